This design comes from an exercise in tuning for small area on the open sky130 flow, not from production work.
The RTL was checked by simulation tests, not by an equivalence proof against the original design.
The runs stand in the order in which they began. Some may have run side by side, so a run need not build on the results above it, and the first need not be the original design.
The series may have gaps, and a smaller design here may also do less where the tests do not look.

<file path="flow/config.mk">
export PLATFORM = sky130hd
export DESIGN_NAME = cap_pipe_top
export DESIGN_NICKNAME = cap_pipe_top
export VERILOG_FILES = /design/flow/design.v
export SDC_FILE = /design/flow/constraint.sdc
export NUM_CORES = 4
export LEC_CHECK = 0
export CAP_MARGIN = 20
export CORE_MARGIN = 2
export CORE_UTILIZATION = 40
export SLEW_MARGIN = 20
</file>
<file path="flow/constraint.sdc">
create_clock -name core_clock -period 6.0 [get_ports {CLK}]
set_input_delay 1.2000 -clock core_clock [delete_from_list [all_inputs] [get_ports {CLK}]]
set_output_delay 1.2000 -clock core_clock [all_outputs]
set_load 0.01 [all_outputs]
</file>
<file path="flow/design.v">
`timescale 1ns/100ps
`default_nettype none
package pipe_types_pkg;
    typedef struct packed {
        logic                tag;
        logic [32-1:0] addr;
    } cap_t;
    localparam cap_t CAP_ALMIGHTY = {1'b1, 32'(0)};
    localparam cap_t CAP_NULL = {1'b0, 32'(0)};
    typedef enum logic [2:0] {
        OP_ADDI,
        OP_CINCOFFSET,
        OP_CSUB,
        OP_CMOVE,
        OP_CCLEARTAG,
        OP_CGETTAG,
        OP_ILLEGAL
    } op_e;
    typedef struct packed {
        op_e                  op;
        logic [5-1:0] rd;
        logic [5-1:0] r1;
        logic [5-1:0] r2;
        logic [32-1:0]  imm;    
    } dec_insn_t;
    typedef struct packed {
        op_e                  op;
        logic [5-1:0] rd;
        logic [32-1:0]  imm;
        cap_t                 c1;
        cap_t                 c2;
    } exec_req_t;
    typedef struct packed {
        logic [5-1:0] rd;
        cap_t                 value;
        logic                 exc;    
    } retire_t;
endpackage
`default_nettype wire
`timescale 1ns/100ps
`default_nettype none
import pipe_types_pkg::*;
module insn_decoder (
    input  wire logic                    CLK,
    input  wire logic                    rst_n,
    input  wire logic                    insn_valid,
    input  wire logic [32-1:0]   insn,
    output logic                         dec_valid,
    output pipe_types_pkg::dec_insn_t    dec
);
    logic [6:0]           opcode;
    logic [2:0]           funct3;
    logic [6:0]           funct7;
    logic [5-1:0] rd;
    logic [5-1:0] rs1;
    logic [5-1:0] rs2;
    pipe_types_pkg::op_e                  op;
    assign opcode = insn[6:0];
    assign rd     = insn[11:7];
    assign funct3 = insn[14:12];
    assign rs1    = insn[19:15];
    assign rs2    = insn[24:20];
    assign funct7 = insn[31:25];
    always_comb begin
        op = OP_ILLEGAL;
        if (opcode == 7'b0010011 && funct3 == 3'b000) begin
            op = OP_ADDI;
        end else if (opcode == 7'b1011011 && funct3 == 3'b000) begin
            case (funct7)
                7'b0010001: op = OP_CINCOFFSET;
                7'b0010100:       op = OP_CSUB;
                7'b1111111: begin
                    case (rs2)    
                        5'h0a:     op = OP_CMOVE;
                        5'h0b: op = OP_CCLEARTAG;
                        5'h04:   op = OP_CGETTAG;
                        default:          op = OP_ILLEGAL;
                    endcase
                end
                default: op = OP_ILLEGAL;
            endcase
        end
    end
    always_ff @(posedge CLK or negedge rst_n) begin
        if (!rst_n) begin
            dec_valid <= 1'b0;
        end else begin
            dec_valid <= insn_valid;
        end
    end
    always_ff @(posedge CLK) begin
        if (insn_valid) begin
            dec.op  <= op;
            dec.rd  <= rd;
            dec.r1  <= rs1;
            dec.r2  <= rs2;
            dec.imm <= {{(32-12){insn[31]}}, insn[31:20]};
        end
    end
endmodule
`default_nettype wire
`timescale 1ns/100ps
`default_nettype none
import pipe_types_pkg::*;
module operand_stage (
    input  wire logic                      CLK,
    input  wire logic                      rst_n,
    input  wire logic                      dec_valid,
    input  wire pipe_types_pkg::dec_insn_t dec,
    input  wire logic                      pend_valid,
    input  wire pipe_types_pkg::retire_t   pend,
    input  wire logic                      retire_valid,
    input  wire pipe_types_pkg::retire_t   retire,
    output logic                           req_valid,
    output pipe_types_pkg::exec_req_t      req
);
    localparam int CAP_W = 32 + 1;    
    logic [32*CAP_W-1:0] regs;    
    pipe_types_pkg::cap_t c1;
    pipe_types_pkg::cap_t c2;
    for (genvar i = 0; i < 32; i++) begin : g_reg
        always_ff @(posedge CLK or negedge rst_n) begin
            if (!rst_n) begin
                regs[i*CAP_W +: CAP_W] <= CAP_ALMIGHTY;
            end else if (retire_valid && !retire.exc && retire.rd != '0 && retire.rd == i) begin
                regs[i*CAP_W +: CAP_W] <= retire.value;
            end
        end
    end
    function automatic pipe_types_pkg::cap_t read_src(input logic [5-1:0] r);
        if (r == '0) begin
            read_src = CAP_NULL;
        end else if (pend_valid && !pend.exc && pend.rd == r) begin
            read_src = pend.value;
        end else if (retire_valid && !retire.exc && retire.rd == r) begin
            read_src = retire.value;    
        end else begin
            read_src = regs[r*CAP_W +: CAP_W];
        end
    endfunction
    always_comb begin
        c1 = read_src(dec.r1);
        c2 = read_src(dec.r2);
    end
    always_ff @(posedge CLK or negedge rst_n) begin
        if (!rst_n) begin
            req_valid <= 1'b0;
        end else begin
            req_valid <= dec_valid;
        end
    end
    always_ff @(posedge CLK) begin
        if (dec_valid) begin
            req.op  <= dec.op;
            req.rd  <= dec.rd;
            req.imm <= dec.imm;
            req.c1  <= c1;
            req.c2  <= c2;
        end
    end
endmodule
`default_nettype wire
`timescale 1ns/100ps
`default_nettype none
import pipe_types_pkg::*;
module cap_alu_stage (
    input  wire logic                      CLK,
    input  wire logic                      rst_n,
    input  wire logic                      req_valid,
    input  wire pipe_types_pkg::exec_req_t req,
    output logic                           pend_valid,
    output pipe_types_pkg::retire_t        pend,
    output logic                           retire_valid,
    output pipe_types_pkg::retire_t        retire
);
    pipe_types_pkg::retire_t res;
    always_comb begin
        res.rd    = req.rd;
        res.value = CAP_NULL;    
        res.exc   = 1'b0;
        case (req.op)
            OP_ADDI: begin
                res.value.addr = req.c1.addr + req.imm;
            end
            OP_CINCOFFSET: begin
                res.value.tag  = req.c1.tag;
                res.value.addr = req.c1.addr + req.c2.addr;
            end
            OP_CSUB: begin
                res.value.addr = req.c1.addr - req.c2.addr;
            end
            OP_CMOVE: begin
                res.value = req.c1;
            end
            OP_CCLEARTAG: begin
                res.value.addr = req.c1.addr;
            end
            OP_CGETTAG: begin
                res.value.addr = 32'(req.c1.tag);
            end
            default: begin
                res.exc = 1'b1;    
            end
        endcase
    end
    assign pend_valid = req_valid;
    assign pend       = res;
    always_ff @(posedge CLK or negedge rst_n) begin
        if (!rst_n) begin
            retire_valid <= 1'b0;
        end else begin
            retire_valid <= req_valid;
        end
    end
    always_ff @(posedge CLK) begin
        if (req_valid) begin
            retire <= res;
        end
    end
endmodule
`default_nettype wire
`timescale 1ns/100ps
`default_nettype none
import pipe_types_pkg::*;
module cap_pipe_top (
    input  wire logic                CLK,
    input  wire logic                rst_n,
    input  wire logic                insn_valid,
    input  wire logic [31:0]         insn,
    output logic                     retire_valid,
    output logic [38:0]              retire    
);
    logic      dec_valid;
    pipe_types_pkg::dec_insn_t dec;
    logic      req_valid;
    pipe_types_pkg::exec_req_t req;
    logic      pend_valid;
    pipe_types_pkg::retire_t   pend;
    pipe_types_pkg::retire_t   retire_s;
    assign retire = retire_s;
    insn_decoder decoder_i (
        .CLK        (CLK),
        .rst_n      (rst_n),
        .insn_valid (insn_valid),
        .insn       (insn),
        .dec_valid  (dec_valid),
        .dec        (dec)
    );
    operand_stage operand_i (
        .CLK          (CLK),
        .rst_n        (rst_n),
        .dec_valid    (dec_valid),
        .dec          (dec),
        .pend_valid   (pend_valid),
        .pend         (pend),
        .retire_valid (retire_valid),    
        .retire       (retire_s),
        .req_valid    (req_valid),
        .req          (req)
    );
    cap_alu_stage alu_i (
        .CLK          (CLK),
        .rst_n        (rst_n),
        .req_valid    (req_valid),
        .req          (req),
        .pend_valid   (pend_valid),
        .pend         (pend),
        .retire_valid (retire_valid),
        .retire       (retire_s)
    );
endmodule
`default_nettype wire
</file>
<file path="flow/run.sh">
#!/bin/bash
# synth_recipe.tcl (not shown) runs the flow's synth.tcl, then flattens the netlist and writes it again
# the make line also repeats each setting of config.mk as NAME=value (left out here)
make -C /OpenROAD-flow-scripts/flow DESIGN_CONFIG=/design/flow/config.mk WORK_HOME=/design/flow/orfs CLKGATE_MAP_FILE= SYNTH_SCRIPT=/design/flow/synth_recipe.tcl finish
</file>
==> metrics.yaml, run 1 <==
sta:
  hold_viol: 0
  whs_ns: 0.372
  tightest_slew_ns: 1.17
  clock_skew_ns: 0.0295
  setup_slack_ns: 0.683
  tns_ns: 0
  timing.fmax_mhz: 188
  final-setup-viol-count: 0
  final-max-slew-violation-count: 0
  relSlewSlack_pct: 22.0
  grt_setup_unrepaired: "no"
  period_share_pct: 88.6
  period_minus_slack_ns: 5.32
floorplan:
  dieWidth_um: 409
  die_h_um: 409
  initial_core_util_pct: 40.3
  io_pins: 75
  die-area_mm2: 0.167
  rows: 148
  core_area_mm2: 0.163
route:
  drt-initial-drc-count: 3942
  post_drt_wl_per_cell_um: 29.8
  via_per_inst: 6.20
  wirelength_mm: 197
  vias: 40900
  antenna_left: 0
  drc: 0
  drtPass1Iterations: 5
worst_setup_path:
  crit_type: "reg2reg"
  cp_cell_sequence: "inv_1 -> ha_1 -> nor3b_1 -> nand3_1 -> nand2b_1 -> or3_1 -> xor2_1 -> o22a_1 -> o21ai_1 -> ha_1 -> a21o_1 -> a221o_1 -> a221o_1 -> a41oi_1 -> xnor2_1 -> a22oi_1 -> mux2_2 -> nor2_1"
  cp_slowest_cell: "nor3b_1"
  worst_setup_path_start_kind: "flop"
  cpPeakStageDelay_ns: 0.59
  end_kind: "flop"
  crit_arrival_ns: 5.85
  r2r_slack_ns: 0.68
  cp_num_buf_inv: 1
  crit_path_max_fanout: 8
  crit_family: "compound AO/OA/AOI/OAI gates"
  cp_data_required_time_ns: 6.53
logic_synthesis:
  synth_top_area_share_pct: 39.2
  synthTopCellsByArea: "dfrtp_1, mux4_2, mux2_2"
  synth_nets: 4503
  yosysMostFrequentCell: "mux2_2"
  netlist_area_mm2: 0.0656
  synth_edf_count: 149
  ys_warn_count: 3
  synth_top_area_cell: "dfrtp_1"
  synth-seq-cells: 1208
  synthCells: 4429
  netlist_top_cells_count: "mux2_2, dfrtp_1, mux4_2, clkbuf_1, nor2_1"
  synth_cell_types: 77
  synthFlopType: "dfrtp_1"
  avgSynthCellArea_um2: 14.8
  ys_seq_area_share_pct: 47.3
  async_flop_share_pct: 87.7
place:
  place_congestion: 0.945
  portBuffers: 74
  place_ws_ns: 0.780
  dp_hpwl_mm: 111
clock_network:
  cts_buffer_depth: 3
  cts_made_buffers: 136
  postCtsHoldBufs: 0
  cts.sinks: 1208
  clk_pin_slew_ns: 0.06
  post_cts_buffers: 0
  tritoncts: "built"
  h-tree-depth: 4
  root_buffer: "clkbuf_16"
  worstSkewPairLatency_ns: 0.80
  cts-resized-gates: 0
finish:
  diodes: 0
  layout-drive-gt1-share_pct: 47.8
  fillers: 14200
  final_nets: 4391
  areaGrowthSynthToFinish_pct: 11.8
global_routing:
  antenna_found_initial: 11
  grt-ovfl-total: 0
  grt_start_max_net_pins: 161
  grt_pass1_vias: 41600
  grt_use_total_pct: 23.7
  grt_pass1_wl_mm: 293
flow_run:
  maxCapViolations: 0
hold_path:
  hold_path.class: "in2async"
run_status:
  outcome: "timing/DRC/antenna clean"
## final timing paths
check	start	cells after the start	end
setup reg to reg	operand_i.req[1]	18	operand_i.req[21]
hold reg to reg	operand_i.regs[32]	0	operand_i.regs[32]
max in group asynchronous	rst_n	3	operand_i.regs[127]
min in group core_clock	operand_i.regs[32]	0	operand_i.regs[32]
hold / removal	rst_n	1	operand_i.regs[730]
setup / recovery	operand_i.req[1]	18	operand_i.req[21]
## sequential cells by signal (all words and copies together), names as in the netlist
signal and cells:
alu_i.retire 39, alu_i.retire_valid 1, decoder_i.dec 25, decoder_i.dec_valid 1, operand_i.regs 1056, operand_i.req 85, operand_i.req_valid 1
## area by class of cell
class / instances / area [µm²] / share of cell area, %
clock buffers: 207 / 3990 / 5.45
clock inverters: 42 / 420 / 0.574
inverters: 37 / 139 / 0.189
multi-input cells: 2719 / 32900 / 44.9
flip-flops and latches: 1208 / 31000 / 42.3
well taps: 2175 / 2720 / 3.71
repair buffers: 215 / 2070 / 2.83
## layout by cell type (no fill, tap or decap), types with 7 or more instances in the layout
cell type,synthesis,routed
nor2_4,1,11
buf_12,0,20
nand3_1,22,17
mux2i_1,65,65
nor2b_1,15,13
clkdlybuf4s50_1,0,72
buf_4,1,118
a21o_1,24,24
dfrtp_1,1027,1025
xor2_1,31,31
clkbuf_1,340,41
or4_1,10,10
nand2_1,132,121
or3_1,12,12
nand2_4,0,11
a31oi_1,18,18
clkbuf_16,0,138
nand4_1,13,13
mux4_2,650,650
o21ai_1,50,50
edfxtp_1,149,149
clkinv_8,0,7
inv_1,35,35
a22o_1,15,15
nand2b_1,27,27
o22ai_1,11,10
nor4_1,9,9
a22oi_1,20,20
mux2_2,1030,1030
a21oi_1,135,134
ha_1,38,38
xnor2_1,39,39
clkinv_2,0,19
o21ai_0,49,49
nor3_1,21,15
o22a_1,9,9
nor2_1,170,158
clkbuf_8,0,28
dfstp_2,32,32
o21a_1,13,13
## layer usage
| layer | global-route usage [%] | part of all wire (%) | vias to the layer above |
|---|---|---|---|
| met1 | 34.2 | 44 | 22200 |
| met2 | 36.7 | 46 | 1509 |
| met4 | 6.42 | 2.5 | 2 |
| met5 | 0 | 0.0066 | - |
| li1 | - | - | 16900 |
| met3 | 4.38 | 7.3 | 271 |
## stage by stage
step	util, %	cells	instance area, µm²
after global placement	42.3	6351	68800
after detailed placement	42.3	6352	68900
after floorplan	-	4429	65600
after global routing	45.0	6603	73300
after CTS	45.0	6601	73300
final	45.0	6603	73300
## cells by family (layout without fill, tap and decap cells)
logic type      Yosys count  in the layout  share of synthesized area, %
compound gates          398            398                          3.75
fa+ha+maj                39             39                         0.755
mux                    1746           1746                          41.0
buf+inv                 502            501                          2.93
xor+xnor                 70             70                         0.935
simple gates            466            466                          3.31
flops                  1208           1208                          47.3
## worst register-to-register path, cell delays in order (launching register included)
cell      delay, ns
edfxtp_1       0.43
inv_1          0.10
ha_1           0.17
nor3b_1        0.59
nand3_1        0.29
nand2b_1       0.27
or3_1          0.34
xor2_1         0.15
o22a_1         0.18
o21ai_1        0.15
ha_1           0.36
a21o_1         0.23
a221o_1        0.34
a221o_1        0.34
a41oi_1        0.47
xnor2_1        0.13
a22oi_1        0.28
mux2_2         0.21
nor2_1         0.04
Power of run 1 is not shown: the default activity estimate is doubtful for this run.
==> run 2, diff against run 1 <==
==> flow/design.v (replaced) <==
`timescale 1ns/100ps
`default_nettype none
package pipe_types_pkg;
    typedef enum logic [2:0] {
        OP_ADDI,
        OP_CINCOFFSET,
        OP_CSUB,
        OP_CMOVE,
        OP_CCLEARTAG,
        OP_CGETTAG,
        OP_ILLEGAL
    } op_e;
endpackage
`default_nettype wire
`timescale 1ns/100ps
`default_nettype none
module insn_decoder (
    input  wire logic [32-1:0] insn,
    output logic [2:0]                  op
);
    logic [6:0] opcode;
    logic [2:0] funct3;
    logic [6:0] funct7;
    logic [4:0] rs2;
    assign opcode = insn[6:0];
    assign funct3 = insn[14:12];
    assign rs2    = insn[24:20];
    assign funct7 = insn[31:25];
    always_comb begin
        op = pipe_types_pkg::OP_ILLEGAL;
        if (opcode == 7'b0010011 && funct3 == 3'b000) begin
            op = pipe_types_pkg::OP_ADDI;
        end else if (opcode == 7'b1011011 && funct3 == 3'b000) begin
            case (funct7)
                7'b0010001: op = pipe_types_pkg::OP_CINCOFFSET;
                7'b0010100:       op = pipe_types_pkg::OP_CSUB;
                7'b1111111: begin
                    case (rs2)
                        5'h0a:     op = pipe_types_pkg::OP_CMOVE;
                        5'h0b: op = pipe_types_pkg::OP_CCLEARTAG;
                        5'h04:   op = pipe_types_pkg::OP_CGETTAG;
                        default:          op = pipe_types_pkg::OP_ILLEGAL;
                    endcase
                end
                default: op = pipe_types_pkg::OP_ILLEGAL;
            endcase
        end
    end
endmodule
`default_nettype wire
`timescale 1ns/100ps
`default_nettype none
module operand_stage (
    input  wire logic                 CLK,
    input  wire logic                 rst_n,
    input  wire logic                 we,
    input  wire logic [4:0]           wr,
    input  wire logic                 wtag,
    input  wire logic [32-1:0]  waddr,
    input  wire logic [4:0]           r1,
    input  wire logic                 r1_en,
    output logic [32-1:0]       r1_addr,
    output logic                      r1_tag,
    input  wire logic [4:0]           r2,
    input  wire logic                 r2_en,
    output logic [32-1:0]       r2_addr
);
    logic [31:1]         vld;
    logic [31:1]         tags;
    logic [32-1:0] addrs [1:31];
    for (genvar i = 1; i < 32; i++) begin : g_reg
        always_ff @(posedge CLK or negedge rst_n) begin
            if (!rst_n) begin
                vld[i] <= 1'b0;
            end else if (we && wr == i) begin
                vld[i] <= 1'b1;
            end
        end
        always_ff @(posedge CLK) begin
            if (we && wr == i) begin
                tags[i]  <= wtag;
                addrs[i] <= waddr;
            end
        end
    end
    always_comb begin
        r1_addr = '0;
        r2_addr = '0;
        r1_tag  = 1'b0;
        for (int i = 1; i < 32; i++) begin
            if (r1 == i && vld[i] && r1_en) r1_addr = r1_addr | addrs[i];
            if (r2 == i && vld[i] && r2_en) r2_addr = r2_addr | addrs[i];
            if (r1 == i && (!vld[i] || tags[i])) r1_tag = 1'b1;
        end
    end
endmodule
`default_nettype wire
`timescale 1ns/100ps
`default_nettype none
module cap_alu_stage (
    input  wire logic [2:0]           op,
    input  wire logic [11:0]          imm,
    input  wire logic [32-1:0]  c1_addr,    
    input  wire logic                 c1_tag,
    input  wire logic [32-1:0]  c2_addr,    
    output logic                      a_en,
    output logic                      b_en,
    output logic                      res_tag,
    output logic [32-1:0]       res_addr,
    output logic                      exc
);
    logic                is_addi, is_sub, is_get;
    logic [32-1:0] a, b;
    assign is_addi = (op == pipe_types_pkg::OP_ADDI);
    assign is_sub  = (op == pipe_types_pkg::OP_CSUB);
    assign is_get  = (op == pipe_types_pkg::OP_CGETTAG);
    assign exc     = (op == pipe_types_pkg::OP_ILLEGAL) || (op == 3'd7);
    assign a_en    = !exc && !is_get;
    assign b_en    = (op == pipe_types_pkg::OP_CINCOFFSET) || is_sub;
    assign res_tag = c1_tag && ((op == pipe_types_pkg::OP_CINCOFFSET) ||
                                (op == pipe_types_pkg::OP_CMOVE));
    assign a = c1_addr | {{(32-1){1'b0}}, is_get & c1_tag};
    assign b = (c2_addr | ({32{is_addi}} & {{(32-12){imm[11]}}, imm}))
               ^ {32{is_sub}};
    assign res_addr = a + b + {{(32-1){1'b0}}, is_sub};
endmodule
`default_nettype wire
`timescale 1ns/100ps
`default_nettype none
module cap_pipe_top (
    input  wire logic                CLK,
    input  wire logic                rst_n,
    input  wire logic                insn_valid,
    input  wire logic [31:0]         insn,
    output logic                     retire_valid,
    output logic [38:0]              retire    
);
    logic [2:0]  op0;
    logic [2:0]  op1;
    logic [2:0]  op2;
    logic        v1, v2;
    logic [4:0]  rd1, rd2, rs1_1, rs1_2;
    logic [11:0] imm1, imm2;    
    logic        a_en, b_en, c1_tag, res_tag, exc;
    logic [31:0] c1_addr, c2_addr, res_addr;
    logic        we;
    assign we = v2 && !exc && rd2 != 5'd0;
    insn_decoder decoder_i (
        .insn (insn),
        .op   (op0)
    );
    always_ff @(posedge CLK or negedge rst_n) begin
        if (!rst_n) begin
            v1           <= 1'b0;
            v2           <= 1'b0;
            retire_valid <= 1'b0;
        end else begin
            v1           <= insn_valid;
            v2           <= v1;
            retire_valid <= v2;
        end
    end
    always_ff @(posedge CLK) begin
        op1   <= op0;
        rd1   <= insn[11:7];
        rs1_1 <= insn[19:15];
        imm1  <= insn[31:20];
        op2   <= op1;
        rd2   <= rd1;
        rs1_2 <= rs1_1;
        imm2  <= imm1;
        retire <= {rd2, res_tag, res_addr, exc};
    end
    operand_stage operand_i (
        .CLK     (CLK),
        .rst_n   (rst_n),
        .we      (we),
        .wr      (rd2),
        .wtag    (res_tag),
        .waddr   (res_addr),
        .r1      (rs1_2),
        .r1_en   (a_en),
        .r1_addr (c1_addr),
        .r1_tag  (c1_tag),
        .r2      (imm2[4:0]),
        .r2_en   (b_en),
        .r2_addr (c2_addr)
    );
    cap_alu_stage alu_i (
        .op       (op2),
        .imm      (imm2),
        .c1_addr  (c1_addr),
        .c1_tag   (c1_tag),
        .c2_addr  (c2_addr),
        .a_en     (a_en),
        .b_en     (b_en),
        .res_tag  (res_tag),
        .res_addr (res_addr),
        .exc      (exc)
    );
endmodule
`default_nettype wire
==> run 2 against run 1 <==
Compared with the run above: worst hold slack worse by 0.049 ns; sequential share of layout area grew 16 points; utilization up 2.8 points; highest routed layer unchanged; non-clock buffer count increased by 156; largest cell class is now sequential cells.
==> metrics.yaml, run 2 <==
sta:
  final-max-slew-violation-count: 0
  period_minus_slack_ns: 5.82
  period_share_pct: 97.0
  relSlewSlack_pct: 19.1
  clock_skew_ns: 0.0468
  tightest_slew_ns: 1.21
  setup_slack_ns: 0.179
  whs_ns: 0.322
  final-setup-viol-count: 0
  hold_viol: 0
  timing.fmax_mhz: 172
run_status:
  outcome: "timing/DRC/antenna clean"
route:
  antenna_left: 0
  wirelength_mm: 227
  post_drt_wl_per_cell_um: 42.5
  vias: 39700
  drtPass1Iterations: 10
  via_per_inst: 7.43
  drt-initial-drc-count: 8859
  drc: 0
worst_setup_path:
  rr_worst_depth: 21
  crit_arrival_ns: 6.29
  crit_path_max_fanout: 32
  end_kind: "flop"
  worst_setup_path_start_kind: "flop"
  cp_data_required_time_ns: 6.47
  crit_type: "reg2reg"
clock_network:
  root_buffer: "clkbuf_16"
  worstSkewPairLatency_ns: 0.74
  cts_made_buffers: 115
  cts.sinks: 1146
  tritoncts: "built"
  h-tree-depth: 3
  clk_pin_slew_ns: 0.06
  cts_buffer_depth: 3
floorplan:
  initial_core_util_pct: 40.2
  die_h_um: 351
  core_area_mm2: 0.120
  rows: 127
  io_pins: 75
  die-area_mm2: 0.123
  dieWidth_um: 351
place:
  dp_hpwl_mm: 136
  place_congestion: 1.03
  portBuffers: 74
  place_ws_ns: -0.128
  place_inst: 5109
  place_area_mm2: 0.0533
flow_run:
  maxCapViolations: 0
hold_path:
  holdPathStages: 0
  hold_path.class: "reg2reg"
global_routing:
  grt_pass1_vias: 36800
  grt_use_total_pct: 36.0
  grt-ovfl-total: 0
  antenna_found_initial: 3
  grt_start_max_net_pins: 35
  grt_pass1_wl_mm: 305
logic_synthesis:
  netlist_top_cells_count: "edfxtp_1, a22oi_1, nand2_1, clkbuf_1, a22o_1"
  synth-seq-cells: 1146
  netlist_area_mm2: 0.0482
  synthTopCellsByArea: "edfxtp_1, a22oi_1, dfxtp_1"
  synth_top_area_cell: "edfxtp_1"
  synth_top_area_share_pct: 63.7
  synthFlopType: "edfxtp_1"
  synth_nets: 3415
  ys_warn_count: 4
  synth_edf_count: 1023
  synthCells: 3349
  avgSynthCellArea_um2: 14.4
  synth_cell_types: 88
  yosysMostFrequentCell: "edfxtp_1"
  ys_seq_area_share_pct: 69.2
  async_flop_share_pct: 2.97
finish:
  fin_area_mm2: 0.0573
  final_nets: 3685
  mostFrequentLayoutCells: "edfxtp_1, a22oi_1, buf_4"
  layout-drive-gt1-share_pct: 18.1
  largest_register: "operand_i.addrs"
  fin_cells: 5338
  areaGrowthSynthToFinish_pct: 18.9
  largest_reg_flops: 992
  final_common_cell: "edfxtp_1"
  reg_top3: "operand_i.addrs: 992 flops, retire: 39 flops"
==> run 2: changes by cell type after synthesis, sizes merged, moves of 121 or more <==
cell / change
clkbuf: -180
edfxtp: +874
mux2: -1029
mux4: -649
dfrtp: -993
a221oi: +121
a22oi: +577
==> run 2: critical path, stage by stage, from the launching register on <==
cell and delay [ns]:
dfxtp_1 0.49, buf_4 0.28, nand2_1 0.27, nor4b_4 0.57, buf_4 0.65, a221o_1 0.27
nor3_1 0.05, nand4_1 0.14, xor2_1 0.18, ha_1 0.32, o21ai_1 0.19, a31oi_1 0.13
o311a_1 0.42, o211ai_1 0.26, a21oi_2 0.15, a311o_1 0.35, nand2_1 0.07, o21ai_0 0.11
a21oi_2 0.24, buf_4 0.16, xnor2_2 0.07, buf_12 0.17
==> run 2: stage by stage <==
step	TNS, ns	utilization, %
after floorplan	0	-
after global placement	-5.55	44.4
after detailed placement	-3.94	44.5
after CTS	0	47.8
after global routing	-0.0607	47.8
final	0	47.8
==> run 2: path summary, 6_finish.rpt <==
kind / from / endpoint / slack [ns]
max in group asynchronous: rst_n / operand_i.vld[21] / 4.83
worst min-delay path: imm1[6] / imm2[6] / 0.32
min in group asynchronous: rst_n / operand_i.vld[24] / 0.61
worst max-delay path: imm2[0] / operand_i.addrs[7][30] / 0.18
worst min register to register: imm1[6] / imm2[6] / 0.32
worst max register to register: imm2[0] / operand_i.addrs[7][30] / 0.18
==> run 2: cells by family after synthesis <==
group / synth area share (%)
DFF: 69.2
muxes: 0.112
adders and majority gates: 0.820
xor gates and xnor gates: 1.17
AOI/OAI and AO/OA: 17.9
buffers and inverters: 2.19
and+or+nand+nor: 8.59
==> run 2: layout make-up <==
| cell class | instances | area, µm² |
|---|---|---|
| fill | 10400 | 62500 |
| inverter | 29 | 109 |
| clock buffer | 158 | 3240 |
| multi-input combinational | 1956 | 14400 |
| tap | 1612 | 2020 |
| sequential | 1146 | 33400 |
| antenna | 6 | 15.0 |
| timing repair buffer | 371 | 3480 |
| clock inverter | 60 | 662 |
==> run 2: what timing repair did <==
item                                    CTS  global route
endpoints found under the setup margin   63           126
resized for setup                         2            16
pin swaps                                 0             1
hold buffers                              0             0
setup buffers                             0             5
gates cloned                              0             0
==> run 2: per-layer routing <==
layer / wire, µm / global-route usage (%) / vias up
li1: - / - / 14600
met1: 77800 / 45.8 / 19400
met2: 95000 / 52.8 / 4504
met3: 35300 / 12.0 / 1201
met4: 18400 / 22.7 / 6
met5: 88 / 0 / -
Power of run 2 is not shown: the default activity estimate is doubtful for this run.
==> run 3, diff against run 2 <==
--- a/flow/design.v
+++ b/flow/design.v
@@ -52,2 +52,47 @@
 `default_nettype none
+module rf_ao3n (
+    input  wire logic [2:0] a,
+    input  wire logic [2:0] s,
+    output logic            y_n
+);
+    assign y_n = ~|(a & s);
+endmodule
+module rf_ao2n (
+    input  wire logic [1:0] a,
+    input  wire logic [1:0] s,
+    output logic            y_n
+);
+    assign y_n = ~|(a & s);
+endmodule
+module rf_ao1n (
+    input  wire logic a,
+    input  wire logic s,
+    output logic      y_n
+);
+    assign y_n = ~(a & s);
+endmodule
+module rf_or11n (
+    input  wire logic [10:0] t_n,
+    output logic             y
+);
+    assign y = ~&t_n;
+endmodule
+module rf_rdbit #(
+    parameter int W = 31
+) (
+    input  wire logic [W-1:0] a,
+    input  wire logic [W-1:0] s,
+    output logic              y
+);
+    logic [10:0] t_n;
+    for (genvar g = 0; g < 10; g++) begin : g_ao3
+        rf_ao3n u (.a(a[3*g +: 3]), .s(s[3*g +: 3]), .y_n(t_n[g]));
+    end
+    if (W == 32) begin : g_last2
+        rf_ao2n u (.a(a[31:30]), .s(s[31:30]), .y_n(t_n[10]));
+    end else begin : g_last1
+        rf_ao1n u (.a(a[30]), .s(s[30]), .y_n(t_n[10]));
+    end
+    rf_or11n u_or (.t_n(t_n), .y(y));
+endmodule
 module operand_stage (
@@ -61,2 +106,3 @@
     input  wire logic                 r1_en,
+    input  wire logic                 x1_sel,
     output logic [32-1:0]       r1_addr,
@@ -65,2 +111,4 @@
     input  wire logic                 r2_en,
+    input  wire logic                 imm_sel,
+    input  wire logic [11:0]          imm,
     output logic [32-1:0]       r2_addr
@@ -70,3 +118,5 @@
     logic [32-1:0] addrs [1:31];
+    logic [31:1]         wen;
     for (genvar i = 1; i < 32; i++) begin : g_reg
+        assign wen[i] = we && wr == i;
         always_ff @(posedge CLK or negedge rst_n) begin
@@ -74,3 +124,3 @@
                 vld[i] <= 1'b0;
-            end else if (we && wr == i) begin
+            end else if (wen[i]) begin
                 vld[i] <= 1'b1;
@@ -79,3 +129,3 @@
         always_ff @(posedge CLK) begin
-            if (we && wr == i) begin
+            if (wen[i]) begin
                 tags[i]  <= wtag;
@@ -85,42 +135,80 @@
     end
+    logic [31:1] sel1, sel2, dec1;
+    for (genvar i = 1; i < 32; i++) begin : g_sel
+        assign dec1[i] = (r1 == i);
+        assign sel1[i] = dec1[i] && vld[i] && r1_en;
+        assign sel2[i] = (r2 == i) && vld[i] && r2_en;
+    end
     always_comb begin
-        r1_addr = '0;
-        r2_addr = '0;
-        r1_tag  = 1'b0;
+        r1_tag = 1'b0;
         for (int i = 1; i < 32; i++) begin
-            if (r1 == i && vld[i] && r1_en) r1_addr = r1_addr | addrs[i];
-            if (r2 == i && vld[i] && r2_en) r2_addr = r2_addr | addrs[i];
-            if (r1 == i && (!vld[i] || tags[i])) r1_tag = 1'b1;
-        end
-    end
-endmodule
-`default_nettype wire
-`timescale 1ns/100ps
-`default_nettype none
+            if (dec1[i] && (!vld[i] || tags[i])) r1_tag = 1'b1;
+        end
+    end
+    logic [32-1:0] immx;
+    assign immx = {{(32-12){imm[11]}}, imm};
+    for (genvar b = 0; b < 32; b++) begin : g_bit
+        logic [30:0] d;
+        for (genvar i = 1; i < 32; i++) begin : g_d
+            assign d[i-1] = addrs[i][b];
+        end
+        if (b == 0) begin : g_p1x
+            rf_rdbit #(.W(32)) u1 (.a({r1_tag, d}), .s({x1_sel, sel1}), .y(r1_addr[b]));
+        end else begin : g_p1
+            rf_rdbit #(.W(31)) u1 (.a(d), .s(sel1), .y(r1_addr[b]));
+        end
+        rf_rdbit #(.W(32)) u2 (.a({immx[b], d}), .s({imm_sel, sel2}), .y(r2_addr[b]));
+    end
+endmodule
+`default_nettype wire
+`timescale 1ns/100ps
+`default_nettype none
+module cap_alu_ctl (
+    input  wire logic [2:0] op,
+    output logic            a_en,
+    output logic            x1_sel,
+    output logic            b_en,
+    output logic            imm_sel,
+    output logic            sub,
+    output logic            keep_tag,
+    output logic            exc
+);
+    assign exc     = (op == pipe_types_pkg::OP_ILLEGAL) || (op == 3'd7);
+    assign sub     = (op == pipe_types_pkg::OP_CSUB);
+    assign x1_sel  = (op == pipe_types_pkg::OP_CGETTAG);
+    assign imm_sel = (op == pipe_types_pkg::OP_ADDI);
+    assign a_en    = !exc && !x1_sel;
+    assign b_en    = (op == pipe_types_pkg::OP_CINCOFFSET) || sub;
+    assign keep_tag = (op == pipe_types_pkg::OP_CINCOFFSET) ||
+                      (op == pipe_types_pkg::OP_CMOVE);
+endmodule
 module cap_alu_stage (
-    input  wire logic [2:0]           op,
-    input  wire logic [11:0]          imm,
-    input  wire logic [32-1:0]  c1_addr,    
-    input  wire logic                 c1_tag,
-    input  wire logic [32-1:0]  c2_addr,    
-    output logic                      a_en,
-    output logic                      b_en,
-    output logic                      res_tag,
-    output logic [32-1:0]       res_addr,
-    output logic                      exc
-);
-    logic                is_addi, is_sub, is_get;
-    logic [32-1:0] a, b;
-    assign is_addi = (op == pipe_types_pkg::OP_ADDI);
-    assign is_sub  = (op == pipe_types_pkg::OP_CSUB);
-    assign is_get  = (op == pipe_types_pkg::OP_CGETTAG);
-    assign exc     = (op == pipe_types_pkg::OP_ILLEGAL) || (op == 3'd7);
-    assign a_en    = !exc && !is_get;
-    assign b_en    = (op == pipe_types_pkg::OP_CINCOFFSET) || is_sub;
-    assign res_tag = c1_tag && ((op == pipe_types_pkg::OP_CINCOFFSET) ||
-                                (op == pipe_types_pkg::OP_CMOVE));
-    assign a = c1_addr | {{(32-1){1'b0}}, is_get & c1_tag};
-    assign b = (c2_addr | ({32{is_addi}} & {{(32-12){imm[11]}}, imm}))
-               ^ {32{is_sub}};
-    assign res_addr = a + b + {{(32-1){1'b0}}, is_sub};
+    input  wire logic                 sub,
+    input  wire logic [32-1:0]  a,
+    input  wire logic [32-1:0]  b,
+    output logic [32-1:0]       res_addr
+);
+    logic [32-1:0] bx, p, g, gg, pp, c;
+    assign bx = b ^ {32{sub}};
+    assign p  = a ^ bx;
+    assign g  = a & bx;
+    always_comb begin
+        gg = g;
+        pp = p;
+        gg[0] = g[0] | (p[0] & sub);
+        for (int l = 0; l < 5; l++) begin
+            for (int i = (2 << l) - 1; i < 32; i += (2 << l)) begin
+                gg[i] = gg[i] | (pp[i] & gg[i - (1 << l)]);
+                pp[i] = pp[i] & pp[i - (1 << l)];
+            end
+        end
+        for (int l = 3; l >= 0; l--) begin
+            for (int i = (3 << l) - 1; i < 32; i += (2 << l)) begin
+                gg[i] = gg[i] | (pp[i] & gg[i - (1 << l)]);
+                pp[i] = pp[i] & pp[i - (1 << l)];
+            end
+        end
+    end
+    assign c        = {gg[32-2:0], sub};
+    assign res_addr = p ^ c;
 endmodule
@@ -139,3 +227,2 @@
     logic [2:0]  op1;
-    logic [2:0]  op2;
     logic        v1, v2;
@@ -143,6 +230,9 @@
     logic [11:0] imm1, imm2;    
-    logic        a_en, b_en, c1_tag, res_tag, exc;
+    logic        a_en1, x1_sel1, b_en1, imm_sel1, sub1, keep1, exc1;
+    logic        a_en, x1_sel, b_en, imm_sel, sub, keep, exc;
+    logic        c1_tag, res_tag;
     logic [31:0] c1_addr, c2_addr, res_addr;
     logic        we;
-    assign we = v2 && !exc && rd2 != 5'd0;
+    assign we      = v2 && !exc && rd2 != 5'd0;
+    assign res_tag = c1_tag && keep;
     insn_decoder decoder_i (
@@ -167,3 +257,9 @@
         imm1  <= insn[31:20];
-        op2   <= op1;
+        a_en    <= a_en1;
+        x1_sel  <= x1_sel1;
+        b_en    <= b_en1;
+        imm_sel <= imm_sel1;
+        sub     <= sub1;
+        keep    <= keep1;
+        exc     <= exc1;
         rd2   <= rd1;
@@ -173,2 +269,12 @@
     end
+    cap_alu_ctl ctl_i (
+        .op       (op1),
+        .a_en     (a_en1),
+        .x1_sel   (x1_sel1),
+        .b_en     (b_en1),
+        .imm_sel  (imm_sel1),
+        .sub      (sub1),
+        .keep_tag (keep1),
+        .exc      (exc1)
+    );
     operand_stage operand_i (
@@ -182,2 +288,3 @@
         .r1_en   (a_en),
+        .x1_sel  (x1_sel),
         .r1_addr (c1_addr),
@@ -186,2 +293,4 @@
         .r2_en   (b_en),
+        .imm_sel (imm_sel),
+        .imm     (imm2),
         .r2_addr (c2_addr)
@@ -189,12 +298,6 @@
     cap_alu_stage alu_i (
-        .op       (op2),
-        .imm      (imm2),
-        .c1_addr  (c1_addr),
-        .c1_tag   (c1_tag),
-        .c2_addr  (c2_addr),
-        .a_en     (a_en),
-        .b_en     (b_en),
-        .res_tag  (res_tag),
-        .res_addr (res_addr),
-        .exc      (exc)
+        .sub      (sub),
+        .a        (c1_addr),
+        .b        (c2_addr),
+        .res_addr (res_addr)
     );
==> flow/flow/run.sh (new file) <==
#!/bin/bash
# The standard ORFS layout (standard.sh, standard synthesis unchanged) with
# two changes: 1x port buffers, and a clock tree of 16x leaf buffers that
# each take up to 30 sinks within 60 um, without dummy loads.
# make's output goes to standard.log here; each ORFS step keeps its own
# log under orfs/logs.
set -euo pipefail
cd "$(dirname "$0")/.."
export BUFFER_PORTS_ARGS="-buffer_cell sky130_fd_sc_hd__buf_1"
export CTS_ARGS="-sink_clustering_enable -repair_clock_nets -dont_use_dummy_load -sink_clustering_size 30 -sink_clustering_max_diameter 60 -buf_list sky130_fd_sc_hd__clkbuf_16"
bash standard.sh > standard.log 2>&1
==> flow/standard.sh (new file) <==
#!/bin/bash
# synth_recipe.tcl (not shown) runs the flow's synth.tcl, then flattens the netlist and writes it again
# the make line also repeats each setting of config.mk as NAME=value (left out here)
make -C /OpenROAD-flow-scripts/flow DESIGN_CONFIG=/design/flow/config.mk WORK_HOME=/design/flow/orfs CLKGATE_MAP_FILE= SYNTH_SCRIPT=/design/flow/synth_recipe.tcl "${@:-finish}"
--- a/flow/config.mk
+++ b/flow/config.mk
@@ -9,3 +9,5 @@
 export CORE_MARGIN = 2
-export CORE_UTILIZATION = 40
+export CORE_UTILIZATION = 55
+export PLACE_DENSITY = 0.65
 export SLEW_MARGIN = 20
+export SYNTH_HIERARCHICAL = 1
removed: flow/run.sh
==> run 3 against run 2 <==
Compared with the run above: cell count fell by 24%; critical path depth did not move; routed wire length fell by 28%; setup slack got worse by 0.012 ns; sequential share of layout area rose by 6.7 points; synthesized cell count fell by 23%; utilization rose by 15 points; via count fell by 17%; register-to-register slack barely moved; clock-buffer cell count fell by 80; design area fell by 10%; critical path type unchanged; largest cell class unchanged.
==> metrics.yaml, run 3 <==
floorplan:
  dieWidth_um: 291
  core_area_mm2: 0.0817
  io_pins: 75
  initial_core_util_pct: 55.3
  die_h_um: 291
  rows: 105
  die-area_mm2: 0.0845
sta:
  tightest_slew_ns: 1.16
  tns_ns: 0
  timing.fmax_mhz: 171
  relSlewSlack_pct: 22.5
  clock_skew_ns: 0.101
  hold_viol: 0
  final-setup-viol-count: 0
  final-max-slew-violation-count: 0
  period_minus_slack_ns: 5.83
  period_share_pct: 97.2
logic_synthesis:
  synthCells: 2582
  async_flop_share_pct: 2.96
  netlist_top_cells_count: "edfxtp_1, a222oi_1, nand4_1, dfxtp_1, nand3_1"
  synth_edf_count: 1023
  synth_cell_types: 71
  synthSimpleGateAreaFrac_pct: 7.01
  synth_nets: 2661
  synthFlopType: "edfxtp_1"
  synthAdderAreaFrac_pct: 1.48
  yosysMostFrequentCell: "edfxtp_1"
  synth_top_area_cell: "edfxtp_1"
  synthTopCellsByArea: "edfxtp_1, a222oi_1, dfxtp_1"
  synth-seq-cells: 1150
  avgSynthCellArea_um2: 17.5
  synth_comb_area_leader: "compound AO/OA/AOI/OAI gates"
  synth_top_area_share_pct: 68.0
  ys_seq_area_share_pct: 74.0
  ys_warn_count: 11
  yosys.area_share.xor_xnor_pct: 0.950
  muxShareOfSynthArea_pct: 0.0221
  synth-compound-area-share_pct: 16.2
  netlist_area_mm2: 0.0452
finish:
  layout-drive-gt1-share_pct: 15.8
  reg_top3: "operand_i.addrs: 992 flops, retire: 39 flops"
  mostFrequentLayoutCells: "edfxtp_1, a222oi_1, buf_4"
  areaGrowthSynthToFinish_pct: 13.9
  fillers: 5894
  final_nets: 3054
  multi_input_area_mm2: 0.0120
  largest_register: "operand_i.addrs"
  regArea_mm2: 0.0334
  final_common_cell: "edfxtp_1"
  largest_reg_flops: 992
global_routing:
  grt_start_max_net_pins: 35
  grt_pass1_wl_mm: 229
  antenna_found_initial: 2
  grt_pass1_vias: 32700
  grt-ovfl-total: 0
  grt_use_total_pct: 37.8
route:
  drt-initial-drc-count: 8816
  drc: 0
  antenna_left: 0
  post_drt_wl_per_cell_um: 40.4
  vias: 32800
  drt-met1-wl_mm: 54.2
  wirelength_mm: 163
  drtPass1Iterations: 17
  top_layer: "met5"
  dr_wl_met3_mm: 23.3
  met2_length_mm: 73.1
  via_per_inst: 8.11
hold_path:
  hold_path.class: "reg2reg"
  min_from: "imm1[8]"
clock_network:
  tritoncts: "built"
  postCtsHoldBufs: 0
  cts.sinks: 1150
  cts_buffer_depth: 3
  cts_made_buffers: 78
  h-tree-depth: 3
  root_buffer: "clkbuf_16"
  worstSkewPairLatency_ns: 0.67
  clk_pin_slew_ns: 0.08
worst_setup_path:
  crit_arrival_ns: 6.18
  critPathLaunch: "imm2[0]"
  crit_type: "reg2reg"
  reg2reg_from: "imm2[0]"
  cp_data_required_time_ns: 6.34
  end_kind: "flop"
  worst_setup_path_start_kind: "flop"
  crit_path_max_fanout: 32
flow_run:
  maxCapViolations: 0
place:
  dp_hpwl_mm: 99.9
  portBuffers: 74
  place_congestion: 1.02
run_status:
  outcome: "timing/DRC/antenna clean"
-- run 3: changes by cell type in the layout (fill, tap and decap cells not counted), sizes merged, moves of 53 or more --
cell           previous run  this run
clkbuf                  158        80
a222oi                   70       640
nand2                   189        55
a22o                    135         0
nor3                     61         8
a221oi                  126         1
clkdlybuf4s50            73         0
a22oi                   597        35
-- run 3: cell families (layout without fill, tap and decap cells) --
group / count (synthesis) / in the layout
flip-flops: 1150 / 1150
XOR/XNOR: 49 / 50
adder cells (fa/ha/maj): 44 / 44
AO/OA/AOI/OAI: 740 / 740
AND/OR/NAND/NOR: 553 / 553
multiplexers: 1 / 1
other: 0 / 1
buffers and inverters: 45 / 435
-- run 3: layout make-up --
cell class / count / area share [%]
Inverter: 30 / 0.219
Multi-Input combinational cell: 1388 / 23.3
Clock buffer: 78 / 3.79
Tap cell: 1070 / 2.60
Antenna cell: 1 / 0.00486
Timing Repair Buffer: 327 / 5.11
Sequential cell: 1150 / 64.9
-- run 3: per-module statistics from Yosys (local to each module, per instance), excerpt --
module         area [µm²]  cells inside  times used  flops+latches
rf_ao3n              10.0             1         640              0
cap_alu_stage        1580           178           1              0
operand_stage       32900          1306           1           1054
insn_decoder          203            29           1              0
rf_ao1n              3.75             1          31              0
rf_ao2n              12.5             1          33              0
-- run 3: per-stage QoR --
step                      setup WS, ns  utilization [%]  cells  area, µm²  hold WS (ns)
after floorplan                  0.295                -   2582      45200         0.310
after global placement          -0.169             60.5   3963      49400         0.313
after detailed placement        -0.224             60.5   3963      49400         0.314
after CTS                       0.0482             62.9   4041      51400         0.327
after global routing          -0.00928             63.0   4043      51500         0.343
final                            0.167             63.0   4044      51500         0.326
-- run 3: layer usage --
metal  vias up  global-route usage, %
li1      12900                      -
met5         -                      0
met3       609                   8.19
met1     16100                   49.5
met2      3167                   57.0
met4         2                   26.3
-- run 3: path summary, 6_finish.rpt --
check                                              end  slack, ns  cells past startpoint
worst max-delay path            operand_i.addrs[9][31]       0.17                     21
worst min-delay path                           imm2[8]       0.33                      0
worst max register to register  operand_i.addrs[9][31]       0.17                     21
worst min register to register                 imm2[8]       0.33                      0
max in group asynchronous             operand_i.vld[8]       4.61                      1
min in group asynchronous            operand_i.vld[13]       0.68                      1
-- run 3: worst max-delay path, cell delays in order, from the launching register on --
cell	delay (ns)
dfxtp_1	0.34
nand2_1	0.14
nor2_1	0.11
and3_1	0.43
buf_4	0.33
a222oi_1	0.38
nand4_1	0.35
or3_1	0.47
xor2_1	0.16
ha_1	0.41
o211ai_1	0.11
a21oi_1	0.18
o21ai_2	0.14
o31ai_1	0.31
buf_4	0.17
o2111ai_2	0.16
a21oi_2	0.21
o221ai_1	0.17
fa_1	0.42
xnor2_1	0.25
xnor2_2	0.13
buf_12	0.18
-- run 3: timing repair --
action	in CTS	in global routing
endpoints found under the setup margin	32	238
gates cloned	0	1
pin swaps	0	3
resized for setup	1	12
setup buffers	0	0
Power of run 3 is not shown: the default activity estimate is doubtful for this run.
==> run 4, diff against run 3 <==
--- a/flow/design.v
+++ b/flow/design.v
@@ -59,9 +59,2 @@
 endmodule
-module rf_ao2n (
-    input  wire logic [1:0] a,
-    input  wire logic [1:0] s,
-    output logic            y_n
-);
-    assign y_n = ~|(a & s);
-endmodule
 module rf_ao1n (
@@ -79,2 +72,8 @@
 endmodule
+module rf_or12n (
+    input  wire logic [11:0] t_n,
+    output logic             y
+);
+    assign y = ~&t_n;
+endmodule
 module rf_rdbit #(
@@ -86,12 +85,26 @@
 );
-    logic [10:0] t_n;
     for (genvar g = 0; g < 10; g++) begin : g_ao3
-        rf_ao3n u (.a(a[3*g +: 3]), .s(s[3*g +: 3]), .y_n(t_n[g]));
+        logic t_n;
+        rf_ao3n u (.a(a[3*g +: 3]), .s(s[3*g +: 3]), .y_n(t_n));
     end
-    if (W == 32) begin : g_last2
-        rf_ao2n u (.a(a[31:30]), .s(s[31:30]), .y_n(t_n[10]));
-    end else begin : g_last1
-        rf_ao1n u (.a(a[30]), .s(s[30]), .y_n(t_n[10]));
+    if (W == 32) begin : g_w32
+        logic [1:0] t_n;
+        rf_ao1n u30 (.a(a[30]), .s(s[30]), .y_n(t_n[0]));
+        rf_ao1n u31 (.a(a[31]), .s(s[31]), .y_n(t_n[1]));
+        rf_or12n u_or (
+            .t_n ({t_n, g_ao3[9].t_n, g_ao3[8].t_n, g_ao3[7].t_n, g_ao3[6].t_n,
+                   g_ao3[5].t_n, g_ao3[4].t_n, g_ao3[3].t_n, g_ao3[2].t_n,
+                   g_ao3[1].t_n, g_ao3[0].t_n}),
+            .y   (y)
+        );
+    end else begin : g_w31
+        logic t_n;
+        rf_ao1n u30 (.a(a[30]), .s(s[30]), .y_n(t_n));
+        rf_or11n u_or (
+            .t_n ({t_n, g_ao3[9].t_n, g_ao3[8].t_n, g_ao3[7].t_n, g_ao3[6].t_n,
+                   g_ao3[5].t_n, g_ao3[4].t_n, g_ao3[3].t_n, g_ao3[2].t_n,
+                   g_ao3[1].t_n, g_ao3[0].t_n}),
+            .y   (y)
+        );
     end
-    rf_or11n u_or (.t_n(t_n), .y(y));
 endmodule
==> run 4 against run 3 <==
Compared with the run above: still clean; die area shrank 0.27%; utilization shrank 0.32 points; via count grew 0.27%; worst hold slack lost 0.025 ns; global-route usage grew 0.92 points; clock skew shrank 0.028 ns; synthesized cell count grew 1.3%; synthesized area shrank 0.27%; flip-flop and latch count is the same; cell count shrank 0.96%; highest routed layer unchanged.
==> metrics.yaml, run 4 <==
route:
  drt-initial-drc-count: 8803
  vias: 32900
  via_per_inst: 8.21
  antenna_left: 0
  post_drt_wl_per_cell_um: 41.7
  drc: 0
  drtPass1Iterations: 22
  wirelength_mm: 167
global_routing:
  grt-ovfl-total: 0
  grtUsageMet2_pct: 59.7
  met1_usage_pct: 48.5
  use_met3_pct: 9.23
  grt_busiest_layer: "met2"
  grt_pass1_vias: 32400
  grt_use_total_pct: 38.8
  grt_pass1_wl_mm: 232
  grt_start_max_net_pins: 35
  antenna_found_initial: 5
logic_synthesis:
  synth_edf_count: 1023
  synth_top_area_share_pct: 68.2
  synth_cell_types: 70
  yosysMostFrequentCell: "edfxtp_1"
  netlist_top_cells_count: "edfxtp_1, a222oi_1, nand4_1, nand2_1, dfxtp_1"
  synth-seq-cells: 1150
  synthFlopType: "edfxtp_1"
  synthCells: 2615
  avgSynthCellArea_um2: 17.2
  synthTopCellsByArea: "edfxtp_1, a222oi_1, dfxtp_1"
  synth_nets: 2694
  async_flop_share_pct: 2.96
  ys_warn_count: 11
  synth_top_area_cell: "edfxtp_1"
  ys_seq_area_share_pct: 74.2
  netlist_area_mm2: 0.0451
place:
  portBuffers: 74
  dp_hpwl_mm: 107
  place_inst: 3925
  place_congestion: 0.966
worst_setup_path:
  cpPeakStageDelay_ns: 0.76
  cp_num_cells: 19
  crit_family: "compound AO/OA/AOI/OAI gates"
  end_kind: "flop"
  cp_slowest_cell: "a222oi_1"
  rr_worst_depth: 19
  crit_arrival_ns: 6.24
  cp_cell_sequence: "nand2_1 -> nor2_1 -> and3_2 -> buf_4 -> a222oi_1 -> nand4_1 -> or3_1 -> xor2_1 -> ha_1 -> and4_1 -> nand2_1 -> o31ai_2 -> o2111ai_2 -> a21oi_2 -> o221ai_1 -> fa_1 -> xnor2_2 -> xnor2_2 -> buf_12"
  worst_setup_path_start_kind: "flop"
  cp_data_required_time_ns: 6.38
  crit_path_max_fanout: 32
  r2r_slack_ns: 0.14
  crit_type: "reg2reg"
  cp_num_buf_inv: 2
sta:
  tightest_slew_ns: 1.23
  grt_setup_unrepaired: "yes"
  relSlewSlack_pct: 17.7
  timing.fmax_mhz: 171
  clock_skew_ns: 0.0722
  hold_viol: 0
  period_minus_slack_ns: 5.86
  period_share_pct: 97.6
  final-max-slew-violation-count: 0
  final-setup-viol-count: 0
finish:
  layout-drive-gt1-share_pct: 14.1
  regArea_mm2: 0.0334
  fin_cells: 4005
  final_common_cell: "edfxtp_1"
  reg_top3: "operand_i.addrs: 992 flops, retire: 39 flops"
  multi_input_area_mm2: 0.0119
  areaGrowthSynthToFinish_pct: 12.4
  largest_register: "operand_i.addrs"
  final_nets: 3021
  fillers: 5799
  largest_reg_flops: 992
  mostFrequentLayoutCells: "edfxtp_1, a222oi_1, buf_4"
floorplan:
  die_h_um: 290
  io_pins: 75
  core_area_mm2: 0.0808
  die-area_mm2: 0.0843
  dieWidth_um: 290
  rows: 104
  initial_core_util_pct: 55.8
clock_network:
  root_buffer: "clkbuf_16"
  postCtsHoldBufs: 0
  post_cts_buffers: 0
  cts_buffer_depth: 3
  worstSkewPairLatency_ns: 0.67
  clk_pin_slew_ns: 0.09
  cts.sinks: 1150
  h-tree-depth: 3
  tritoncts: "built"
  cts_made_buffers: 73
run_status:
  outcome: "timing/DRC/antenna clean"
hold_path:
  hold_path.class: "reg2reg"
  holdPathStages: 0
flow_run:
  maxCapViolations: 0
[run 4: per-stage QoR]
step	hold slack [ns]	utilization, %	cell area (µm²)	setup slack (ns)	setup TNS [ns]
CTS	0.300	62.6	50500	0.0255	0
detailed placement	0.313	60.3	48700	-0.00783	-0.207
global placement	0.315	60.3	48700	0.0506	0
finish	0.301	62.7	50700	0.145	0
global route	0.298	62.7	50700	-0.0187	-0.243
floorplan	0.310	-	45100	0.297	0
[run 4: kinds of logic after synthesis]
| logic type | synth area share [%] |
|---|---|
| AOI/OAI and AO/OA | 15.3 |
| xor gates and xnor gates | 0.952 |
| adders and majority gates | 1.49 |
| buffers and inverters | 0.394 |
| DFF | 74.2 |
| muxes | 0.0222 |
| and+or+nand+nor | 7.68 |
[run 4: Yosys stat by module, one instance, submodules excluded, a selection]
module	flip-flops and latches	cell area (µm²)	times used
rf_or11n	0	23.8	31
rf_ao3n	0	10.0	640
operand_stage	1054	32900	1
rf_or12n	0	25.0	33
cap_alu_stage	0	1580	1
cap_alu_ctl	0	52.6	1
cap_pipe_top	96	1980	1
rf_ao1n	0	3.75	97
insn_decoder	0	203	1
[run 4: layer usage]
layer  share of wire (%)  up-vias
li1                    -    12800
met1                  32    16300
met2                  46     3161
met3                  14      638
met4                 8.3        4
met5               0.016        -
[run 4: path summary, 6_finish.rpt]
kind	startpoint	end
setup / recovery	b_en	operand_i.addrs[26][31]
min in group asynchronous	rst_n	operand_i.vld[17]
setup reg to reg	b_en	operand_i.addrs[26][31]
hold reg to reg	rd1[3]	rd2[3]
hold / removal	rd1[3]	rd2[3]
max in group asynchronous	rst_n	operand_i.vld[15]
[run 4: layout make-up]
type	count	share of cell area [%]
sequential	1150	66.0
multi-input combinational	1420	23.6
timing repair buffer	267	3.97
clock buffer	73	3.61
tap	1060	2.62
inverter	30	0.222
antenna	5	0.0247
[run 4: timing repair]
| item | 4_1_cts | 5_1_grt |
|---|---|---|
| gates resized for setup | 2 | 13 |
| pin swaps | 1 | 6 |
| endpoints found under the setup margin | 14 | 341 |
[run 4: worst register-to-register path, cell delays in order, from the launching register on]
cell and delay, ns:
dfxtp_1 0.32, nand2_1 0.15, nor2_1 0.13, and3_2 0.33
buf_4 0.34, a222oi_1 0.79, nand4_1 0.16, or3_1 0.41
xor2_1 0.19, ha_1 0.38, and4_1 0.26, nand2_1 0.17
o31ai_2 0.33, o2111ai_2 0.17, a21oi_2 0.27, o221ai_1 0.18
fa_1 0.48, xnor2_2 0.19, xnor2_2 0.17, buf_12 0.18
Power of run 4 is not shown: the default activity estimate is doubtful for this run.
==> run 5, diff against run 4 <==
==> flow/flow/run.sh (replaced) <==
#!/bin/bash
# The standard ORFS layout (standard.sh, standard synthesis unchanged) with
# three changes: 1x port buffers; a clock tree of 16x leaf buffers that
# each take up to 30 sinks within 70 um, without dummy loads; and, after
# global routing, downsizing of gates off the critical paths
# (RECOVER_POWER), which keeps the worst slack non-negative.
# make's output goes to standard.log here; each ORFS step keeps its own
# log under orfs/logs.
set -euo pipefail
cd "$(dirname "$0")/.."
export BUFFER_PORTS_ARGS="-buffer_cell sky130_fd_sc_hd__buf_1"
export CTS_ARGS="-sink_clustering_enable -repair_clock_nets -dont_use_dummy_load -sink_clustering_size 30 -sink_clustering_max_diameter 70 -buf_list sky130_fd_sc_hd__clkbuf_16"
export RECOVER_POWER=100
bash standard.sh > standard.log 2>&1
==> run 5 against run 4 <==
Compared with the run above: the layout now fails its checks (capacitance limit, slew limit); via count is 0.71% lower; die area did not move; critical endpoint is now operand_i.addrs[10][28]; largest cell class unchanged; sequential share of layout area up 1.3 points; global-route usage is 0.27 points lower.
==> metrics.yaml, run 5 <==
finish:
  areaGrowthSynthToFinish_pct: 10.2
  final_nets: 3000
  final_common_cell: "edfxtp_1"
  largest_reg_flops: 992
  largest_register: "operand_i.addrs"
  mostFrequentLayoutCells: "edfxtp_1, a222oi_1, nand4_1"
  layout-drive-gt1-share_pct: 11.3
  reg_top3: "operand_i.addrs: 992 flops, retire: 39 flops"
  fin_cells: 3985
  fillers: 5928
floorplan:
  rows: 104
  die_h_um: 290
  io_pins: 75
  initial_core_util_pct: 55.8
  dieWidth_um: 290
  die-area_mm2: 0.0843
  core_area_mm2: 0.0808
logic_synthesis:
  ys_warn_count: 11
  async_flop_share_pct: 2.96
  ys_seq_area_share_pct: 74.2
  avgSynthCellArea_um2: 17.2
  synth_top_area_cell: "edfxtp_1"
  yosysMostFrequentCell: "edfxtp_1"
  synthAdderAreaFrac_pct: 1.49
  synth_edf_count: 1023
  synthSimpleGateAreaFrac_pct: 7.68
  synthCells: 2615
  synth_top_area_share_pct: 68.2
  netlist_top_cells_count: "edfxtp_1, a222oi_1, nand4_1, nand2_1, dfxtp_1"
  synthFlopType: "edfxtp_1"
  synth_comb_area_leader: "compound AO/OA/AOI/OAI gates"
  netlist_area_mm2: 0.0451
  synth-seq-cells: 1150
  synth_cell_types: 70
  synth-compound-area-share_pct: 15.3
  muxShareOfSynthArea_pct: 0.0222
  yosys.area_share.xor_xnor_pct: 0.952
  synth_nets: 2694
  synthTopCellsByArea: "edfxtp_1, a222oi_1, dfxtp_1"
clock_network:
  h-tree-depth: 2
  cts_made_buffers: 53
  post_cts_buffers: 0
  worstSkewPairLatency_ns: 0.69
  cts.sinks: 1150
  root_buffer: "clkbuf_16"
  tritoncts: "built"
  clk_pin_slew_ns: 0.09
  cts_buffer_depth: 3
hold_path:
  hold_path.class: "reg2reg"
flow_run:
  maxCapViolations: 37
run_status:
  outcome: "complete, but fails checks"
  check.faults: "capacitance limit, slew limit"
worst_setup_path:
  worst_setup_path_start_kind: "flop"
  end_kind: "flop"
  crit_arrival_ns: 6.39
  cp_data_required_time_ns: 6.45
  crit_path_max_fanout: 27
  crit_type: "reg2reg"
global_routing:
  antenna_found_initial: 5
  grt_use_total_pct: 38.5
  grt_pass1_vias: 32100
  grt-ovfl-total: 0
  grt_pass1_wl_mm: 231
  grt_start_max_net_pins: 35
sta:
  period_share_pct: 99.0
  tightest_slew_ns: 3.50
  hold_viol: 0
  timing.fmax_mhz: 168
  final-max-slew-violation-count: 1164
  clock_skew_ns: 0.0863
  final-setup-viol-count: 0
  grt_setup_unrepaired: "no"
  period_minus_slack_ns: 5.94
  relSlewSlack_pct: -133
route:
  drc: 0
  via_per_inst: 8.19
  antenna_left: 0
  wirelength_mm: 166
  drt-initial-drc-count: 8427
  vias: 32600
  post_drt_wl_per_cell_um: 41.7
  drtPass1Iterations: 12
place:
  place_congestion: 0.966
  place_inst: 3925
  dp_hpwl_mm: 107
  portBuffers: 74
-- run 5: worst paths after layout --
| path | slack [ns] | end | from | cells past startpoint |
|---|---|---|---|---|
| setup reg to reg | 0.06 | operand_i.addrs[10][28] | imm2[1] | 18 |
| setup / recovery | 0.06 | operand_i.addrs[10][28] | imm2[1] | 18 |
| max in group asynchronous | 3.60 | operand_i.vld[26] | rst_n | 1 |
| min in group asynchronous | 1.14 | operand_i.vld[5] | rst_n | 1 |
| hold / removal | 0.34 | rd2[2] | rd1[2] | 0 |
| hold reg to reg | 0.34 | rd2[2] | rd1[2] | 0 |
-- run 5: worst max-delay path, stage by stage (launching register included) --
cell	delay, ns
dfxtp_1	0.41
nand2b_1	0.16
nor2_1	0.09
and3_2	0.34
buf_4	0.34
a222oi_1	0.80
nand4_1	0.16
or3_1	0.41
xor2_1	0.27
ha_1	0.32
and4_1	0.24
a221oi_2	0.48
nor2_1	0.16
o2111ai_2	0.27
a21oi_2	0.12
a211oi_1	0.29
fa_1	0.47
inv_1	0.16
clkbuf_2	0.28
-- run 5: logic make-up (layout without fill, tap and decap cells) --
family / Yosys count / count (layout)
other: 0 / 6
flip-flops: 1150 / 1150
XOR/XNOR: 49 / 49
multiplexers: 1 / 1
buffers and inverters: 45 / 349
adder cells (fa/ha/maj): 44 / 44
AO/OA/AOI/OAI: 707 / 707
AND/OR/NAND/NOR: 619 / 619
-- run 5: metal layers --
| layer | part of all wire, % | global-route usage (%) |
|---|---|---|
| met4 | 8.6 | 26.5 |
| met2 | 45 | 59.7 |
| met3 | 14 | 8.83 |
| met1 | 32 | 48.6 |
| met5 | 0 | 0 |
-- run 5: final cells by class --
class / instances / area, µm² / share of cell area [%]
timing repair buffer: 266 / 1700 / 3.42
inverter: 30 / 113 / 0.227
sequential: 1150 / 33400 / 67.3
multi-input combinational: 1420 / 11800 / 23.7
tap: 1060 / 1330 / 2.67
clock buffer: 53 / 1330 / 2.67
antenna: 6 / 15.0 / 0.0302
-- run 5: metrics by stage --
stage | cell area, µm² | hold slack, ns | setup slack [ns] | util, % | setup TNS [ns]
after detailed placement | 48700 | 0.313 | -0.00783 | 60.3 | -0.207
after CTS | 50000 | 0.332 | 0.0390 | 61.9 | 0
after global placement | 48700 | 0.315 | 0.0506 | 60.3 | 0
final | 49700 | 0.337 | 0.0629 | 61.5 | 0
after global routing | 49700 | 0.340 | 0.00838 | 61.5 | 0
after floorplan | 45100 | 0.310 | 0.297 | - | 0
-- run 5: per-module statistics from Yosys (local to each module, per instance), a selection --
module         cells  flip-flops and latches
cap_alu_ctl        8                       0
cap_alu_stage    178                       0
cap_pipe_top     101                      96
insn_decoder      29                       0
operand_stage   1306                    1054
rf_ao1n            1                       0
rf_ao3n            1                       0
rf_or11n           4                       0
rf_or12n           4                       0
-- run 5: timing repair --
action                                  in CTS  in global routing
pin swaps                                    1                  4
endpoints found under the hold margin        0                  0
hold buffers                                 0                  0
cloned                                       0                  0
resized for setup                            2                 11
endpoints found under the setup margin      15                259
Power of run 5 is not shown: the default activity estimate is doubtful for this run.
==> run 6, diff against run 5 <==
==> flow/flow/run.sh (replaced) <==
#!/bin/bash
# The standard ORFS layout (standard.sh, standard synthesis unchanged) with
# two changes: 1x port buffers, and a clock tree of 16x leaf buffers that
# each take up to 30 sinks within 70 um, without dummy loads.
# make's output goes to standard.log here; each ORFS step keeps its own
# log under orfs/logs.
set -euo pipefail
cd "$(dirname "$0")/.."
export BUFFER_PORTS_ARGS="-buffer_cell sky130_fd_sc_hd__buf_1"
export CTS_ARGS="-sink_clustering_enable -repair_clock_nets -dont_use_dummy_load -sink_clustering_size 30 -sink_clustering_max_diameter 70 -buf_list sky130_fd_sc_hd__clkbuf_16"
bash standard.sh > standard.log 2>&1
==> run 6 against run 5 <==
Compared with the run above: now clean on timing, DRC and antenna; global-route usage unchanged; clock-buffer cell count is the same; synthesized cell count did not move; cell count about the same; synthesized area is the same; critical path type unchanged.
==> metrics.yaml, run 6 <==
place:
  place_ws_ns: -0.00783
  portBuffers: 74
  place_congestion: 0.966
  dp_hpwl_mm: 107
global_routing:
  antenna_found_initial: 5
  grt_pass1_vias: 32100
  grt_pass1_wl_mm: 231
  grt_start_max_net_pins: 35
  grt-ovfl-total: 0
  grt_use_total_pct: 38.5
floorplan:
  die_h_um: 290
  die-area_mm2: 0.0843
  core_area_mm2: 0.0808
  rows: 104
  dieWidth_um: 290
  initial_core_util_pct: 55.8
  io_pins: 75
run_status:
  outcome: "timing/DRC/antenna clean"
worst_setup_path:
  crit_family: "compound AO/OA/AOI/OAI gates"
  cpPeakStageDelay_ns: 0.76
  cp_cell_sequence: "nand2b_1 -> nor2_1 -> and3_2 -> buf_4 -> a222oi_1 -> nand4_1 -> or3_1 -> xor2_1 -> ha_1 -> and4_1 -> nand2_1 -> o31ai_4 -> o2111ai_2 -> a21oi_2 -> o221ai_1 -> fa_1 -> xnor2_2 -> xnor2_2 -> buf_12"
  crit_type: "reg2reg"
  cp_num_buf_inv: 2
  path_common_cell: "xnor2_2"
  cp_slowest_cell: "a222oi_1"
  end_kind: "flop"
  crit_arrival_ns: 6.27
  worst_setup_path_start_kind: "flop"
  cp_data_required_time_ns: 6.39
  crit_path_max_fanout: 32
clock_network:
  h-tree-depth: 2
  cts_made_buffers: 53
  worstSkewPairLatency_ns: 0.68
  postCtsHoldBufs: 0
  root_buffer: "clkbuf_16"
  tritoncts: "built"
  clk_pin_slew_ns: 0.09
  cts_buffer_depth: 3
  cts.sinks: 1150
finish:
  multi_input_area_mm2: 0.0119
  regArea_mm2: 0.0334
  mostFrequentLayoutCells: "edfxtp_1, a222oi_1, buf_4"
  reg_top3: "operand_i.addrs: 992 flops, retire: 39 flops"
  final_core_util_pct: 62.1
  largest_register: "operand_i.addrs"
  areaGrowthSynthToFinish_pct: 11.3
  fillers: 5851
  layout-drive-gt1-share_pct: 13.5
  final_common_cell: "edfxtp_1"
  largest_reg_flops: 992
  final_nets: 3000
logic_synthesis:
  synthTopCellsByArea: "edfxtp_1, a222oi_1, dfxtp_1"
  synth_edf_count: 1023
  synth_top_area_cell: "edfxtp_1"
  netlist_top_cells_count: "edfxtp_1, a222oi_1, nand4_1, nand2_1, dfxtp_1"
  yosysMostFrequentCell: "edfxtp_1"
  synth-seq-cells: 1150
  synthFlopType: "edfxtp_1"
  synth_top_area_share_pct: 68.2
  netlist_area_mm2: 0.0451
  synthCells: 2615
  synth_cell_types: 70
  avgSynthCellArea_um2: 17.2
  synth_nets: 2694
  ys_warn_count: 11
  ys_seq_area_share_pct: 74.2
  async_flop_share_pct: 2.96
sta:
  timing.fmax_mhz: 170
  clock_skew_ns: 0.0836
  hold_viol: 0
  final-max-slew-violation-count: 0
  grt_setup_unrepaired: "no"
  period_share_pct: 98.0
  final-setup-viol-count: 0
  setup_slack_ns: 0.120
  tns_ns: 0
  tightest_slew_ns: 1.19
  relSlewSlack_pct: 20.6
  period_minus_slack_ns: 5.88
route:
  post_drt_wl_per_cell_um: 41.7
  drc: 0
  wirelength_mm: 166
  antenna_left: 0
  via_per_inst: 8.20
  drt-initial-drc-count: 8798
  drtPass1Iterations: 15
  vias: 32700
hold_path:
  hold_path.class: "reg2reg"
flow_run:
  maxCapViolations: 0
[run 6: layout make-up]
| cell class | count | share of cell area (%) |
|---|---|---|
| timing repair buffer | 266 | 3.97 |
| multi-input combinational | 1420 | 23.8 |
| tap | 1060 | 2.64 |
| inverter | 30 | 0.225 |
| sequential | 1150 | 66.7 |
| antenna | 5 | 0.0249 |
| clock buffer | 53 | 2.64 |
[run 6: worst paths after layout]
path,startpoint,slack [ns],to,cells past startpoint
max in group asynchronous,rst_n,4.62,operand_i.vld[26],1
min in group asynchronous,rst_n,0.70,operand_i.vld[5],1
min,rd1[2],0.34,rd2[2],0
max reg2reg,imm2[1],0.12,operand_i.addrs[10][31],19
max,imm2[1],0.12,operand_i.addrs[10][31],19
min reg2reg,rd1[2],0.34,rd2[2],0
[run 6: cells by family (layout without fill, tap and decap cells)]
logic type | Yosys count | count (layout) | share of synthesized area [%]
AND/OR/NAND/NOR | 619 | 619 | 7.68
other | 0 | 5 | 0
AO/OA/AOI/OAI | 707 | 707 | 15.3
adder cells (fa/ha/maj) | 44 | 44 | 1.49
flip-flops | 1150 | 1150 | 74.2
multiplexers | 1 | 1 | 0.0222
buffers and inverters | 45 | 349 | 0.394
XOR/XNOR | 49 | 49 | 0.952
[run 6: routing by layer]
layer  up-vias  share of wire, %  GRT usage, %
li1      12700                 -             -
met1     16200                33          48.6
met2      3099                45          59.7
met3       619                14          8.83
met4         0               8.5          26.5
met5         -                 0             0
[run 6: what timing repair did]
| item | 4_1_cts | 5_1_grt |
|---|---|---|
| gates resized for setup | 2 | 11 |
| setup buffers | 0 | 0 |
| setup endpoints to repair | 15 | 259 |
| pin swaps | 1 | 4 |
[run 6: stage by stage]
stage / hold slack, ns / cells / cell area, µm²
after floorplan: 0.310 / 2615 / 45100
after global placement: 0.315 / 3925 / 48700
after detailed placement: 0.313 / 3925 / 48700
after CTS: 0.332 / 3978 / 50000
after global routing: 0.340 / 3979 / 50100
final: 0.337 / 3984 / 50100
[run 6: per-module statistics from Yosys, one instance, submodules excluded, a selection]
module / times used / flops+latches / area, µm² / cells inside
operand_stage: 1 / 1054 / 32900 / 1306
cap_pipe_top: 1 / 96 / 1980 / 101
cap_alu_stage: 1 / 0 / 1580 / 178
insn_decoder: 1 / 0 / 203 / 29
cap_alu_ctl: 1 / 0 / 52.6 / 8
rf_or12n: 33 / 0 / 25.0 / 4
rf_or11n: 31 / 0 / 23.8 / 4
rf_ao3n: 640 / 0 / 10.0 / 1
rf_ao1n: 97 / 0 / 3.75 / 1
Power of run 6 is not shown: the default activity estimate is doubtful for this run.
==> run 7, diff against run 6 <==
--- a/flow/design.v
+++ b/flow/design.v
@@ -185,5 +185,5 @@
     output logic            sub,
-    output logic            keep_tag,
-    output logic            exc
+    output logic            keep_tag
 );
+    logic exc;
     assign exc     = (op == pipe_types_pkg::OP_ILLEGAL) || (op == 3'd7);
@@ -243,3 +243,3 @@
     logic [11:0] imm1, imm2;    
-    logic        a_en1, x1_sel1, b_en1, imm_sel1, sub1, keep1, exc1;
+    logic        a_en1, x1_sel1, b_en1, imm_sel1, sub1, keep1;
     logic        a_en, x1_sel, b_en, imm_sel, sub, keep, exc;
@@ -248,2 +248,3 @@
     logic        we;
+    assign exc     = !a_en && !x1_sel;    
     assign we      = v2 && !exc && rd2 != 5'd0;
@@ -276,3 +277,2 @@
         keep    <= keep1;
-        exc     <= exc1;
         rd2   <= rd1;
@@ -289,4 +289,3 @@
         .sub      (sub1),
-        .keep_tag (keep1),
-        .exc      (exc1)
+        .keep_tag (keep1)
     );
==> run 7 against run 6 <==
Compared with the run above: die area about the same; utilization up 1.5 points; sequential share of layout area down 1.6 points; highest routed layer is now met5; still clean; cell count up 2.8%; design area up 2.4%; synthesized cell count about the same.
==> metrics.yaml, run 7 <==
run_status:
  outcome: "timing/DRC/antenna clean"
logic_synthesis:
  ys_seq_area_share_pct: 74.2
  synth-seq-cells: 1149
  synth_nets: 2693
  synthFlopType: "edfxtp_1"
  synth_cell_types: 69
  synth_edf_count: 1023
  netlist_top_cells_count: "edfxtp_1, a222oi_1, nand4_1, nand2_1, dfxtp_1"
  async_flop_share_pct: 2.96
  synth_top_area_share_pct: 68.2
  ys_warn_count: 11
  yosysMostFrequentCell: "edfxtp_1"
  synthTopCellsByArea: "edfxtp_1, a222oi_1, dfxtp_1"
  netlist_area_mm2: 0.0450
  avgSynthCellArea_um2: 17.2
  synthCells: 2614
  synth_top_area_cell: "edfxtp_1"
clock_network:
  worstSkewPairLatency_ns: 0.71
  tritoncts: "built"
  postCtsHoldBufs: 0
  cts_buffer_depth: 3
  cts.sinks: 1149
  root_buffer: "clkbuf_16"
  h-tree-depth: 2
  cts_made_buffers: 53
  clk_pin_slew_ns: 0.10
worst_setup_path:
  cpPeakStageDelay_ns: 0.58
  cp_cell_sequence: "buf_4 -> nand2b_2 -> nor2_1 -> and3_1 -> buf_12 -> a222oi_1 -> nand3_1 -> or3_1 -> ha_1 -> o21ai_0 -> a21oi_1 -> o21ai_1 -> buf_4 -> o31ai_2 -> buf_4 -> o2111ai_4 -> a21oi_2 -> o221ai_1 -> fa_2 -> xnor2_2 -> xnor2_2 -> buf_12"
  end_kind: "flop"
  path_common_cell: "buf_4"
  crit_type: "reg2reg"
  crit_arrival_ns: 6.34
  crit_path_max_fanout: 32
  cp_data_required_time_ns: 6.41
  worst_setup_path_start_kind: "flop"
  cp_slowest_cell: "or3_1"
sta:
  period_share_pct: 98.7
  timing.fmax_mhz: 169
  clock_skew_ns: 0.0785
  whs_ns: 0.337
  hold_viol: 0
  grt_setup_unrepaired: "yes"
  period_minus_slack_ns: 5.92
  tightest_slew_ns: 1.18
  relSlewSlack_pct: 21.5
  tns_ns: 0
  final-max-slew-violation-count: 0
  final-setup-viol-count: 0
route:
  vias: 34200
  drtPass1Iterations: 14
  via_per_inst: 8.36
  drt-initial-drc-count: 9604
  wirelength_mm: 177
  post_drt_wl_per_cell_um: 43.1
  antenna_left: 0
  drc: 0
finish:
  fillers: 5761
  layout-drive-gt1-share_pct: 17.1
  largest_register: "operand_i.addrs"
  fin_cells: 4095
  areaGrowthSynthToFinish_pct: 14.0
  final_nets: 3115
  largest_reg_flops: 992
  mostFrequentLayoutCells: "edfxtp_1, a222oi_1, buf_4"
  reg_top3: "operand_i.addrs: 992 flops, retire: 39 flops"
  final_common_cell: "edfxtp_1"
floorplan:
  initial_core_util_pct: 55.7
  io_pins: 75
  die_h_um: 290
  rows: 104
  core_area_mm2: 0.0808
  dieWidth_um: 290
  die-area_mm2: 0.0842
place:
  place_inst: 4038
  portBuffers: 74
  place_congestion: 0.980
  dp_hpwl_mm: 112
global_routing:
  grt_pass1_wl_mm: 243
  grt-ovfl-total: 0
  antenna_found_initial: 5
  grt_use_total_pct: 40.8
  grt_pass1_vias: 33000
  grt_start_max_net_pins: 35
hold_path:
  hold_path.class: "reg2reg"
flow_run:
  maxCapViolations: 0
## run 7: worst max-delay path, delay by kind of cell (launching register included)
family	cells	cell delay [ns]
AO/OA/AOI/OAI	8	1.64
XOR/XNOR	2	0.33
adder cells (fa/ha/maj)	2	0.75
buffers and inverters	5	0.89
flip-flops	1	0.35
AND/OR/NAND/NOR	5	1.70
## run 7: final timing paths
path                                           to  cells after the start  slack, ns      from
setup / recovery           operand_i.addrs[7][31]                     22       0.08  rs1_2[1]
hold / removal                            imm2[6]                      0       0.34   imm1[6]
setup reg to reg           operand_i.addrs[7][31]                     22       0.08  rs1_2[1]
hold reg to reg                           imm2[6]                      0       0.34   imm1[6]
max in group asynchronous        operand_i.vld[8]                      1       4.65     rst_n
min in group asynchronous       operand_i.vld[12]                      1       0.67     rst_n
## run 7: Yosys stat by module (local to each module, per instance), a selection
module,area [µm²],flip-flops and latches,times used,cells inside
cap_pipe_top,1950,95,1,101
operand_stage,32900,1054,1,1306
rf_ao1n,3.75,0,97,1
insn_decoder,203,0,1,29
rf_ao3n,10.0,0,640,1
cap_alu_ctl,46.3,0,1,7
cap_alu_stage,1580,0,1,178
rf_or12n,25.0,0,33,4
rf_or11n,23.8,0,31,4
## run 7: repair_timing
action | in CTS | in global routing
resized for setup | 17 | 26
setup buffers | 1 | 1
setup endpoints to repair | 119 | 284
cloned | 0 | 1
pin swaps | 8 | 10
## run 7: cell families after synthesis
family	share of synthesized area [%]
compound gates	15.3
xor+xnor	0.953
fa+ha+maj	1.49
buf+inv	0.394
flops	74.2
mux	0.0222
simple gates	7.64
## run 7: final cells by class
| class | count | area [µm²] | area share [%] |
|---|---|---|---|
| flip-flops and latches | 1149 | 33400 | 65.1 |
| repair buffers | 381 | 3080 | 6.01 |
| well taps | 1060 | 1330 | 2.58 |
| inverters | 30 | 113 | 0.219 |
| clock buffers | 53 | 1330 | 2.58 |
| diodes | 1 | 2.50 | 0.00487 |
| multi-input cells | 1421 | 12100 | 23.5 |
## run 7: per-layer routing
metal / GRT usage [%] / vias up / routed length (µm)
li1: - / 13000 / -
met3: 12.2 / 706 / 28500
met2: 60.7 / 3508 / 76900
met1: 53.4 / 17000 / 57900
met4: 24.5 / 10 / 13100
met5: 0 / - / 72
## run 7: per-stage QoR
stage / area (µm²) / utilization, % / setup slack (ns)
detailed placement: 49800 / 61.6 / -0.209
global placement: 49800 / 61.6 / -0.164
CTS: 51200 / 63.4 / 0.00113
global route: 51400 / 63.6 / -0.0196
finish: 51400 / 63.6 / 0.0780
floorplan: 45000 / - / 0.297
Power of run 7 is not shown: the default activity estimate is doubtful for this run.
==> run 8, diff against run 7 <==
--- a/flow/design.v
+++ b/flow/design.v
@@ -79,3 +79,3 @@
 module rf_rdbit #(
-    parameter int W = 31
+    parameter int W = 32
 ) (
@@ -89,7 +89,6 @@
     end
-    if (W == 32) begin : g_w32
-        logic [1:0] t_n;
-        rf_ao1n u30 (.a(a[30]), .s(s[30]), .y_n(t_n[0]));
-        rf_ao1n u31 (.a(a[31]), .s(s[31]), .y_n(t_n[1]));
-        rf_or12n u_or (
+    if (W == 33) begin : g_w33
+        logic t_n;
+        rf_ao3n u30 (.a(a[32:30]), .s(s[32:30]), .y_n(t_n));
+        rf_or11n u_or (
             .t_n ({t_n, g_ao3[9].t_n, g_ao3[8].t_n, g_ao3[7].t_n, g_ao3[6].t_n,
@@ -99,6 +98,7 @@
         );
-    end else begin : g_w31
-        logic t_n;
-        rf_ao1n u30 (.a(a[30]), .s(s[30]), .y_n(t_n));
-        rf_or11n u_or (
+    end else begin : g_w32
+        logic [1:0] t_n;
+        rf_ao1n u30 (.a(a[30]), .s(s[30]), .y_n(t_n[0]));
+        rf_ao1n u31 (.a(a[31]), .s(s[31]), .y_n(t_n[1]));
+        rf_or12n u_or (
             .t_n ({t_n, g_ao3[9].t_n, g_ao3[8].t_n, g_ao3[7].t_n, g_ao3[6].t_n,
@@ -117,2 +117,4 @@
     input  wire logic [32-1:0]  waddr,
+    input  wire logic                 fwd1,
+    input  wire logic                 fwd2,
     input  wire logic [4:0]           r1,
@@ -128,3 +130,2 @@
 );
-    logic [31:1]         vld;
     logic [31:1]         tags;
@@ -134,13 +135,6 @@
         assign wen[i] = we && wr == i;
-        always_ff @(posedge CLK or negedge rst_n) begin
-            if (!rst_n) begin
-                vld[i] <= 1'b0;
-            end else if (wen[i]) begin
-                vld[i] <= 1'b1;
-            end
-        end
         always_ff @(posedge CLK) begin
-            if (wen[i]) begin
-                tags[i]  <= wtag;
-                addrs[i] <= waddr;
+            if (wen[i] || !rst_n) begin
+                tags[i]  <= wtag || !rst_n;
+                addrs[i] <= rst_n ? waddr : '0;
             end
@@ -149,6 +143,11 @@
     logic [31:1] sel1, sel2, dec1;
+    logic        en1, en2, fsel1, fsel2;
+    assign en1   = r1_en && !fwd1;
+    assign en2   = r2_en && !fwd2;
+    assign fsel1 = r1_en && fwd1;
+    assign fsel2 = r2_en && fwd2;
     for (genvar i = 1; i < 32; i++) begin : g_sel
         assign dec1[i] = (r1 == i);
-        assign sel1[i] = dec1[i] && vld[i] && r1_en;
-        assign sel2[i] = (r2 == i) && vld[i] && r2_en;
+        assign sel1[i] = dec1[i] && en1;
+        assign sel2[i] = (r2 == i) && en2;
     end
@@ -157,4 +156,5 @@
         for (int i = 1; i < 32; i++) begin
-            if (dec1[i] && (!vld[i] || tags[i])) r1_tag = 1'b1;
+            if (dec1[i] && tags[i]) r1_tag = 1'b1;
         end
+        if (fwd1) r1_tag = wtag;
     end
@@ -168,7 +168,7 @@
         if (b == 0) begin : g_p1x
-            rf_rdbit #(.W(32)) u1 (.a({r1_tag, d}), .s({x1_sel, sel1}), .y(r1_addr[b]));
+            rf_rdbit #(.W(33)) u1 (.a({r1_tag, waddr[b], d}), .s({x1_sel, fsel1, sel1}), .y(r1_addr[b]));
         end else begin : g_p1
-            rf_rdbit #(.W(31)) u1 (.a(d), .s(sel1), .y(r1_addr[b]));
+            rf_rdbit #(.W(32)) u1 (.a({waddr[b], d}), .s({fsel1, sel1}), .y(r1_addr[b]));
         end
-        rf_rdbit #(.W(32)) u2 (.a({immx[b], d}), .s({imm_sel, sel2}), .y(r2_addr[b]));
+        rf_rdbit #(.W(33)) u2 (.a({immx[b], waddr[b], d}), .s({imm_sel, fsel2, sel2}), .y(r2_addr[b]));
     end
@@ -248,4 +248,6 @@
     logic        we;
+    logic        we_next, fwd1, fwd2;
     assign exc     = !a_en && !x1_sel;    
-    assign we      = v2 && !exc && rd2 != 5'd0;
+    assign we_next = v2 && !exc && rd2 != 5'd0;
+    assign we      = retire_valid && !retire[0] && retire[38:34] != 5'd0;
     assign res_tag = c1_tag && keep;
@@ -277,2 +279,4 @@
         keep    <= keep1;
+        fwd1    <= we_next && rs1_1 == rd2;
+        fwd2    <= we_next && imm1[4:0] == rd2;
         rd2   <= rd1;
@@ -295,5 +299,7 @@
         .we      (we),
-        .wr      (rd2),
-        .wtag    (res_tag),
-        .waddr   (res_addr),
+        .wr      (retire[38:34]),
+        .wtag    (retire[33]),
+        .waddr   (retire[32:1]),
+        .fwd1    (fwd1),
+        .fwd2    (fwd2),
         .r1      (rs1_2),
==> run 8 against run 7 <==
Compared with the run above: clock skew shrank 0.0072 ns; die area shrank 0.88%; synthesized area fell by 0.90%; highest routed layer unchanged.
==> metrics.yaml, run 8 <==
run_status:
  outcome: "timing/DRC/antenna clean"
finish:
  reg_top3: "operand_i.addrs: 992 flops, retire: 39 flops, operand_i.tags: 31 flops"
  final_nets: 2963
  final_common_cell: "edfxtp_1"
  largest_reg_flops: 992
  largest_register: "operand_i.addrs"
  fillers: 5857
  mostFrequentLayoutCells: "edfxtp_1, a222oi_1, nand4_1"
  areaGrowthSynthToFinish_pct: 11.1
  layout-drive-gt1-share_pct: 12.2
  final_core_util_pct: 61.7
  fin_area_mm2: 0.0496
floorplan:
  die_h_um: 289
  rows: 104
  dieWidth_um: 289
  die-area_mm2: 0.0835
  core_area_mm2: 0.0804
  initial_core_util_pct: 55.5
  io_pins: 75
logic_synthesis:
  synthAdderAreaFrac_pct: 1.50
  synth_top_area_cell: "edfxtp_1"
  avgSynthCellArea_um2: 17.1
  ys_seq_area_share_pct: 73.2
  synth-compound-area-share_pct: 16.5
  synth_nets: 2691
  netlist_area_mm2: 0.0446
  synthFlopType: "edfxtp_1"
  synth-seq-cells: 1120
  netlist_top_cells_count: "edfxtp_1, a222oi_1, nand4_1, nand2_1, dfxtp_1"
  synthCells: 2612
  synth_top_area_share_pct: 68.8
  yosysMostFrequentCell: "edfxtp_1"
  muxShareOfSynthArea_pct: 0.235
  async_flop_share_pct: 0.268
  synth_comb_area_leader: "compound AO/OA/AOI/OAI gates"
  synthSimpleGateAreaFrac_pct: 6.84
  synth_cell_types: 74
  synthTopCellsByArea: "edfxtp_1, a222oi_1, dfxtp_1"
  yosys.area_share.xor_xnor_pct: 1.16
  synth_edf_count: 1023
  ys_warn_count: 11
sta:
  hold_viol: 0
  final-max-slew-violation-count: 0
  final-setup-viol-count: 0
  period_share_pct: 94.2
  period_minus_slack_ns: 5.65
  grt_setup_unrepaired: "no"
  clock_skew_ns: 0.0713
  tightest_slew_ns: 1.31
  timing.fmax_mhz: 177
  tns_ns: 0
  relSlewSlack_pct: 12.4
route:
  wirelength_mm: 163
  post_drt_wl_per_cell_um: 41.3
  vias: 32600
  drt-initial-drc-count: 9025
  drtPass1Iterations: 17
  drc: 0
  antenna_left: 0
  via_per_inst: 8.27
global_routing:
  grt_use_total_pct: 38.4
  grt_pass1_vias: 31300
  grt_pass1_wl_mm: 227
  grt-ovfl-total: 0
  antenna_found_initial: 4
  grt_start_max_net_pins: 53
worst_setup_path:
  crit_path_max_fanout: 23
  worstSetupEndpoint: "retire[32]"
  rr_endpoint: "retire[32]"
  crit_type: "reg2reg"
  cp_data_required_time_ns: 6.54
  end_kind: "flop"
  reg2reg_from: "imm2[4]"
  r2r_slack_ns: 0.35
  worst_setup_path_start_kind: "flop"
  crit_arrival_ns: 6.20
  critPathLaunch: "imm2[4]"
  rr_worst_depth: 19
place:
  place_area_mm2: 0.0482
  portBuffers: 74
  place_congestion: 0.946
  dp_hpwl_mm: 105
clock_network:
  cts_made_buffers: 52
  h-tree-depth: 2
  post_cts_buffers: 0
  cts-resized-gates: 0
  cts.sinks: 1120
  worstSkewPairLatency_ns: 0.68
  cts_buffer_depth: 3
  root_buffer: "clkbuf_16"
  tritoncts: "built"
  clk_pin_slew_ns: 0.11
  postCtsHoldBufs: 0
flow_run:
  maxCapViolations: 0
hold_path:
  hold_path.class: "reg2reg"
[run 8: cell types whose count changed after synthesis, moves of 24 or more]
cell      previous run  this run
or2_2               31         3
a222oi_1           640       673
and2_1               3        36
dfrtp_1             34         3
o21ai_0              7        40
and3_1              65         4
nor2_1              55        79
[run 8: per-module statistics from Yosys (local to each module, per instance), a selection]
module / cells / flops+latches / copies in the design / area (µm²)
cap_alu_ctl: 7 / 0 / 1 / 46.3
rf_ao3n: 1 / 0 / 673 / 10.0
rf_or12n: 4 / 0 / 31 / 25.0
cap_pipe_top: 118 / 97 / 1 / 2120
insn_decoder: 29 / 0 / 1 / 203
operand_stage: 1282 / 1023 / 1 / 32100
rf_ao1n: 1 / 0 / 62 / 3.75
cap_alu_stage: 185 / 0 / 1 / 1630
[run 8: cells by family (layout without fill, tap and decap cells)]
family | count (synthesis) | in the layout
DFF | 1120 | 1120
AOI/OAI and AO/OA | 766 | 766
and+or+nand+nor | 562 | 562
xor gates and xnor gates | 59 | 59
buffers and inverters | 51 | 321
adders and majority gates | 44 | 44
muxes | 10 | 10
other | 0 | 3
[run 8: critical path, cell delays in order (launching register included)]
cell and delay (ns):
dfxtp_1 0.54, nor2b_1 0.12, nand2_1 0.39, nor2_4 0.18
buf_4 0.34, a222oi_1 0.52, nand4_1 0.43, or3_1 0.51
xor2_1 0.19, ha_1 0.32, nand4_1 0.12, o22ai_2 0.26
nor2_2 0.06, a22oi_2 0.17, o31ai_4 0.13, o31a_1 0.37
o2bb2ai_1 0.16, fa_1 0.40, xnor2_1 0.20, xnor2_1 0.14
[run 8: area by class of cell]
type                            instances  area [µm²]  area share (%)
Sequential cell                      1120       32700            65.9
Antenna cell                            3        7.51          0.0151
Clock buffer                           52        1300            2.62
Timing Repair Buffer                  242        1720            3.47
Tap cell                             1060        1330            2.67
Inverter                               27         101           0.204
Multi-Input combinational cell       1441       12500            25.2
[run 8: through the flow]
step / cells / setup WS, ns / hold slack, ns
2_1_floorplan: 2612 / 0.655 / 0.310
3_3_place_gp: 3886 / 0.397 / 0.311
3_5_place_dp: 3888 / 0.466 / 0.312
4_1_cts: 3940 / 0.442 / 0.333
5_1_grt: 3942 / 0.102 / 0.336
6_report: 3945 / 0.347 / 0.325
[run 8: worst min-delay path by stage]
stage               startpoint       end  depth (start not counted)
global placement        rd1[2]    rd2[2]                          0
global route           imm1[5]   imm2[5]                          0
finish                 imm1[5]   imm2[5]                          0
detailed placement      rd1[3]    rd2[3]                          0
floorplan             imm1[10]  imm2[10]                          0
CTS                     rd1[3]    rd2[3]                          0
[run 8: per-layer routing]
| metal | global-route usage (%) | up-vias | wire length, µm |
|---|---|---|---|
| met1 | 48.8 | 16200 | 52100 |
| met2 | 60.4 | 3044 | 74600 |
| li1 | - | 12800 | - |
| met4 | 28.4 | 6 | 15000 |
| met3 | 6.09 | 584 | 21000 |
| met5 | 0 | - | 38 |
Power of run 8 is not shown: the default activity estimate is doubtful for this run.
==> run 9, diff against run 8 <==
==> flow/flow/run.sh (replaced) <==
#!/bin/bash
# The standard ORFS layout (standard.sh, standard synthesis unchanged) with
# these changes: 1x port buffers; a clock tree of 16x leaf buffers that
# each take up to 30 sinks within 70 um, without dummy loads; and, at
# global routing, downsizing of gates off the critical paths
# (RECOVER_POWER) followed by post_grt.tcl, which repairs the slew,
# capacitance and timing violations that may leave and re-routes.
# make's output goes to standard.log here; each ORFS step keeps its own
# log under orfs/logs.
set -euo pipefail
cd "$(dirname "$0")/.."
export BUFFER_PORTS_ARGS="-buffer_cell sky130_fd_sc_hd__buf_1"
export CTS_ARGS="-sink_clustering_enable -repair_clock_nets -dont_use_dummy_load -sink_clustering_size 30 -sink_clustering_max_diameter 70 -buf_list sky130_fd_sc_hd__clkbuf_16"
export RECOVER_POWER=100
export POST_GLOBAL_ROUTE_TCL="$PWD/flow/post_grt.tcl"
bash standard.sh > standard.log 2>&1
==> flow/flow/post_grt.tcl (new file) <==
# After power recovery (downsizing off the critical paths), repair the
# max slew / max capacitance violations it may leave and any timing
# violation, then re-legalise, re-route the changed nets and rewrite the
# route guides.
log_cmd global_route -start_incremental
repair_design_helper
log_cmd detailed_placement
log_cmd global_route -end_incremental \
  -congestion_report_file $::env(REPORTS_DIR)/congestion_post_hook_design.rpt
log_cmd estimate_parasitics -global_routing
repair_timing_helper
log_cmd global_route -start_incremental
log_cmd detailed_placement
log_cmd global_route -end_incremental \
  -congestion_report_file $::env(REPORTS_DIR)/congestion_post_hook_timing.rpt
log_cmd estimate_parasitics -global_routing
report_check_types -max_slew -max_capacitance
report_worst_slack -max
write_guides $::env(RESULTS_DIR)/route.guide
==> run 9 against run 8 <==
Compared with the run above: register-to-register slack got worse by 0.05 ns; non-clock buffer count rose by 9; design area barely moved; utilization barely moved; synthesized area did not move; still clean on timing, DRC and antenna; cell count rose by 0.25%; maximum frequency fell by 0.81%; setup slack got worse by 0.046 ns.
==> metrics.yaml, run 9 <==
sta:
  relSlewSlack_pct: 11.7
  timing.fmax_mhz: 175
  period_minus_slack_ns: 5.70
  tightest_slew_ns: 1.32
  final-max-slew-violation-count: 0
  period_share_pct: 95.0
  tns_ns: 0
  final-setup-viol-count: 0
  hold_viol: 0
  clock_skew_ns: 0.0717
clock_network:
  postCtsHoldBufs: 0
  root_buffer: "clkbuf_16"
  cts_buffer_depth: 3
  clk_pin_slew_ns: 0.11
  post_cts_buffers: 0
  cts.sinks: 1120
  h-tree-depth: 2
  cts_made_buffers: 52
  tritoncts: "built"
  cts-resized-gates: 0
  worstSkewPairLatency_ns: 0.68
run_status:
  outcome: "timing/DRC/antenna clean"
finish:
  mostFrequentLayoutCells: "edfxtp_1, a222oi_1, nand4_1"
  final_core_util_pct: 61.7
  largest_register: "operand_i.addrs"
  final_common_cell: "edfxtp_1"
  fin_area_mm2: 0.0496
  largest_reg_flops: 992
  areaGrowthSynthToFinish_pct: 11.1
  layout-drive-gt1-share_pct: 12.0
  final_nets: 2972
  reg_top3: "operand_i.addrs: 992 flops, retire: 39 flops, operand_i.tags: 31 flops"
logic_synthesis:
  synth-seq-cells: 1120
  synthTopCellsByArea: "edfxtp_1, a222oi_1, dfxtp_1"
  netlist_area_mm2: 0.0446
  synth_cell_types: 74
  synth_nets: 2691
  avgSynthCellArea_um2: 17.1
  synth_top_area_share_pct: 68.8
  synthFlopType: "edfxtp_1"
  ys_warn_count: 11
  synth_edf_count: 1023
  netlist_top_cells_count: "edfxtp_1, a222oi_1, nand4_1, nand2_1, dfxtp_1"
  yosysMostFrequentCell: "edfxtp_1"
  synthCells: 2612
  ys_seq_area_share_pct: 73.2
  async_flop_share_pct: 0.268
  synth_top_area_cell: "edfxtp_1"
floorplan:
  rows: 104
  die_h_um: 289
  die-area_mm2: 0.0835
  dieWidth_um: 289
  initial_core_util_pct: 55.5
  io_pins: 75
  core_area_mm2: 0.0804
worst_setup_path:
  cp_data_required_time_ns: 6.55
  worst_setup_path_start_kind: "flop"
  crit_path_max_fanout: 19
  crit_arrival_ns: 6.25
  crit_type: "reg2reg"
  end_kind: "flop"
global_routing:
  antenna_found_initial: 4
  grt-ovfl-total: 0
  grt_pass1_vias: 31300
  grt_start_max_net_pins: 53
  grt_use_total_pct: 38.4
  grt_pass1_wl_mm: 227
place:
  portBuffers: 74
  place_congestion: 0.946
  place_area_mm2: 0.0482
  dp_hpwl_mm: 105
route:
  vias: 32600
  wirelength_mm: 163
  via_per_inst: 8.25
  drtPass1Iterations: 14
  antenna_left: 0
  drc: 0
  drt-initial-drc-count: 8914
  post_drt_wl_per_cell_um: 41.2
flow_run:
  maxCapViolations: 0
hold_path:
  hold_path.class: "reg2reg"
## run 9: cell types whose count changed in the layout (fill, tap and decap cells not counted), sizes merged
cell and change:
diode +1, buf -7, clkbuf +16
## run 9: final cells by class
class,instances,area [µm²]
Clock buffer,52,1300
Timing Repair Buffer,251,1800
Tap cell,1060,1330
Multi-Input combinational cell,1441,12400
Sequential cell,1120,32700
Inverter,27,101
Fill cell,5867,30800
Antenna cell,4,10.0
## run 9: routing by layer
| metal | wire, µm | vias to the layer above | GRT usage, % | share of wire, % |
|---|---|---|---|---|
| met1 | 52900 | 16200 | 48.8 | 32 |
| met5 | 38 | - | 0 | 0.023 |
| met4 | 14800 | 6 | 28.4 | 9.1 |
| met2 | 74800 | 2999 | 60.4 | 46 |
| li1 | - | 12800 | - | - |
| met3 | 20400 | 568 | 6.09 | 13 |
## run 9: kinds of logic (layout without fill, tap and decap cells)
kind of cell	count (synthesis)	count (layout)	synth area share, %
simple gates	562	562	6.84
compound gates	766	766	16.5
xor+xnor	59	59	1.16
buf+inv	51	330	0.555
other cells	0	4	0
flops	1120	1120	73.2
mux	10	10	0.235
fa+ha+maj	44	44	1.50
## run 9: worst paths after layout
check,startpoint,to,slack (ns),cells after the start
setup / recovery,imm2[4],retire[32],0.30,19
hold / removal,imm1[5],imm2[5],0.33,0
hold reg to reg,imm1[5],imm2[5],0.33,0
setup reg to reg,imm2[4],retire[32],0.30,19
max in group asynchronous,rst_n,retire_valid,4.88,2
min in group asynchronous,rst_n,v1,0.93,2
## run 9: worst max-delay path: stages, from the launching register on
cell and delay, ns:
dfxtp_1 0.43, nor2b_1 0.20, nand2_1 0.39, nor2_4 0.25, buf_4 0.31, a222oi_1 0.43, nand4_1 0.28, or3_1 0.44
xor2_1 0.20, ha_1 0.33, nand2b_1 0.09, a21oi_2 0.27, o21ai_2 0.15, o211ai_4 0.38, o31ai_4 0.16, o31a_1 0.38
o2bb2ai_1 0.16, fa_1 0.39, xnor2_1 0.20, xnor2_1 0.14
## run 9: per-module statistics from Yosys (local to each module, per instance), a selection
| module | area (µm²) | cells |
|---|---|---|
| cap_alu_ctl | 46.3 | 7 |
| cap_alu_stage | 1630 | 185 |
| cap_pipe_top | 2120 | 118 |
| insn_decoder | 203 | 29 |
| operand_stage | 32100 | 1282 |
| rf_ao1n | 3.75 | 1 |
| rf_ao3n | 10.0 | 1 |
| rf_or11n | 23.8 | 4 |
| rf_or12n | 25.0 | 4 |
## run 9: per-stage QoR
stage,setup slack (ns),hold WS (ns),std cells
after floorplan,0.655,0.310,2612
after global placement,0.397,0.311,3886
after detailed placement,0.466,0.312,3888
after CTS,0.442,0.333,3940
final,0.301,0.328,3955
Power of run 9 is not shown: the default activity estimate is doubtful for this run.
==> run 10, diff against run 9 <==
--- a/flow/config.mk
+++ b/flow/config.mk
@@ -9,4 +9,4 @@
 export CORE_MARGIN = 2
-export CORE_UTILIZATION = 55
-export PLACE_DENSITY = 0.65
+export CORE_UTILIZATION = 62
+export PLACE_DENSITY = 0.72
 export SLEW_MARGIN = 20
==> run 10 against run 9 <==
Compared with the run above: still clean on timing, DRC and antenna; sequential share of layout area rose by 0.69 points; synthesized area is the same; worst hold slack got worse by 0.024 ns; utilization increased by 7.1 points; clock skew is 0.014 ns lower; maximum frequency rose by 0.68%; cell count fell by 3.0%; setup slack improved by 0.038 ns; die area fell by 11%; design area fell by 1.0%; critical endpoint unchanged.
==> metrics.yaml, run 10 <==
run_status:
  outcome: "timing/DRC/antenna clean"
clock_network:
  root_buffer: "clkbuf_16"
  post_cts_buffers: 0
  clk_pin_slew_ns: 0.11
  tritoncts: "built"
  postCtsHoldBufs: 0
  cts-resized-gates: 0
  cts_made_buffers: 53
  h-tree-depth: 2
  cts_buffer_depth: 3
  worstSkewPairLatency_ns: 0.67
  cts.sinks: 1120
logic_synthesis:
  synth_nets: 2691
  synth_top_area_cell: "edfxtp_1"
  netlist_area_mm2: 0.0446
  yosysMostFrequentCell: "edfxtp_1"
  synth_cell_types: 74
  synthCells: 2612
  synthTopCellsByArea: "edfxtp_1, a222oi_1, dfxtp_1"
  async_flop_share_pct: 0.268
  avgSynthCellArea_um2: 17.1
  synth_edf_count: 1023
  netlist_top_cells_count: "edfxtp_1, a222oi_1, nand4_1, nand2_1, dfxtp_1"
  ys_warn_count: 11
  synth-seq-cells: 1120
  synth_top_area_share_pct: 68.8
  synthFlopType: "edfxtp_1"
  ys_seq_area_share_pct: 73.2
route:
  post_drt_wl_per_cell_um: 40.6
  drc: 0
  wirelength_mm: 156
  drtPass1Iterations: 20
  vias: 32300
  drt-initial-drc-count: 8830
  antenna_left: 0
  via_per_inst: 8.42
sta:
  tightest_slew_ns: 1.22
  timing.fmax_mhz: 177
  tns_ns: 0
  period_share_pct: 94.3
  final-setup-viol-count: 0
  clock_skew_ns: 0.0575
  final-max-slew-violation-count: 0
  setup_slack_ns: 0.340
  hold_viol: 0
  period_minus_slack_ns: 5.66
  relSlewSlack_pct: 18.8
hold_path:
  hold_path.class: "reg2reg"
global_routing:
  antenna_found_initial: 6
  grt_use_total_pct: 41.4
  grt_pass1_vias: 30700
  grt-ovfl-total: 0
  grt_start_max_net_pins: 51
  grt_pass1_wl_mm: 218
finish:
  final_core_util_pct: 68.8
  final_nets: 2961
  mostFrequentLayoutCells: "edfxtp_1, a222oi_1, nand4_1"
  largest_register: "operand_i.addrs"
  largest_reg_flops: 992
  layout-drive-gt1-share_pct: 11.4
  reg_top3: "operand_i.addrs: 992 flops, retire: 39 flops, operand_i.tags: 31 flops"
  areaGrowthSynthToFinish_pct: 9.95
  final_common_cell: "edfxtp_1"
worst_setup_path:
  crit_type: "reg2reg"
  end_kind: "flop"
  cp_slowest_cell: "nor2_2"
  cp_cell_sequence: "and3_1 -> nand3_1 -> nor2_2 -> a222oi_1 -> nand4_1 -> or3_1 -> mux2i_1 -> fa_1 -> nand2b_1 -> a21oi_1 -> o21ai_2 -> o211ai_4 -> o31ai_4 -> o31a_1 -> o2bb2ai_1 -> fa_1 -> xnor2_1 -> xnor2_1"
  cp_num_buf_inv: 0
  cpPeakStageDelay_ns: 0.90
  crit_path_max_fanout: 13
  crit_arrival_ns: 6.25
  worst_setup_path_start_kind: "flop"
  crit_family: "simple AND/OR/NAND/NOR gates"
  cp_data_required_time_ns: 6.59
place:
  portBuffers: 74
  place_congestion: 0.994
  dp_hpwl_mm: 99.0
  place_ws_ns: 0.403
floorplan:
  io_pins: 75
  die-area_mm2: 0.0742
  rows: 98
  die_h_um: 272
  initial_core_util_pct: 62.6
  dieWidth_um: 272
  core_area_mm2: 0.0714
flow_run:
  maxCapViolations: 0
[run 10: cell counts after synthesis]
No cell type changed its count.
[run 10: logic make-up (layout without fill, tap and decap cells)]
family | after synthesis | in the layout | share of synthesized area (%)
compound gates | 766 | 766 | 16.5
other cells | 0 | 5 | 0
buf+inv | 51 | 319 | 0.555
simple gates | 562 | 562 | 6.84
fa+ha+maj | 44 | 44 | 1.50
flops | 1120 | 1120 | 73.2
xor+xnor | 59 | 59 | 1.16
mux | 10 | 10 | 0.235
[run 10: cell type report]
class	count	area (µm²)
antenna	5	12.5
clock buffer	53	1330
fill	4759	22300
inverter	27	101
multi-input combinational	1441	12100
sequential	1120	32700
tap	950	1190
timing repair buffer	239	1720
[run 10: path summary, 6_finish.rpt]
kind / startpoint / end / slack [ns] / depth (start not counted)
min reg2reg: rd1[1] / rd2[1] / 0.30 / 0
min in group asynchronous: rst_n / retire_valid / 0.48 / 1
max: a_en / retire[32] / 0.34 / 18
max in group asynchronous: rst_n / v2 / 5.23 / 1
min: rd1[1] / rd2[1] / 0.30 / 0
max reg2reg: a_en / retire[32] / 0.34 / 18
[run 10: per-layer routing]
| layer | GRT usage [%] | vias to the layer above | wire [µm] |
|---|---|---|---|
| met5 | 0 | - | 0 |
| met4 | 31.1 | 0 | 15100 |
| met3 | 5.66 | 564 | 18800 |
| met2 | 66.5 | 3112 | 73100 |
| met1 | 51.7 | 15800 | 48700 |
| li1 | - | 12800 | - |
[run 10: per-module statistics from Yosys, one instance, submodules excluded, a selection]
module / area (µm²) / flip-flops and latches
cap_pipe_top: 2120 / 97
rf_ao3n: 10.0 / 0
rf_or12n: 25.0 / 0
rf_or11n: 23.8 / 0
cap_alu_stage: 1630 / 0
cap_alu_ctl: 46.3 / 0
[run 10: stage by stage]
step,std cells,area [µm²],hold WS (ns)
2_1_floorplan,2612,44600,0.310
3_3_place_gp,3760,47700,0.310
3_5_place_dp,3760,47700,0.312
4_1_cts,3813,49100,0.312
6_report,3835,49100,0.305
Power of run 10 is not shown: the default activity estimate is doubtful for this run.

[re-timing with driven ports]
No port has a modelled driver above. Below, the same layouts with a new extraction and two added sets of constraints. Step 1: set_driving_cell puts a clkbuf_16 on CLK and a buf_2 on each other input, an assumption about the parent block. Step 2 times the ports against the registers' clock, not the clock port: input delays grow and output delays shrink by t, the midpoint of the rising clock arrivals with the driver on. a / b / c = no drivers / after step 1 / after step 2; a / b = the first two.
run	shift t [ns]	setup slack, ns	hold slack, ns	latest minus earliest clock arrival (ns)	cell pins on the clock port's net
run 1	0.857	0.683 / 0.683 / 0.683	0.372 / 0.360 / 0.372	0.031 / 0.031	1
run 2	0.797	0.179 / 0.179 / 0.179	0.322 / 0.322 / 0.322	0.047 / 0.047	1
run 3	0.693	0.167 / 0.167 / 0.167	0.326 / 0.326 / 0.326	0.101 / 0.100	1
run 4	0.702	0.145 / 0.145 / 0.145	0.301 / 0.301 / 0.301	0.072 / 0.072	1
run 5	0.720	0.063 / 0.063 / 0.063	0.337 / 0.337 / 0.337	0.086 / 0.087	1
run 6	0.716	0.120 / 0.120 / 0.120	0.337 / 0.337 / 0.337	0.084 / 0.083	1
run 7	0.743	0.078 / 0.078 / 0.078	0.337 / 0.337 / 0.337	0.078 / 0.078	1
run 8	0.716	0.347 / 0.347 / 0.347	0.325 / 0.325 / 0.325	0.078 / 0.078	1
run 9	0.714	0.301 / 0.301 / 0.301	0.328 / 0.328 / 0.328	0.075 / 0.075	1
run 10	0.709	0.340 / 0.340 / 0.340	0.305 / 0.305 / 0.305	0.069 / 0.069	1
